Source: an optimization exercise on an open RTL-to-GDS flow (aim: a short achievable clock period and few clock cycles). Production flows keep margins and buffers that such runs may drop.
At most, simulation tests tie the RTL to the original design; equivalence was not proved.
Order is by start time. A run may have started before the one above it ended, and the first run may already hold edits.
The series may have gaps, and a smaller design here may also do less where the tests do not look.
The RTL of runs 3 to 6 was laid out without a check of its function.
Power is estimated from default activity; no workload was simulated.

==> design/flow/design.v <==
module icache_dm #(
    parameter int NUM_SETS   = 16,
    parameter int LINE_WORDS = 4
) (
    input  logic        clk,
    input  logic        reset,
    input  logic        req_valid_i,
    output logic        req_ready_o,
    input  logic [31:0] req_addr_i,
    output logic        resp_valid_o,
    input  logic        resp_ready_i,
    output logic [31:0] resp_data_o,
    output logic [31:0] resp_addr_o,
    output logic        mem_req_valid_o,
    input  logic        mem_req_ready_i,
    output logic [31:0] mem_req_addr_o,
    input  logic        mem_resp_valid_i,
    input  logic [31:0] mem_resp_data_i,
    input  logic        flush_i
);
    localparam int OFF_W   = $clog2(LINE_WORDS);
    localparam int IDX_W   = $clog2(NUM_SETS);
    localparam int TAG_LSB = OFF_W + IDX_W + 2;
    localparam int TAG_W   = 32 - TAG_LSB;
    typedef enum logic [1:0] {S_IDLE, S_RESP, S_MISS_REQ, S_REFILL} state_t;
    state_t                state_q, state_d;
    logic [NUM_SETS-1:0]   valid_q;
    logic [TAG_W-1:0]      tag_q  [NUM_SETS];
    logic [31:0]           data_q [NUM_SETS][LINE_WORDS];
    logic [OFF_W-1:0]      beat_q;
    logic [31:2]           miss_addr_q;
    logic                  flush_seen_q;
    logic [OFF_W-1:0]      req_off, miss_off;
    logic [IDX_W-1:0]      req_idx, miss_idx;
    logic [TAG_W-1:0]      req_tag, miss_tag;
    logic                  hit, accept, beat_in, last_beat;
    assign req_off  = req_addr_i[OFF_W+1:2];
    assign req_idx  = req_addr_i[TAG_LSB-1:OFF_W+2];
    assign req_tag  = req_addr_i[31:TAG_LSB];
    assign miss_off = miss_addr_q[OFF_W+1:2];
    assign miss_idx = miss_addr_q[TAG_LSB-1:OFF_W+2];
    assign miss_tag = miss_addr_q[31:TAG_LSB];
    assign hit       = valid_q[req_idx] && (tag_q[req_idx] == req_tag) && !flush_i;
    assign accept    = req_valid_i && req_ready_o;
    assign beat_in   = (state_q == S_REFILL) && mem_resp_valid_i;
    assign last_beat = beat_in && (beat_q == OFF_W'(LINE_WORDS - 1));
    assign mem_req_addr_o = {miss_addr_q[31:OFF_W+2], {(OFF_W + 2){1'b0}}};
    always_ff @(posedge clk or posedge reset) begin
        if (reset) state_q <= S_IDLE;
        else       state_q <= state_d;
    end
    always_comb begin
        state_d         = state_q;
        req_ready_o     = (state_q == S_IDLE) || ((state_q == S_RESP) && resp_ready_i);
        resp_valid_o    = (state_q == S_RESP);
        mem_req_valid_o = (state_q == S_MISS_REQ);
        case (state_q)
            S_IDLE: begin
                if (accept) state_d = hit ? S_RESP : S_MISS_REQ;
            end
            S_RESP: begin
                if (resp_ready_i) begin
                    if (accept) state_d = hit ? S_RESP : S_MISS_REQ;
                    else        state_d = S_IDLE;
                end
            end
            S_MISS_REQ: begin
                if (mem_req_ready_i) state_d = S_REFILL;
            end
            S_REFILL: begin
                if (last_beat) state_d = S_RESP;
            end
            default: state_d = S_IDLE;
        endcase
    end
    always_ff @(posedge clk or posedge reset) begin
        if (reset) begin
            valid_q      <= '0;
            beat_q       <= '0;
            miss_addr_q  <= '0;
            flush_seen_q <= 1'b0;
            resp_data_o  <= '0;
            resp_addr_o  <= '0;
        end else begin
            if (accept) begin
                resp_addr_o <= req_addr_i;
                if (hit) begin
                    resp_data_o <= data_q[req_idx][req_off];
                end else begin
                    miss_addr_q      <= req_addr_i[31:2];
                    valid_q[req_idx] <= 1'b0;
                    flush_seen_q     <= 1'b0;
                end
            end
            if ((state_q == S_MISS_REQ) && mem_req_ready_i) beat_q <= '0;
            if (beat_in) begin
                beat_q <= beat_q + OFF_W'(1);
                if (beat_q == miss_off) resp_data_o <= mem_resp_data_i;
                if (last_beat && !flush_seen_q && !flush_i) valid_q[miss_idx] <= 1'b1;
            end
            if (flush_i && ((state_q == S_MISS_REQ) || (state_q == S_REFILL)))
                flush_seen_q <= 1'b1;
            if (flush_i) valid_q <= '0;
        end
    end
    always_ff @(posedge clk) begin
        if (beat_in) begin
            data_q[miss_idx][beat_q] <= mem_resp_data_i;
            if (last_beat) tag_q[miss_idx] <= miss_tag;
        end
    end
endmodule
==> design/flow/run.sh <==
#!/bin/bash
# synth_recipe.tcl (not shown) runs the flow's synth.tcl, then flattens the netlist and writes it again
# the make line also repeats each setting of config.mk as NAME=value (left out here)
make -C /OpenROAD-flow-scripts/flow DESIGN_CONFIG=/design/flow/config.mk WORK_HOME=/design/flow/orfs CLKGATE_MAP_FILE= SYNTH_SCRIPT=/design/flow/synth_recipe.tcl finish
==> design/flow/config.mk <==
export PLATFORM = sky130hd
export DESIGN_NAME = icache_dm
export DESIGN_NICKNAME = icache_dm
export VERILOG_FILES = /design/flow/design.v
export SDC_FILE = /design/flow/constraint.sdc
export NUM_CORES = 4
export LEC_CHECK = 0
export CAP_MARGIN = 20
export CORE_MARGIN = 2
export CORE_UTILIZATION = 40
export SLEW_MARGIN = 20
==> design/flow/constraint.sdc <==
create_clock -name core_clock -period 5.0 [get_ports {clk}]
set_input_delay 1.0000 -clock core_clock [delete_from_list [all_inputs] [get_ports {clk}]]
set_output_delay 1.0000 -clock core_clock [all_outputs]
set_load 0.01 [all_outputs]
==> results of run 1 <==
==> power groups by stage <==
stage                     logic (W)  clock network (W)  registers [W]
after floorplan             0.00240                  0         0.0257
after global placement      0.00470                  0         0.0262
after detailed placement    0.00474                  0         0.0263
after CTS                   0.00476             0.0184         0.0258
after global routing        0.00504             0.0192         0.0259
final                       0.00474             0.0181         0.0258
==> layer usage <==
layer | vias up | part of all wire
met1 | 25304 | 0.41
met5 | - | 0.00011
li1 | 18759 | -
met3 | 347 | 0.085
met4 | 4 | 0.023
met2 | 1858 | 0.49
==> cells by family after synthesis <==
group	after synthesis	synth area share
AO/OA/AOI/OAI	176	0.0113
XOR/XNOR	37	0.00330
adder cells (fa/ha/maj)	10	0.00127
buffers and inverters	272	0.0128
flip-flops	2547	0.773
multiplexers	827	0.181
other	1	0.0000382
AND/OR/NAND/NOR	391	0.0175
==> worst min path at each step <==
stage | start | endpoint | slack [ps] | depth (start not counted)
floorplan | valid_q[12] | valid_q[12] | 480 | 1
global placement | resp_addr_o[0] | resp_addr_o[0] | 460 | 2
detailed placement | resp_addr_o[27] | resp_addr_o[27] | 460 | 2
CTS | mem_resp_data_i[3] | data_q[58][3] | 410 | 1
global route | mem_resp_data_i[3] | data_q[58][3] | 430 | 1
finish | resp_addr_o[1] | resp_addr_o[1] | 470 | 2
==> metrics by stage <==
step                      instance area, um2   util
after floorplan                        98200      -
after global placement                105000  0.432
after detailed placement              105000  0.432
after CTS                             113000  0.464
after global routing                  113000  0.464
final                                 113000  0.464
==> layout make-up <==
class                           count  area, um2
Fill cell                       19880     131000
Sequential cell                  2547      75900
Multi-Input combinational cell   1445      21600
Clock buffer                      301       6400
Tap cell                         3202       4010
Timing Repair Buffer              393       3640
Clock inverter                    147       1410
Inverter                           18       81.3
Antenna cell                        6       15.0
==> cells in the final DEF (no fill, tap or decap), types with 25 or more instances in the layout <==
cell	count
edfxtp_1	2432
mux2_1	25
clkbuf_16	242
dfrtp_1	115
clkdlybuf4s50_1	127
buf_4	203
nor2_1	74
mux4_2	752
clkinv_2	54
nor2_4	77
a21oi_1	72
nand2_1	164
mux2i_1	46
clkbuf_1	47
buf_2	26
buf_12	33
clkinv_1	50
o22ai_1	33
==> flip-flops by register name (all words and copies together), names as in the netlist <==
signal,cells
miss_addr_q,30
flush_seen_q,1
beat_q,2
resp_addr_o,32
valid_q,16
state_q,2
resp_data_o,32
tag_q,384
data_q,2048
==> tightest hold or removal path, cell delays in order, from the launching register on <==
cell and delay, ps:
dfrtp_1 340, nand2_1 50, nand2_1 50
==> metrics.csv, run 1 <==
metric;value;unit
finalSetupTns;0;ps
synth_area_leaders;edfxtp_1 (74%), mux4_2 (17%), dfrtp_1 (2.9%);
die_w;499;um
grt_overflow;0;
synthDistinctLibCells;59;
grt_use_total;0.197;
finalHoldViolCount;0;
met1_usage;0.271;
pwr-share-clk;0.372;
yosys.area.top_type;edfxtp_1;
maxCapViolations;0;
cp_num_buf_inv;3;
crit_fanout;2;
endpoint;req_ready_o;
finClkSkew;56.1;ps
critPathRequiredTime;4000;ps
swShare;0.240;
hold_slack;471;ps
antenna_found_initial;30;
syn_area;98200;um2
ios;170;
ys_seq_elements;2547;
grt_max_degree;88;
pwr-share-seq;0.531;
hpwlAfterDp;144;mm
cts_tree;done;
critical_path_cell_count;4;
clock_sink_count;2547;
cts_buffers;239;
worstSetupPathType;input port to output port;
post_drt_wl_per_cell;30.7;um
critPathLaunch;resp_ready_i;
place_congestion;0.778;
crit_path_end_kind;output port;
max_slew_margin;0.310;
die_y;499;um
cts_buffer_depth;3;
ctsHoldBuffers;0;
crit_family;buffers and inverters;
crit_arrival;3180;ps
path_cells;clkdlybuf4s50_1 > inv_1 > a21oi_1 > clkdlybuf4s50_1;
switching_power;0.0117;W
crit_slowest_cell;a21oi_1;
syn2layout_area_growth;15.2;%
cts_setup_buffers;0;
final_max_slew_viol_count;0;
grt_pass1_wl;351;mm
r2r_end;miss_addr_q[8];
avgSynthCellArea;23.0;um2
vias_per_cell;5.74;
period_share;0.835;
path_clk_slew;60;ps
fin_nets;4725;
start_util;0.403;
rsz0062_at_grt;false;
ff2ff_path_depth;9;
first_pass_iters;6;
pwr-share-comb;0.098;
path_common_cell;clkdlybuf4s50_1;
die-area;249000;um2
ctsResizeCount;0;
yosysSeqAreaShare;0.773;
drc;0;
ant_nets;0;
yosysWarnings;1;
p_leak;35.6;nW
port_buffers;165;
synth_top_area_frac;0.744;
reg2reg_setup_slack;1330;ps
grt_util_met2;0.317;
synth-async-reset-ratio;0.0452;
fp.coreArea;244000;um2
drtIter0Drc;5103;
setup_viol;0;
fmax;239;MHz
htree_levels;4;
layout-drive-gt1-share;0.304;
power.density;430;nW/um2
finalWorstSetupSlack;825;ps
post-place-cells;7605;
grt_use_met3;0.0486;
synth_edf_count;2432;
wl;247;mm
hold_path.class;flop to flop;
ys_top_cells_by_count;edfxtp_1 (2,432), mux4_2 (752), clkbuf_1 (168);
r2r_start;tag_q[15][15];
rows;181;
post-route-min-period;4180;ps
root_buffer;clkbuf_16;
worst_pin_slew;1030;ps
status;timing/DRC/antenna clean;
stdcell_count;8059;
synth_cells;4261;
vias;46272;
grt.busiest_layer;met2;
yosysMostFrequentCell;edfxtp_1;
startpoint_type;input port;
max_stage_delay;760;ps
ir_worst_vdd;0.343;mV
p_int;0.0369;W
grt_pass1_vias;47094;
pre_cts_ws;187;ps
total_power;0.0486;W
ys.flop_type;edfxtp_1;
clock_latency;860;ps
Testbench counts, summed over its fixed seeds: cycles 51,912.
==> run 2, diff against run 1 <==
==> design/flow/design.v (replaced) <==
module icache_dm #(
    parameter int NUM_SETS   = 16,
    parameter int LINE_WORDS = 4
) (
    input  logic        clk,
    input  logic        reset,
    input  logic        req_valid_i,
    output logic        req_ready_o,
    input  logic [31:0] req_addr_i,
    output logic        resp_valid_o,
    input  logic        resp_ready_i,
    output logic [31:0] resp_data_o,
    output logic [31:0] resp_addr_o,
    output logic        mem_req_valid_o,
    input  logic        mem_req_ready_i,
    output logic [31:0] mem_req_addr_o,
    input  logic        mem_resp_valid_i,
    input  logic [31:0] mem_resp_data_i,
    input  logic        flush_i
);
    localparam int OFF_W   = $clog2(LINE_WORDS);
    localparam int IDX_W   = $clog2(NUM_SETS);
    localparam int TAG_LSB = OFF_W + IDX_W + 2;
    localparam int TAG_W   = 32 - TAG_LSB;
    localparam int LA_W    = 32 - OFF_W - 2;       
    localparam int OUTS    = 16;                   
    localparam int QD      = OUTS;                 
    localparam int LD      = OUTS;                 
    localparam int ID_W    = $clog2(OUTS) + 1;     
    localparam int CNT_W   = $clog2(OUTS + 1);
    logic [NUM_SETS-1:0]   valid_q;
    logic [TAG_W-1:0]      tag_q  [NUM_SETS];
    logic [31:0]           data_q [NUM_SETS][LINE_WORDS];
    logic [NUM_SETS-1:0]   pend_q;                 
    logic [ID_W-1:0]       pid_q  [NUM_SETS];      
    logic                  ref_act_q;
    logic [ID_W-1:0]       ref_id_q;
    logic [IDX_W-1:0]      ref_idx_q;
    logic [OFF_W-1:0]      ref_beat_q;             
    logic [ID_W-1:0]       iss_seq_q;              
    logic [ID_W-1:0]       miss_seq_q;             
    wire beat      = ref_act_q && mem_resp_valid_i;
    wire last_beat = beat && (ref_beat_q == OFF_W'(LINE_WORDS - 1));
    logic                  rdy_q;
    logic [CNT_W-1:0]      outs_q;                 
    logic                  a_v_q, a_f_q;
    logic [31:0]           a_addr_q;
    logic [NUM_SETS-1:0]   a_match_q;              
    logic [LINE_WORDS-1:0][31:0] a_line_q;         
    logic                  take;
    assign req_ready_o = rdy_q;
    wire acc = req_valid_i && rdy_q;
    wire [CNT_W-1:0] outs_d = outs_q + CNT_W'(acc) - CNT_W'(take);
    wire [IDX_W-1:0] r_idx = req_addr_i[TAG_LSB-1:OFF_W+2];
    wire [TAG_W-1:0] r_tag = req_addr_i[31:TAG_LSB];
    wire [OFF_W-1:0] l_off = a_addr_q[OFF_W+1:2];
    wire [IDX_W-1:0] l_idx = a_addr_q[TAG_LSB-1:OFF_W+2];
    wire [TAG_W-1:0] l_tag = a_addr_q[31:TAG_LSB];
    logic [NUM_SETS-1:0] a_match_d;
    logic [LINE_WORDS-1:0][31:0] a_line_d;
    always_comb begin
        for (int i = 0; i < NUM_SETS; i++) begin
            if (a_v_q && (l_idx == IDX_W'(i))) a_match_d[i] = (r_tag == l_tag);
            else                               a_match_d[i] = (r_tag == tag_q[i]);
        end
        for (int w = 0; w < LINE_WORDS; w++) begin
            if (beat && (ref_idx_q == r_idx) && (ref_beat_q == OFF_W'(w)))
                a_line_d[w] = mem_resp_data_i;
            else
                a_line_d[w] = data_q[r_idx][w];
        end
    end
    always_ff @(posedge clk or posedge reset) begin
        if (reset) begin
            rdy_q  <= 1'b0;
            outs_q <= '0;
            a_v_q  <= 1'b0;
            a_f_q  <= 1'b0;
        end else begin
            outs_q <= outs_d;
            rdy_q  <= (outs_d < CNT_W'(OUTS));
            a_v_q  <= acc;
            a_f_q  <= flush_i;
        end
    end
    always_ff @(posedge clk) begin
        if (acc) begin
            a_addr_q  <= req_addr_i;
            a_match_q <= a_match_d;
            a_line_q  <= a_line_d;
        end
    end
    wire l_hit  = valid_q[l_idx] && a_match_q[l_idx] && !a_f_q;
    wire l_miss = a_v_q && !l_hit;
    logic [NUM_SETS-1:0] pend_done;
    always_comb begin
        for (int i = 0; i < NUM_SETS; i++)
            pend_done[i] = last_beat && (ref_idx_q == IDX_W'(i)) && (pid_q[i] == ref_id_q);
    end
    logic            l1_v_q, l1_hit_q, l1_pend_q;
    logic [ID_W-1:0] l1_pid_q;
    logic [OFF_W-1:0] l1_off_q;
    logic [IDX_W-1:0] l1_idx_q;
    logic [31:0]     l1_addr_q, l1_data_q;
    always_ff @(posedge clk or posedge reset) begin
        if (reset) l1_v_q <= 1'b0;
        else       l1_v_q <= a_v_q;
    end
    always_ff @(posedge clk) begin
        if (a_v_q) begin
            l1_hit_q  <= l_hit;
            l1_pend_q <= pend_q[l_idx] && !pend_done[l_idx];
            l1_pid_q  <= l_hit ? pid_q[l_idx] : miss_seq_q;
            l1_off_q  <= l_off;
            l1_idx_q  <= l_idx;
            l1_addr_q <= a_addr_q;
            l1_data_q <= (beat && (ref_idx_q == l_idx) && (ref_beat_q == l_off))
                         ? mem_resp_data_i : a_line_q[l_off];
        end
    end
    wire l2_ract    = ref_act_q && (ref_id_q == l1_pid_q);
    wire l2_beatnow = beat && (ref_idx_q == l1_idx_q) && (ref_beat_q == l1_off_q);
    wire l2_have    = l1_hit_q && (!l1_pend_q || (l2_ract && ((ref_beat_q > l1_off_q) || l2_beatnow)));
    wire [31:0] l2_data = l2_beatnow ? mem_resp_data_i : l1_data_q;
    logic [QD-1:0]    s_v, s_have;
    logic [QD-1:0][ID_W-1:0]  s_wid;
    logic [QD-1:0][OFF_W-1:0] s_woff;
    logic [QD-1:0][31:0]      s_addr;
    logic [QD-1:0][31:0]      s_data;
    logic             out_v;
    assign resp_valid_o = out_v;
    assign resp_data_o  = s_data[0];
    assign resp_addr_o  = s_addr[0];
    assign take         = out_v && resp_ready_i;
    logic [QD-1:0] cap;
    always_comb begin
        for (int k = 0; k < QD; k++)
            cap[k] = beat && !s_have[k] && (s_wid[k] == ref_id_q) && (s_woff[k] == ref_beat_q);
    end
    logic [QD-1:0]    n_v, n_have;
    logic [QD-1:0][ID_W-1:0]  n_wid;
    logic [QD-1:0][OFF_W-1:0] n_woff;
    logic [QD-1:0][31:0]      n_addr;
    logic [QD-1:0][31:0]      n_data;
    logic                     src_v, src_have, src_cap, wr;
    logic [ID_W-1:0]          src_wid;
    logic [OFF_W-1:0]         src_woff;
    logic [31:0]              src_addr, src_data;
    always_comb begin
        for (int k = 0; k < QD; k++) begin
            if (k + 1 < QD) begin
                src_v    = take ? s_v[k+1]    : s_v[k];
                src_have = take ? s_have[k+1] : s_have[k];
                src_cap  = take ? cap[k+1]    : cap[k];
                src_wid  = take ? s_wid[k+1]  : s_wid[k];
                src_woff = take ? s_woff[k+1] : s_woff[k];
                src_addr = take ? s_addr[k+1] : s_addr[k];
                src_data = take ? s_data[k+1] : s_data[k];
            end else begin
                src_v    = take ? 1'b0 : s_v[k];
                src_have = s_have[k];
                src_cap  = take ? 1'b0 : cap[k];
                src_wid  = s_wid[k];
                src_woff = s_woff[k];
                src_addr = s_addr[k];
                src_data = s_data[k];
            end
            if (k == 0) wr = l1_v_q && !src_v;
            else        wr = l1_v_q && !src_v && (take ? s_v[k] : s_v[k-1]);
            if (wr) begin
                n_v[k]    = 1'b1;
                n_have[k] = l2_have;
                n_wid[k]  = l1_pid_q;
                n_woff[k] = l1_off_q;
                n_addr[k] = l1_addr_q;
                n_data[k] = l2_data;
            end else begin
                n_v[k]    = src_v;
                n_have[k] = src_have || src_cap;
                n_wid[k]  = src_wid;
                n_woff[k] = src_woff;
                n_addr[k] = src_addr;
                n_data[k] = src_cap ? mem_resp_data_i : src_data;
            end
        end
    end
    always_ff @(posedge clk or posedge reset) begin
        if (reset) begin
            s_v    <= '0;
            s_have <= '0;
            out_v  <= 1'b0;
        end else begin
            s_v    <= n_v;
            s_have <= n_have;
            out_v  <= n_v[0] && n_have[0];
        end
    end
    always_ff @(posedge clk) begin
        s_wid  <= n_wid;
        s_woff <= n_woff;
        s_addr <= n_addr;
        s_data <= n_data;
    end
    logic [LD-1:0]            m_v, m_src_v, m_wr;
    logic [LD-1:0][LA_W-1:0]  m_a, m_src_a;
    assign mem_req_valid_o = m_v[0];
    assign mem_req_addr_o  = {m_a[0], {(OFF_W + 2){1'b0}}};
    wire m_acc = m_v[0] && mem_req_ready_i;
    always_comb begin
        for (int k = 0; k < LD; k++) begin
            if (k + 1 < LD) begin
                m_src_v[k] = m_acc ? m_v[k+1] : m_v[k];
                m_src_a[k] = m_acc ? m_a[k+1] : m_a[k];
            end else begin
                m_src_v[k] = m_acc ? 1'b0 : m_v[k];
                m_src_a[k] = m_a[k];
            end
            if (k == 0) m_wr[k] = !m_src_v[k];
            else        m_wr[k] = !m_src_v[k] && (m_acc ? m_v[k] : m_v[k-1]);
        end
    end
    always_ff @(posedge clk or posedge reset) begin
        if (reset) begin
            m_v <= '0;
        end else begin
            for (int k = 0; k < LD; k++)
                m_v[k] <= m_wr[k] ? l_miss : m_src_v[k];
        end
    end
    always_ff @(posedge clk) begin
        for (int k = 0; k < LD; k++)
            m_a[k] <= m_wr[k] ? a_addr_q[31:OFF_W+2] : m_src_a[k];
    end
    always_ff @(posedge clk or posedge reset) begin
        if (reset) begin
            ref_act_q  <= 1'b0;
            ref_id_q   <= '0;
            ref_idx_q  <= '0;
            ref_beat_q <= '0;
            iss_seq_q  <= '0;
            miss_seq_q <= '0;
            valid_q    <= '0;
            pend_q     <= '0;
        end else begin
            if (beat) begin
                ref_beat_q <= ref_beat_q + OFF_W'(1);
                if (last_beat) ref_act_q <= 1'b0;
            end
            if (m_acc) begin
                ref_act_q  <= 1'b1;
                ref_id_q   <= iss_seq_q;
                ref_idx_q  <= m_a[0][IDX_W-1:0];
                ref_beat_q <= '0;
                iss_seq_q  <= iss_seq_q + ID_W'(1);
            end
            pend_q <= pend_q & ~pend_done;
            if (a_f_q) valid_q <= '0;
            if (l_miss) begin
                valid_q[l_idx] <= 1'b1;
                pend_q[l_idx]  <= 1'b1;
                miss_seq_q     <= miss_seq_q + ID_W'(1);
            end
        end
    end
    always_ff @(posedge clk) begin
        if (a_v_q)  tag_q[l_idx] <= l_tag;    
        if (l_miss) pid_q[l_idx] <= miss_seq_q;
        if (beat) data_q[ref_idx_q][ref_beat_q] <= mem_resp_data_i;
    end
endmodule
--- a/design/flow/config.mk
+++ b/design/flow/config.mk
@@ -7,5 +7,7 @@
 export LEC_CHECK = 0
+export ABC_CLOCK_PERIOD_IN_PS = 2000
 export CAP_MARGIN = 20
 export CORE_MARGIN = 2
-export CORE_UTILIZATION = 40
+export CORE_UTILIZATION = 55
+export SETUP_SLACK_MARGIN = 2.4
 export SLEW_MARGIN = 20
==> metrics.csv, run 2 <==
metric;value;unit
status;timing/DRC/antenna clean;
avgSynthCellArea;17.5;um2
setup_viol;0;
finalHoldViolCount;0;
final_cell_mix;edfxtp_1 (4,311), nand2_1 (1,461), mux2i_1 (951);
synth_cells;10625;
yosysMostFrequentCell;edfxtp_1;
finClkSkew;40.1;ps
die_w;586;um
yosys.area.top_type;edfxtp_1;
grt_overflow;0;
wl_met1;200;mm
p_leak;74.6;nW
rows;213;
finalSetupTns;0;ps
largest_reg_flops;2048;
hold_path.class;input port to flop;
synth_top_area_frac;0.695;
placement.cell_area;194000;um2
die_y;586;um
max_slew_margin;0.313;
ios;170;
fin_nets;11216;
grt_use_total;0.279;
first_pass_iters;6;
final_max_slew_viol_count;0;
top_layer;met5;
synth_edf_count;4311;
post-route-min-period;2770;ps
worst_pin_slew;1030;ps
root_buffer;clkbuf_16;
drc;0;
clock_latency;990;ps
clock_sink_count;4423;
cts_buffers;452;
layout_commonest_cell;edfxtp_1;
ys_seq_elements;4423;
synth_compound_area_frac;0.00847;
ys_top_cells_by_count;edfxtp_1 (4,311), nand2_1 (1,505), mux2i_1 (1,022);
layout-drive-gt1-share;0.276;
critPathRequiredTime;5700;ps
vias_per_cell;6.11;
regMostFlops;data_q;
pre_cts_ws;748;ps
grt_max_degree;113;
synth_adder_area_share;0.00132;
place_congestion;0.806;
n_fill_cell;23680;
fmax;362;MHz
startpoint_type;flop;
cts_tree;done;
ant_nets;0;
synth-async-reset-ratio;0.0253;
synth-simple-area-share;0.0454;
grt_pass1_wl;692;mm
die-area;344000;um2
routed-wl-met2;241;mm
ys.flop_type;edfxtp_1;
fp.coreArea;337000;um2
hold_slack;374;ps
synthXorXnorAreaFrac;0.0297;
port_buffers;165;
crit_arrival;3470;ps
dr_wl_met3;35.4;mm
cts_buffer_depth;4;
crit_fanout;8;
path_clk_slew;60;ps
yosysWarnings;1;
vias;97916;
crit_path_end_kind;flop;
synth_area_leaders;edfxtp_1 (69%), mux4_2 (8.5%), mux2i_1 (5.5%);
drtIter0Drc;10393;
top_regs;data_q (2048), s_addr (512), s_data (512);
wl;488;mm
rsz0062_at_grt;true;
worstSetupPathType;flop to flop;
syn2layout_area_growth;15.0;%
post_drt_wl_per_cell;30.5;um
power.density;477;nW/um2
muxShareOfSynthArea;0.182;
stdcell_area;214000;um2
synthDistinctLibCells;65;
ir_worst_vdd;0.326;mV
syn_area;186000;um2
period_share;0.553;
finalWorstSetupSlack;2230;ps
htree_levels;5;
start_util;0.553;
grt_pass1_vias;98666;
yosysSeqAreaShare;0.710;
maxCapViolations;0;
synth_comb_area_leader;multiplexers;
antenna_found_initial;45;
hpwlAfterDp;269;mm
[run 2: worst paths after layout]
| kind | slack, ps | cells past startpoint | end | start |
|---|---|---|---|---|
| worst max register to register | 2230 | 11 | s_data[157] | ref_beat_q[1] |
| worst min-delay path | 370 | 1 | a_addr_q[6] | req_addr_i[6] |
| worst max-delay path | 2230 | 11 | s_data[157] | ref_beat_q[1] |
| min in group asynchronous | 530 | 3 | s_v[10] | reset |
| worst min register to register | 430 | 0 | l1_addr_q[1] | a_addr_q[1] |
| max in group asynchronous | 3630 | 3 | a_v_q | reset |
[run 2: cells by family (layout without fill, tap and decap cells)]
| kind of cell | after synthesis | in the layout |
|---|---|---|
| xor+xnor | 632 | 632 |
| buf+inv | 883 | 1729 |
| fa+ha+maj | 19 | 19 |
| flops | 4423 | 4423 |
| other cells | 1 | 12 |
| compound gates | 243 | 245 |
| simple gates | 2015 | 2038 |
| mux | 2409 | 2409 |
[run 2: area by class of cell]
cell class	instances	area, um2	share of cell area
flip-flops and latches	4423	132000	0.617
multi-input cells	5347	52400	0.244
clock buffers	585	12000	0.0561
repair buffers	838	9800	0.0457
well taps	4515	5650	0.0264
clock inverters	242	1860	0.00866
inverters	55	293	0.00137
repair inverters	9	53.8	0.000251
diodes	8	20.0	0.0000934
[run 2: per-stage QoR]
stage / std cells / util / total power (W)
after global placement: 14859 / 0.577 / 0.0688
after floorplan: 10628 / - / 0.0626
after detailed placement: 14859 / 0.577 / 0.0693
after CTS: 15880 / 0.629 / 0.102
after global routing: 16016 / 0.636 / 0.106
final: 16022 / 0.636 / 0.102
[run 2: critical path, stage by stage, from the launching register on]
cell     delay (ps)
dfrtp_4         540
buf_12          160
buf_12          140
xor2_2          140
nor4_2          330
nand4_2         240
mux2i_4         250
buf_6           160
buf_16          120
buf_12          150
mux2i_1         180
mux2i_1          80
[run 2: timing repair]
| action | in CTS | in global routing |
|---|---|---|
| pin swaps | 49 | 33 |
| resized for setup | 759 | 166 |
| setup buffers | 131 | 91 |
| cloned | 63 | 42 |
| setup endpoints to repair | 4438 | 1962 |
| hold buffers | 0 | 0 |
[run 2: power breakdown]
group | switching, W | internal, W
sequential | 0.00222 | 0.0484
clock | 0.0141 | 0.0180
combinational | 0.0119 | 0.00755
total | 0.0282 | 0.0740
[run 2: routing by layer]
metal,vias up,track usage
met2,3506,0.461
li1,41937,-
met3,663,0.0423
met1,51794,0.396
met4,16,0.0593
met5,-,0
Testbench counts for the RTL of run 2, summed over its fixed seeds: cycles 35,750.
==> run 3, diff against run 2 <==
==> design/flow/design.v (replaced) <==
module icache_dm #(
    parameter int NUM_SETS   = 16,
    parameter int LINE_WORDS = 4
) (
    input  logic        clk,
    input  logic        reset,
    input  logic        req_valid_i,
    output logic        req_ready_o,
    input  logic [31:0] req_addr_i,
    output logic        resp_valid_o,
    input  logic        resp_ready_i,
    output logic [31:0] resp_data_o,
    output logic [31:0] resp_addr_o,
    output logic        mem_req_valid_o,
    input  logic        mem_req_ready_i,
    output logic [31:0] mem_req_addr_o,
    input  logic        mem_resp_valid_i,
    input  logic [31:0] mem_resp_data_i,
    input  logic        flush_i
);
    localparam int OFF_W   = $clog2(LINE_WORDS);
    localparam int IDX_W   = $clog2(NUM_SETS);
    localparam int TAG_LSB = OFF_W + IDX_W + 2;
    localparam int TAG_W   = 32 - TAG_LSB;
    localparam int LA_W    = 32 - OFF_W - 2;       
    localparam int OUTS    = 16;                   
    localparam int QD      = OUTS;                 
    localparam int LD      = OUTS;                 
    localparam int ID_W    = $clog2(OUTS) + 2;     
    localparam int BN_W    = ID_W + OFF_W;         
    localparam int CNT_W   = $clog2(OUTS + 1);
    localparam int WORDS   = NUM_SETS * LINE_WORDS;
    logic [NUM_SETS-1:0]   valid_q;
    logic [TAG_W-1:0]      tag_q  [NUM_SETS];
    logic [31:0]           data_q [WORDS];         
    logic [NUM_SETS-1:0][LINE_WORDS-1:0] arr_q;   
    logic [ID_W-1:0]       pid_q  [NUM_SETS];      
    logic                  ref_act_q;
    logic [IDX_W-1:0]      ref_idx_q;
    logic [BN_W-1:0]       beat_no_q;              
    logic [BN_W-1:0]       beat_no1_q;             
    logic [WORDS-1:0]      wsel_q;                 
    logic [ID_W-1:0]       miss_seq_q;             
    wire            beat      = ref_act_q && mem_resp_valid_i;
    wire            last_beat = beat && (beat_no_q[OFF_W-1:0] == OFF_W'(LINE_WORDS - 1));
    wire [ID_W-1:0] ref_id    = beat_no_q[BN_W-1:OFF_W];
    wire [BN_W-1:0] beat_no1  = beat_no1_q;
    wire [BN_W-1:0] beat_no_d = beat ? beat_no1_q : beat_no_q;
    logic                  rdy_q;
    logic [CNT_W-1:0]      outs_q;                 
    logic                  a_v_q, a_f_q, a_hit_q;
    logic [31:0]           a_addr_q;
    logic [LINE_WORDS-1:0][31:0] a_line_q;         
    logic                  a_fw_q;                 
    logic [OFF_W-1:0]      a_fw_off_q;
    logic [31:0]           lb_data_q;              
    logic                  take;
    assign req_ready_o = rdy_q;
    wire acc = req_valid_i && rdy_q;
    wire [CNT_W-1:0] outs_d = outs_q + CNT_W'(acc) - CNT_W'(take);
    wire [IDX_W-1:0] r_idx = req_addr_i[TAG_LSB-1:OFF_W+2];
    wire [TAG_W-1:0] r_tag = req_addr_i[31:TAG_LSB];
    wire [OFF_W-1:0] l_off = a_addr_q[OFF_W+1:2];
    wire [IDX_W-1:0] l_idx = a_addr_q[TAG_LSB-1:OFF_W+2];
    wire [TAG_W-1:0] l_tag = a_addr_q[31:TAG_LSB];
    logic [NUM_SETS-1:0] a_hitv;
    logic [LINE_WORDS-1:0][31:0] a_line_d;
    always_comb begin
        for (int i = 0; i < NUM_SETS; i++) begin
            if (a_v_q && (l_idx == IDX_W'(i)))
                a_hitv[i] = (r_tag == l_tag);
            else
                a_hitv[i] = valid_q[i] && !a_f_q && (r_tag == tag_q[i]);
        end
        for (int w = 0; w < LINE_WORDS; w++)
            a_line_d[w] = data_q[{r_idx, OFF_W'(w)}];
    end
    always_ff @(posedge clk or posedge reset) begin
        if (reset) begin
            rdy_q  <= 1'b0;
            outs_q <= '0;
            a_v_q  <= 1'b0;
            a_f_q  <= 1'b0;
        end else begin
            outs_q <= outs_d;
            rdy_q  <= (outs_d < CNT_W'(OUTS));
            a_v_q  <= acc;
            a_f_q  <= flush_i;
        end
    end
    always_ff @(posedge clk) begin
        if (acc) begin
            a_addr_q   <= req_addr_i;
            a_hit_q    <= a_hitv[r_idx];
            a_line_q   <= a_line_d;
            a_fw_q     <= beat && (ref_idx_q == r_idx);
            a_fw_off_q <= beat_no_q[OFF_W-1:0];
        end
        if (beat) lb_data_q <= mem_resp_data_i;
    end
    wire l_hit  = a_hit_q && !a_f_q;
    wire l_miss = a_v_q && !l_hit;
    wire [ID_W-1:0] l_id  = l_hit ? pid_q[l_idx] : miss_seq_q;
    logic [NUM_SETS-1:0] pidm;
    always_comb begin
        for (int i = 0; i < NUM_SETS; i++) pidm[i] = (pid_q[i] == ref_id);
    end
    wire ref_cur = pidm[ref_idx_q];
    wire l_beat_wr = beat && (ref_idx_q == l_idx) && (beat_no_q[OFF_W-1:0] == l_off);
    logic            l1_v_q, l1_hit_q, l1_have_q;
    logic [BN_W-1:0] l1_bn_q;
    logic [31:0]     l1_addr_q, l1_data_q;
    always_ff @(posedge clk or posedge reset) begin
        if (reset) l1_v_q <= 1'b0;
        else       l1_v_q <= a_v_q;
    end
    always_ff @(posedge clk) begin
        if (a_v_q) begin
            l1_hit_q  <= l_hit;
            l1_have_q <= l_hit && (arr_q[l_idx][l_off] || (l_beat_wr && pidm[l_idx]));
            l1_bn_q   <= {l_id, l_off};
            l1_addr_q <= a_addr_q;
            if (l_beat_wr)
                l1_data_q <= mem_resp_data_i;
            else if (a_fw_q && (a_fw_off_q == l_off))
                l1_data_q <= lb_data_q;
            else
                l1_data_q <= a_line_q[l_off];
        end
    end
    wire        l2_e0   = (l1_bn_q == beat_no_q);
    wire        l2_e1   = (l1_bn_q == beat_no1);
    wire        l2_now  = beat && l1_hit_q && !l1_have_q && l2_e0;
    wire        l2_have = l1_have_q || l2_now;
    wire [31:0] l2_data = l2_now ? mem_resp_data_i : l1_data_q;
    wire        l2_mt   = beat ? l2_e1 : l2_e0;
    logic [QD-1:0]           s_v, s_have, s_mt;    
    logic [QD-1:0][BN_W-1:0] s_bn;
    logic [QD-1:0][31:0]     s_addr;
    logic [QD-1:0][31:0]     s_data;
    logic                    out_v;
    assign resp_valid_o = out_v;
    assign resp_data_o  = s_data[0];
    assign resp_addr_o  = s_addr[0];
    assign take         = out_v && resp_ready_i;
    logic [QD-1:0] cap, mt1;
    always_comb begin
        for (int k = 0; k < QD; k++) begin
            cap[k] = beat && s_mt[k] && !s_have[k];
            mt1[k] = (s_bn[k] == beat_no1);
        end
    end
    logic [QD-1:0]           n_v, n_have, n_mt;
    logic [QD-1:0][BN_W-1:0] n_bn;
    logic [QD-1:0][31:0]     n_addr;
    logic [QD-1:0][31:0]     n_data;
    logic [QD-1:0]           c_v, c_have, c_cap, c_mt, c_wr;
    logic [QD-1:0][BN_W-1:0] c_bn;
    logic [QD-1:0][31:0]     c_addr, c_data;
    always_comb begin
        for (int k = 0; k < QD; k++) begin
            if (k + 1 < QD) begin
                c_v[k]    = take ? s_v[k+1]    : s_v[k];
                c_have[k] = take ? s_have[k+1] : s_have[k];
                c_cap[k]  = take ? cap[k+1]    : cap[k];
                c_mt[k]   = take ? (beat ? mt1[k+1] : s_mt[k+1]) : (beat ? mt1[k] : s_mt[k]);
                c_bn[k]   = take ? s_bn[k+1]   : s_bn[k];
                c_addr[k] = take ? s_addr[k+1] : s_addr[k];
                c_data[k] = take ? (cap[k+1] ? mem_resp_data_i : s_data[k+1])
                                 : (cap[k]   ? mem_resp_data_i : s_data[k]);
            end else begin
                c_v[k]    = take ? 1'b0 : s_v[k];
                c_have[k] = s_have[k];
                c_cap[k]  = cap[k];
                c_mt[k]   = beat ? mt1[k] : s_mt[k];
                c_bn[k]   = s_bn[k];
                c_addr[k] = s_addr[k];
                c_data[k] = cap[k] ? mem_resp_data_i : s_data[k];
            end
            if (k == 0) c_wr[k] = l1_v_q && !c_v[k];
            else        c_wr[k] = l1_v_q && !c_v[k] && (take ? s_v[k] : s_v[k-1]);
            if (c_wr[k]) begin
                n_v[k]    = 1'b1;
                n_have[k] = l2_have;
                n_mt[k]   = l2_mt;
                n_bn[k]   = l1_bn_q;
                n_addr[k] = l1_addr_q;
                n_data[k] = l2_data;
            end else begin
                n_v[k]    = c_v[k];
                n_have[k] = c_have[k] || c_cap[k];
                n_mt[k]   = c_mt[k];
                n_bn[k]   = c_bn[k];
                n_addr[k] = c_addr[k];
                n_data[k] = c_data[k];
            end
        end
    end
    always_ff @(posedge clk or posedge reset) begin
        if (reset) begin
            s_v    <= '0;
            s_have <= '0;
            out_v  <= 1'b0;
        end else begin
            s_v    <= n_v;
            s_have <= n_have;
            out_v  <= n_v[0] && n_have[0];
        end
    end
    always_ff @(posedge clk) begin
        s_mt   <= n_mt;
        s_bn   <= n_bn;
        s_addr <= n_addr;
        s_data <= n_data;
    end
    logic [LD-1:0]            m_v, m_src_v, m_wr;
    logic [LD-1:0][LA_W-1:0]  m_a, m_src_a;
    assign mem_req_valid_o = m_v[0];
    assign mem_req_addr_o  = {m_a[0], {(OFF_W + 2){1'b0}}};
    wire m_acc = m_v[0] && mem_req_ready_i;
    always_comb begin
        for (int k = 0; k < LD; k++) begin
            if (k + 1 < LD) begin
                m_src_v[k] = m_acc ? m_v[k+1] : m_v[k];
                m_src_a[k] = m_acc ? m_a[k+1] : m_a[k];
            end else begin
                m_src_v[k] = m_acc ? 1'b0 : m_v[k];
                m_src_a[k] = m_a[k];
            end
            if (k == 0) m_wr[k] = !m_src_v[k];
            else        m_wr[k] = !m_src_v[k] && (m_acc ? m_v[k] : m_v[k-1]);
        end
    end
    always_ff @(posedge clk or posedge reset) begin
        if (reset) begin
            m_v <= '0;
        end else begin
            for (int k = 0; k < LD; k++)
                m_v[k] <= m_wr[k] ? l_miss : m_src_v[k];
        end
    end
    always_ff @(posedge clk) begin
        for (int k = 0; k < LD; k++)
            m_a[k] <= m_wr[k] ? a_addr_q[31:OFF_W+2] : m_src_a[k];
    end
    logic                 ref_act_d;
    logic [IDX_W-1:0]     ref_idx_d;
    always_comb begin
        ref_act_d = ref_act_q && !last_beat;
        ref_idx_d = ref_idx_q;
        if (m_acc) begin
            ref_act_d = 1'b1;
            ref_idx_d = m_a[0][IDX_W-1:0];
        end
    end
    always_ff @(posedge clk or posedge reset) begin
        if (reset) begin
            ref_act_q  <= 1'b0;
            ref_idx_q  <= '0;
            beat_no_q  <= '0;
            beat_no1_q <= BN_W'(1);
            wsel_q     <= '0;
            miss_seq_q <= '0;
            valid_q    <= '0;
            arr_q      <= '0;
        end else begin
            ref_act_q <= ref_act_d;
            ref_idx_q <= ref_idx_d;
            beat_no_q <= beat_no_d;
            if (beat) beat_no1_q <= beat_no1_q + BN_W'(1);
            for (int j = 0; j < WORDS; j++)
                wsel_q[j] <= ref_act_d && ({ref_idx_d, beat_no_d[OFF_W-1:0]} == (IDX_W + OFF_W)'(j));
            if (beat && ref_cur) arr_q[ref_idx_q][beat_no_q[OFF_W-1:0]] <= 1'b1;
            if (a_f_q) valid_q <= '0;
            if (l_miss) begin
                valid_q[l_idx] <= 1'b1;
                arr_q[l_idx]   <= '0;
                miss_seq_q     <= miss_seq_q + ID_W'(1);
            end
        end
    end
    always_ff @(posedge clk) begin
        if (a_v_q)  tag_q[l_idx] <= l_tag;    
        if (l_miss) pid_q[l_idx] <= miss_seq_q;
        for (int j = 0; j < WORDS; j++)
            if (mem_resp_valid_i && wsel_q[j]) data_q[j] <= mem_resp_data_i;
    end
endmodule
==> metrics.csv, run 3 <==
metric;value;unit
status;timing/DRC/antenna clean;
cts_tree;done;
die_w;584;um
post-route-min-period;2870;ps
synth_cells;12028;
ctsHoldBuffers;0;
stdcell_count;17228;
vias_per_cell;6.78;
post_drt_wl_per_cell;35.2;um
rows;213;
crit_path_end_kind;flop;
finalSetupTns;0;ps
wl;607;mm
antenna_found_initial;60;
max_stage_delay;510;ps
syn2layout_area_growth;15.4;%
power.density;567;nW/um2
max_slew_margin;0.166;
setup_viol;0;
drtIter0Drc;18862;
ys_seq_elements;4609;
ios;170;
regMostFlops;data_q;
grt_pass1_vias;111539;
hold_path.class;input port to flop;
ant_nets;0;
port_buffers;165;
synth-async-reset-ratio;0.0497;
die-area;341000;um2
yosysWarnings;2;
synth_edf_count;3885;
final_cell_mix;edfxtp_1 (3,885), mux2_2 (949), a22oi_1 (660);
placement.cell_area;193000;um2
ys_top_cells_by_count;edfxtp_1 (3,885), mux2_2 (972), clkbuf_1 (722);
n_fill_cell;24097;
fp.coreArea;336000;um2
clock_latency;1030;ps
stdcell_area;214000;um2
layout-drive-gt1-share;0.241;
root_buffer;clkbuf_16;
critPathRequiredTime;5730;ps
cts_buffers;467;
p_leak;72.6;nW
yosys.area.top_type;edfxtp_1;
post-place-cells;16037;
finalWorstSetupSlack;2130;ps
grt_max_degree;109;
finClkSkew;52.2;ps
crit_arrival;3600;ps
cts_buffer_depth;4;
crit_slowest_cell;o211ai_1;
period_share;0.575;
final_max_slew_viol_count;0;
fmax;348;MHz
clock_sink_count;4609;
synth_area_leaders;edfxtp_1 (63%), mux2_2 (5.9%), dfxtp_1 (5.4%);
worst_pin_slew;1250;ps
fin_util;0.636;
syn_area;185000;um2
worstSetupPathType;flop to flop;
pre_cts_ws;616;ps
yosysSeqAreaShare;0.715;
hpwlAfterDp;351;mm
finalHoldViolCount;0;
layout_commonest_cell;edfxtp_1;
ys.flop_type;edfxtp_1;
place_congestion;0.894;
synth_top_area_frac;0.630;
drc;0;
grt_overflow;0;
avgSynthCellArea;15.4;um2
ir_worst_vdd;0.381;mV
maxCapViolations;0;
first_pass_iters;14;
synthDistinctLibCells;77;
htree_levels;5;
fin_nets;12489;
die_y;584;um
grt_pass1_wl;846;mm
path_cells;buf_4 > inv_4 > buf_12 > ha_4 > buf_12 > nand2_1 > o211ai_1 > nor4_1 > nand4_1 > nand3_2 > a21oi_1 > o311ai_1;
crit_fanout;6;
vias;116799;
startpoint_type;flop;
top_regs;data_q (2048), s_addr (512), s_data (512);
path_clk_slew;70;ps
rsz0062_at_grt;true;
grt_use_total;0.347;
largest_reg_flops;2048;
yosysMostFrequentCell;edfxtp_1;
path_common_cell;buf_12;
start_util;0.551;
==> run 3: power breakdown <==
part	internal, W	switching [W]	total, W	leakage, nW
clock network	0.0196	0.0149	0.0345	7.31
registers	0.0518	0.00410	0.0559	42.7
logic	0.0127	0.0180	0.0308	22.6
total	0.0841	0.0370	0.121	72.6
==> run 3: layout make-up <==
type / count / area (um2) / share of cell area
flip-flops and latches: 4609 / 132000 / 0.620
multi-input cells: 6316 / 51100 / 0.239
clock buffers: 628 / 12800 / 0.0597
repair buffers: 917 / 9230 / 0.0432
well taps: 4407 / 5510 / 0.0258
clock inverters: 238 / 2160 / 0.0101
inverters: 79 / 402 / 0.00188
diodes: 30 / 75.1 / 0.000351
repair inverters: 4 / 22.5 / 0.000105
==> run 3: worst max-delay path, delay by kind of cell (launching register included) <==
family | cells | cell delay [ps]
simple gates | 4 | 690
flops | 1 | 410
compound gates | 3 | 820
fa+ha+maj | 1 | 150
buf+inv | 4 | 540
==> run 3: path summary, 6_finish.rpt <==
| check | from | end | slack (ps) | cells after the start |
|---|---|---|---|---|
| worst max-delay path | a_addr_q[4] | a_hit_q | 2130 | 12 |
| worst min-delay path | mem_resp_valid_i | beat_no1_q[0] | 460 | 3 |
| worst max register to register | a_addr_q[4] | a_hit_q | 2130 | 12 |
| worst min register to register | arr_q[13] | arr_q[13] | 480 | 2 |
| max in group asynchronous | reset | ref_idx_q[0] | 3470 | 4 |
| min in group asynchronous | reset | m_v[14] | 470 | 2 |
==> run 3: timing repair <==
| item | CTS | global route |
|---|---|---|
| hold endpoints to repair | 0 | 0 |
| setup buffers | 173 | 87 |
| gates cloned | 22 | 12 |
| setup endpoints to repair | 2890 | 1195 |
| pin swaps | 72 | 60 |
| resized for setup | 778 | 229 |
==> run 3: per-layer routing <==
metal / global-route usage / vias to the layer above / wire length [um]
met5: 0 / - / 254
met3: 0.0784 / 1279 / 71000
li1: - / 48233 / -
met1: 0.478 / 60020 / 231000
met2: 0.539 / 7231 / 278000
met4: 0.137 / 36 / 27800
==> run 3: logic make-up after synthesis <==
kind of cell               after synthesis  share of synthesized area
and+or+nand+nor                       1798                     0.0462
DFF                                   4609                      0.715
adders and majority gates               24                    0.00166
AOI/OAI and AO/OA                     2583                      0.102
muxes                                 1214                     0.0782
other                                    1                  0.0000203
xor gates and xnor gates               678                     0.0321
buffers and inverters                 1121                     0.0257
==> run 3: metrics by stage <==
step,hold WS (ps),power (W)
finish,458,0.121
global route,433,0.125
CTS,391,0.119
detailed placement,468,0.0832
global placement,457,0.0823
floorplan,400,0.0727
==> run 4, diff against run 3 <==
--- a/design/flow/design.v
+++ b/design/flow/design.v
@@ -27,3 +27,3 @@
     localparam int QD      = OUTS;                 
-    localparam int LD      = OUTS;                 
+    localparam int LD      = (OUTS < 16) ? OUTS : 16;  
     localparam int ID_W    = $clog2(OUTS) + 2;     
@@ -43,2 +43,4 @@
     logic [ID_W-1:0]       miss_seq_q;             
+    logic           ref_act_d;                     
+    logic [IDX_W-1:0] ref_idx_d;
     wire            beat      = ref_act_q && mem_resp_valid_i;
@@ -53,2 +55,4 @@
     logic [LINE_WORDS-1:0][31:0] a_line_q;         
+    logic [NUM_SETS-1:0]   a_dec_q;                
+    logic                  a_rs_q;                 
     logic                  a_fw_q;                 
@@ -69,3 +73,3 @@
         for (int i = 0; i < NUM_SETS; i++) begin
-            if (a_v_q && (l_idx == IDX_W'(i)))
+            if (a_v_q && a_dec_q[i])
                 a_hitv[i] = (r_tag == l_tag);
@@ -85,3 +89,3 @@
             outs_q <= outs_d;
-            rdy_q  <= (outs_d < CNT_W'(OUTS));
+            rdy_q  <= (outs_d < CNT_W'(OUTS)) && !(acc ? m_v_d[LD-2] : m_v_d[LD-1]);
             a_v_q  <= acc;
@@ -96,2 +100,4 @@
             a_fw_q     <= beat && (ref_idx_q == r_idx);
+            a_rs_q     <= (ref_idx_d == r_idx);
+            for (int i = 0; i < NUM_SETS; i++) a_dec_q[i] <= (r_idx == IDX_W'(i));
             a_fw_off_q <= beat_no_q[OFF_W-1:0];
@@ -103,8 +109,4 @@
     wire [ID_W-1:0] l_id  = l_hit ? pid_q[l_idx] : miss_seq_q;
-    logic [NUM_SETS-1:0] pidm;
-    always_comb begin
-        for (int i = 0; i < NUM_SETS; i++) pidm[i] = (pid_q[i] == ref_id);
-    end
-    wire ref_cur = pidm[ref_idx_q];
-    wire l_beat_wr = beat && (ref_idx_q == l_idx) && (beat_no_q[OFF_W-1:0] == l_off);
+    logic ref_cur_q;
+    wire l_beat_wr = beat && a_rs_q && (beat_no_q[OFF_W-1:0] == l_off);
     logic            l1_v_q, l1_hit_q, l1_have_q;
@@ -119,3 +121,3 @@
             l1_hit_q  <= l_hit;
-            l1_have_q <= l_hit && (arr_q[l_idx][l_off] || (l_beat_wr && pidm[l_idx]));
+            l1_have_q <= l_hit && (arr_q[l_idx][l_off] || (l_beat_wr && ref_cur_q));
             l1_bn_q   <= {l_id, l_off};
@@ -215,3 +217,3 @@
     end
-    logic [LD-1:0]            m_v, m_src_v, m_wr;
+    logic [LD-1:0]            m_v, m_v_d, m_src_v, m_wr;
     logic [LD-1:0][LA_W-1:0]  m_a, m_src_a;
@@ -231,2 +233,3 @@
             else        m_wr[k] = !m_src_v[k] && (m_acc ? m_v[k] : m_v[k-1]);
+            m_v_d[k] = m_wr[k] ? l_miss : m_src_v[k];
         end
@@ -237,4 +240,3 @@
         end else begin
-            for (int k = 0; k < LD; k++)
-                m_v[k] <= m_wr[k] ? l_miss : m_src_v[k];
+            m_v <= m_v_d;
         end
@@ -245,4 +247,2 @@
     end
-    logic                 ref_act_d;
-    logic [IDX_W-1:0]     ref_idx_d;
     always_comb begin
@@ -258,2 +258,3 @@
             ref_act_q  <= 1'b0;
+            ref_cur_q  <= 1'b0;
             ref_idx_q  <= '0;
@@ -267,2 +268,7 @@
             ref_act_q <= ref_act_d;
+            if (m_acc)
+                ref_cur_q <= (pid_q[m_a[0][IDX_W-1:0]] == beat_no_d[BN_W-1:OFF_W]) &&
+                             !(l_miss && (l_idx == m_a[0][IDX_W-1:0]));
+            else if (l_miss && (l_idx == ref_idx_q))
+                ref_cur_q <= 1'b0;
             ref_idx_q <= ref_idx_d;
@@ -272,7 +278,11 @@
                 wsel_q[j] <= ref_act_d && ({ref_idx_d, beat_no_d[OFF_W-1:0]} == (IDX_W + OFF_W)'(j));
-            if (beat && ref_cur) arr_q[ref_idx_q][beat_no_q[OFF_W-1:0]] <= 1'b1;
+            if (beat && ref_cur_q) arr_q[ref_idx_q][beat_no_q[OFF_W-1:0]] <= 1'b1;
             if (a_f_q) valid_q <= '0;
+            for (int i = 0; i < NUM_SETS; i++) begin
+                if (l_miss && a_dec_q[i]) begin
+                    valid_q[i] <= 1'b1;
+                    arr_q[i]   <= '0;
+                end
+            end
             if (l_miss) begin
-                valid_q[l_idx] <= 1'b1;
-                arr_q[l_idx]   <= '0;
                 miss_seq_q     <= miss_seq_q + ID_W'(1);
@@ -282,4 +292,6 @@
     always_ff @(posedge clk) begin
-        if (a_v_q)  tag_q[l_idx] <= l_tag;    
-        if (l_miss) pid_q[l_idx] <= miss_seq_q;
+        for (int i = 0; i < NUM_SETS; i++) begin
+            if (a_v_q && a_dec_q[i])  tag_q[i] <= l_tag;    
+            if (l_miss && a_dec_q[i]) pid_q[i] <= miss_seq_q;
+        end
         for (int j = 0; j < WORDS; j++)
--- a/design/flow/config.mk
+++ b/design/flow/config.mk
@@ -10,3 +10,3 @@
 export CORE_MARGIN = 2
-export CORE_UTILIZATION = 55
+export CORE_UTILIZATION = 45
 export SETUP_SLACK_MARGIN = 2.4
==> metrics.csv, run 4 <==
metric;value;unit
status;timing/DRC/antenna clean;
fin_util;0.521;
max_slew_margin;0.207;
syn2layout_area_growth;15.4;%
path_common_cell;mux4_2;
layout_commonest_cell;edfxtp_1;
grt_use_met3;0.0551;
path_clk_slew;70;ps
drc;0;
met1_usage;0.373;
cts_buffer_depth;4;
vias;114440;
crit_fanout;7;
post-route-min-period;2800;ps
path_cells;buf_12 > buf_16 > mux4_2 > mux4_2 > mux4_2 > a21oi_2 > nor2_1;
synth_area_leaders;edfxtp_1 (63%), mux2_2 (6.2%), dfxtp_1 (5.4%);
ys_seq_elements;4627;
die-area;415000;um2
setup_viol;0;
final_max_slew_viol_count;0;
vias_per_cell;6.31;
maxCapViolations;0;
die_y;644;um
startpoint_type;flop;
start_util;0.451;
cts_buffers;465;
rsz0062_at_grt;true;
ir_worst_vdd;0.393;mV
worstSetupPathType;flop to flop;
rows;235;
ctsHoldBuffers;0;
swShare;0.300;
synth_top_area_frac;0.635;
grt_use_total;0.264;
post_drt_wl_per_cell;31.4;um
finalHoldViolCount;0;
yosysMostFrequentCell;edfxtp_1;
grt_max_degree;108;
ys_top_cells_by_count;edfxtp_1 (3,902), mux2_2 (1,011), clkbuf_1 (783);
antenna_found_initial;56;
cp_num_buf_inv;2;
drtIter0Drc;19085;
yosysWarnings;4;
regMostFlops;data_q;
crit_family;multiplexers;
wl;570;mm
final_cell_mix;edfxtp_1 (3,902), mux2_2 (996), a22oi_1 (700);
finalSetupTns;0;ps
die_w;644;um
total_power;0.119;W
avgSynthCellArea;15.4;um2
worst_pin_slew;1190;ps
switching_power;0.0358;W
htree_levels;5;
n_fill_cell;32755;
grt_pass1_wl;803;mm
ios;170;
p_leak;72.3;nW
crit_slowest_cell;mux4_2;
grt_overflow;0;
synth_edf_count;3902;
yosys.area.top_type;edfxtp_1;
clock_sink_count;4627;
pwr-share-seq;0.475;
hpwlAfterDp;325;mm
fp.coreArea;409000;um2
power.density;560;nW/um2
clock_latency;1020;ps
grt.busiest_layer;met2;
yosysSeqAreaShare;0.720;
hold_path.class;input port to flop;
pwr-share-clk;0.291;
grt_util_met2;0.412;
finClkSkew;86.6;ps
synth-async-reset-ratio;0.0497;
max_stage_delay;550;ps
synthDistinctLibCells;77;
stdcell_count;18147;
root_buffer;clkbuf_16;
ant_nets;0;
reg2reg_setup_slack;2200;ps
first_pass_iters;15;
cts_tree;done;
ys.flop_type;edfxtp_1;
period_share;0.561;
post-place-cells;17055;
port_buffers;165;
synth_cells;11991;
crit_path_end_kind;flop;
pwr-share-comb;0.234;
fin_nets;12369;
top_regs;data_q (2048), s_addr (512), s_data (512);
fmax;357;MHz
largest_reg_flops;2048;
hold_slack;404;ps
critPathRequiredTime;5750;ps
p_int;0.0835;W
crit_arrival;3560;ps
place_congestion;0.870;
grt_pass1_vias;110366;
layout-drive-gt1-share;0.233;
syn_area;185000;um2
run 4: changes by cell type in the layout (fill, tap and decap cells not counted), moves of 30 or more:
cell      before  now
a21oi_1      609  645
a22oi_1      660  700
a32o_1        34    1
buf_12       131   95
buf_4        542  501
clkinv_2      76  106
mux2_2       949  996
mux4_2        87   55
nand2_1      295  245
nor2_1       599  639
xnor2_1      444  365
run 4: cell families after synthesis:
logic type,share of synthesized area
compound gates,0.105
buf+inv,0.0250
fa+ha+maj,0.00126
flops,0.720
mux,0.0779
xor+xnor,0.0280
other cells,0.0000203
simple gates,0.0432
run 4: power by group through the flow:
stage               Sequential (W)  Clock (W)  Combinational [W]
global route                0.0574     0.0365             0.0300
global placement            0.0571          0             0.0251
floorplan                   0.0554          0             0.0182
finish                      0.0567     0.0347             0.0280
detailed placement          0.0574          0             0.0257
CTS                         0.0565     0.0350             0.0269
run 4: final cells by class:
| cell class | instances | area [um2] | area share |
|---|---|---|---|
| timing repair buffer | 809 | 7930 | 0.0372 |
| clock buffer | 597 | 12500 | 0.0589 |
| clock inverter | 265 | 2490 | 0.0117 |
| multi-input combinational | 6268 | 49800 | 0.234 |
| sequential | 4627 | 133000 | 0.624 |
| timing repair inverter | 11 | 55.1 | 0.000259 |
| tap | 5451 | 6820 | 0.0320 |
| antenna | 21 | 52.6 | 0.000247 |
| inverter | 98 | 472 | 0.00221 |
run 4: per-stage QoR:
stage | cell area (um2) | worst slack, ps
final | 213000 | 2200
after global routing | 213000 | 2160
after CTS | 211000 | 2180
after detailed placement | 194000 | 687
after global placement | 194000 | 584
after floorplan | 185000 | 721
run 4: worst reg2reg max path: stages, from the launching register on:
cell	delay (ps)
edfxtp_1	380
buf_12	170
buf_16	180
mux4_2	620
mux4_2	500
mux4_2	510
a21oi_2	120
nor2_1	50
run 4: metal layers:
layer,part of all wire,vias to the layer above
li1,-,47978
met1,0.40,58498
met2,0.45,6955
met3,0.12,985
met4,0.031,24
met5,0.00037,-
run 4: repair_timing:
action	CTS	global route
endpoints found under the hold margin	0	0
setup buffers	95	55
cloned	22	35
resized for setup	611	221
setup endpoints to repair	2464	1090
pin swaps	27	64
run 4: path summary, 6_finish.rpt:
check,to,start,depth (start not counted)
max in group asynchronous,wsel_q[42],reset,3
min,lb_data_q[19],mem_resp_data_i[19],1
min reg2reg,l1_addr_q[0],a_addr_q[0],0
max reg2reg,l1_have_q,a_addr_q[2],7
min in group asynchronous,miss_seq_q[3],reset,2
max,l1_have_q,a_addr_q[2],7
==> run 5, diff against run 4 <==
--- a/design/flow/design.v
+++ b/design/flow/design.v
@@ -36,2 +36,3 @@
     logic [NUM_SETS-1:0][LINE_WORDS-1:0] arr_q;   
+    logic [NUM_SETS-1:0][LINE_WORDS-1:0] arr_d;
     logic [ID_W-1:0]       pid_q  [NUM_SETS];      
@@ -50,3 +51,3 @@
     wire [BN_W-1:0] beat_no_d = beat ? beat_no1_q : beat_no_q;
-    logic                  rdy_q;
+    logic                  rdy_q, rdy_n_q;         
     logic [CNT_W-1:0]      outs_q;                 
@@ -57,2 +58,3 @@
     logic                  a_rs_q;                 
+    logic [LINE_WORDS-1:0] a_arr_q;                
     logic                  a_fw_q;                 
@@ -62,4 +64,5 @@
     assign req_ready_o = rdy_q;
-    wire acc = req_valid_i && rdy_q;
+    wire acc = req_valid_i && !rdy_n_q;
     wire [CNT_W-1:0] outs_d = outs_q + CNT_W'(acc) - CNT_W'(take);
+    logic            rdy_d;
     wire [IDX_W-1:0] r_idx = req_addr_i[TAG_LSB-1:OFF_W+2];
@@ -71,9 +74,7 @@
     logic [LINE_WORDS-1:0][31:0] a_line_d;
+    wire a_same = a_v_q && (l_idx == r_idx);       
+    wire a_hitl = (r_tag == l_tag);
     always_comb begin
-        for (int i = 0; i < NUM_SETS; i++) begin
-            if (a_v_q && a_dec_q[i])
-                a_hitv[i] = (r_tag == l_tag);
-            else
-                a_hitv[i] = valid_q[i] && !a_f_q && (r_tag == tag_q[i]);
-        end
+        for (int i = 0; i < NUM_SETS; i++)
+            a_hitv[i] = valid_q[i] && (r_tag == tag_q[i]);
         for (int w = 0; w < LINE_WORDS; w++)
@@ -84,2 +85,3 @@
             rdy_q  <= 1'b0;
+            rdy_n_q <= 1'b1;
             outs_q <= '0;
@@ -89,3 +91,4 @@
             outs_q <= outs_d;
-            rdy_q  <= (outs_d < CNT_W'(OUTS)) && !(acc ? m_v_d[LD-2] : m_v_d[LD-1]);
+            rdy_q  <= rdy_d;
+            rdy_n_q <= !rdy_d;
             a_v_q  <= acc;
@@ -97,3 +100,3 @@
             a_addr_q   <= req_addr_i;
-            a_hit_q    <= a_hitv[r_idx];
+            a_hit_q    <= a_same ? a_hitl : (a_hitv[r_idx] && !a_f_q);
             a_line_q   <= a_line_d;
@@ -101,2 +104,7 @@
             a_rs_q     <= (ref_idx_d == r_idx);
+            for (int w = 0; w < LINE_WORDS; w++)
+                a_arr_q[w] <= !(l_miss && (l_idx == r_idx)) &&
+                              (arr_q[r_idx][w] ||
+                               (beat && ref_cur_q && (ref_idx_q == r_idx) &&
+                                (beat_no_q[OFF_W-1:0] == OFF_W'(w))));
             for (int i = 0; i < NUM_SETS; i++) a_dec_q[i] <= (r_idx == IDX_W'(i));
@@ -121,3 +129,3 @@
             l1_hit_q  <= l_hit;
-            l1_have_q <= l_hit && (arr_q[l_idx][l_off] || (l_beat_wr && ref_cur_q));
+            l1_have_q <= l_hit && (a_arr_q[l_off] || (l_beat_wr && ref_cur_q));
             l1_bn_q   <= {l_id, l_off};
@@ -140,9 +148,11 @@
     logic [QD-1:0][BN_W-1:0] s_bn;
-    logic [QD-1:0][31:0]     s_addr;
-    logic [QD-1:0][31:0]     s_data;
-    logic                    out_v;
+    logic [QD-1:0][31:0]     s_addr_r, s_data_r;   
+    logic                    out_v, out_n_q;       
+    logic [31:0]             resp_addr_q, resp_data_q;
+    wire [QD-1:0][31:0] s_addr = {s_addr_r[QD-1:1], ~s_addr_r[0]};
+    wire [QD-1:0][31:0] s_data = {s_data_r[QD-1:1], ~s_data_r[0]};
     assign resp_valid_o = out_v;
-    assign resp_data_o  = s_data[0];
-    assign resp_addr_o  = s_addr[0];
-    assign take         = out_v && resp_ready_i;
+    assign resp_data_o  = resp_data_q;
+    assign resp_addr_o  = resp_addr_q;
+    assign take         = !out_n_q && resp_ready_i;
     logic [QD-1:0] cap, mt1;
@@ -205,2 +215,3 @@
             out_v  <= 1'b0;
+            out_n_q <= 1'b1;
         end else begin
@@ -209,2 +220,3 @@
             out_v  <= n_v[0] && n_have[0];
+            out_n_q <= !(n_v[0] && n_have[0]);
         end
@@ -214,9 +226,15 @@
         s_bn   <= n_bn;
-        s_addr <= n_addr;
-        s_data <= n_data;
-    end
-    logic [LD-1:0]            m_v, m_v_d, m_src_v, m_wr;
-    logic [LD-1:0][LA_W-1:0]  m_a, m_src_a;
-    assign mem_req_valid_o = m_v[0];
-    assign mem_req_addr_o  = {m_a[0], {(OFF_W + 2){1'b0}}};
+        s_addr_r    <= {n_addr[QD-1:1], ~n_addr[0]};
+        s_data_r    <= {n_data[QD-1:1], ~n_data[0]};
+        resp_addr_q <= n_addr[0];
+        resp_data_q <= n_data[0];
+    end
+    logic [LD-1:0]            m_v_r, m_v_d, m_src_v, m_wr;    
+    logic [LD-1:0][LA_W-1:0]  m_a_r, m_a_d, m_src_a;
+    logic                     mreq_v_q;
+    logic [LA_W-1:0]          mreq_a_q;
+    wire [LD-1:0]           m_v = {m_v_r[LD-1:1], ~m_v_r[0]};
+    wire [LD-1:0][LA_W-1:0] m_a = {m_a_r[LD-1:1], ~m_a_r[0]};
+    assign mem_req_valid_o = mreq_v_q;
+    assign mem_req_addr_o  = {mreq_a_q, {(OFF_W + 2){1'b0}}};
     wire m_acc = m_v[0] && mem_req_ready_i;
@@ -234,2 +252,3 @@
             m_v_d[k] = m_wr[k] ? l_miss : m_src_v[k];
+            m_a_d[k] = m_wr[k] ? a_addr_q[31:OFF_W+2] : m_src_a[k];
         end
@@ -238,5 +257,7 @@
         if (reset) begin
-            m_v <= '0;
+            m_v_r    <= LD'(1);
+            mreq_v_q <= 1'b0;
         end else begin
-            m_v <= m_v_d;
+            m_v_r    <= {m_v_d[LD-1:1], ~m_v_d[0]};
+            mreq_v_q <= m_v_d[0];
         end
@@ -244,6 +265,21 @@
     always_ff @(posedge clk) begin
-        for (int k = 0; k < LD; k++)
-            m_a[k] <= m_wr[k] ? a_addr_q[31:OFF_W+2] : m_src_a[k];
+        m_a_r    <= {m_a_d[LD-1:1], ~m_a_d[0]};
+        mreq_a_q <= m_a_d[0];
     end
     always_comb begin
+        for (int i = 0; i < NUM_SETS; i++)
+            for (int w = 0; w < LINE_WORDS; w++)
+                arr_d[i][w] = !(l_miss && a_dec_q[i]) &&
+                              (arr_q[i][w] || (beat && ref_cur_q && wsel_q[i * LINE_WORDS + w]));
+    end
+    generate
+        if (LD < OUTS) begin : g_lq_room
+            wire lq_over1 = m_v[LD-2] || (l_miss && m_v[LD-3]);    
+            wire lq_over0 = m_v[LD-1] || (l_miss && m_v[LD-2]);    
+            assign rdy_d = (outs_d < CNT_W'(OUTS)) && !(acc ? lq_over1 : lq_over0);
+        end else begin : g_no_lq_room
+            assign rdy_d = (outs_d < CNT_W'(OUTS));
+        end
+    endgenerate
+    always_comb begin
         ref_act_d = ref_act_q && !last_beat;
@@ -278,9 +314,6 @@
                 wsel_q[j] <= ref_act_d && ({ref_idx_d, beat_no_d[OFF_W-1:0]} == (IDX_W + OFF_W)'(j));
-            if (beat && ref_cur_q) arr_q[ref_idx_q][beat_no_q[OFF_W-1:0]] <= 1'b1;
+            arr_q <= arr_d;
             if (a_f_q) valid_q <= '0;
             for (int i = 0; i < NUM_SETS; i++) begin
-                if (l_miss && a_dec_q[i]) begin
-                    valid_q[i] <= 1'b1;
-                    arr_q[i]   <= '0;
-                end
+                if (l_miss && a_dec_q[i]) valid_q[i] <= 1'b1;
             end
==> metrics.csv, run 5 <==
metric;value;unit
status;timing/DRC/antenna clean;
critPathRequiredTime;5790;ps
wl;599;mm
die-area;420000;um2
synthDistinctLibCells;86;
ir_worst_vdd;0.484;mV
worstSetupPathType;input port to flop;
p_leak;73.3;nW
fin_util;0.520;
ant_nets;0;
die_y;648;um
final_max_slew_viol_count;0;
power.density;573;nW/um2
fin_nets;12657;
startpoint_type;input port;
regMostFlops;data_q;
crit_arrival;3650;ps
final_cell_mix;edfxtp_1 (3,816), mux2_2 (939), a22oi_1 (711);
fp.coreArea;413000;um2
vias;116880;
avgSynthCellArea;15.2;um2
drc;0;
synth_cells;12309;
period_share;0.571;
ios;170;
path_clk_slew;60;ps
hpwlAfterDp;339;mm
reg2reg_setup_slack;2240;ps
drtIter0Drc;17092;
hold_path.class;input port to asynchronous set/reset pin;
layout_commonest_cell;edfxtp_1;
antenna_found_initial;38;
yosysWarnings;4;
rows;236;
synth_top_area_frac;0.614;
vias_per_cell;6.33;
htree_levels;5;
pre_cts_ws;248;ps
place_congestion;0.852;
yosysMostFrequentCell;edfxtp_1;
ys_seq_elements;4728;
crit_fanout;10;
yosys.area.top_type;edfxtp_1;
synth_area_leaders;edfxtp_1 (61%), dfxtp_1 (7.3%), mux2_2 (5.7%);
die_w;648;um
clock_latency;1010;ps
ys_top_cells_by_count;edfxtp_1 (3,816), mux2_2 (942), clkbuf_1 (802);
total_power;0.123;W
max_slew_margin;0.185;
rsz0062_at_grt;true;
layout-drive-gt1-share;0.215;
ctsHoldBuffers;0;
worst_pin_slew;1210;ps
syn2layout_area_growth;15.1;%
largest_reg_flops;2048;
synth_edf_count;3816;
maxCapViolations;0;
crit_path_end_kind;flop;
yosysSeqAreaShare;0.719;
cts_buffers;477;
start_util;0.452;
grt_max_degree;142;
grt_overflow;0;
cts_buffer_depth;4;
syn_area;187000;um2
top_regs;data_q (2048), s_addr_r (512), s_data_r (512);
post-route-min-period;2860;ps
finalWorstSetupSlack;2140;ps
ys.flop_type;edfxtp_1;
fmax;350;MHz
setup_viol;0;
finalSetupTns;0;ps
first_pass_iters;14;
finalHoldViolCount;0;
grt_pass1_vias;114773;
grt_pass1_wl;842;mm
clock_sink_count;4728;
port_buffers;165;
synth-async-reset-ratio;0.0493;
post_drt_wl_per_cell;32.4;um
cts_tree;done;
finClkSkew;90.7;ps
root_buffer;clkbuf_16;
grt_use_total;0.277;
run 5: per-layer routing:
metal | part of all wire | vias to the layer above | track usage
met5 | 0.00033 | - | 0.00197
met4 | 0.045 | 14 | 0.109
met3 | 0.11 | 1340 | 0.0589
met2 | 0.46 | 6870 | 0.446
met1 | 0.38 | 59805 | 0.368
li1 | - | 48851 | -
run 5: layout make-up:
class	count	area [um2]
fill	33553	198000
sequential	4728	134000
multi-input combinational	6475	49900
clock buffer	642	13100
timing repair buffer	782	7720
tap	5474	6850
clock inverter	243	2540
inverter	112	470
antenna	16	40.0
timing repair inverter	2	13.8
run 5: cells by family (layout without fill, tap and decap cells):
kind of cell / after synthesis / after routing / synth area share
AO/OA/AOI/OAI: 2966 / 2966 / 0.113
XOR/XNOR: 593 / 593 / 0.0278
adder cells (fa/ha/maj): 8 / 8 / 0.000577
buffers and inverters: 1124 / 1781 / 0.0238
flip-flops: 4728 / 4728 / 0.719
multiplexers: 1139 / 1139 / 0.0716
other: 1 / 20 / 0.0000201
AND/OR/NAND/NOR: 1750 / 1765 / 0.0447
run 5: path summary, 6_finish.rpt:
kind                           startpoint           end  cells after the start
max in group asynchronous           reset  beat_no_q[1]                      3
max                        req_addr_i[22]       a_hit_q                      9
min                                 reset         a_f_q                      2
min in group core_clock       a_addr_q[1]  l1_addr_q[1]                      0
min reg2reg                   a_addr_q[1]  l1_addr_q[1]                      0
max reg2reg                  a_addr_q[28]       a_hit_q                      5
run 5: report_power, final:
| group | internal [W] | leakage [nW] | switching, W | total [W] |
|---|---|---|---|---|
| Sequential | 0.0535 | 43.8 | 0.00444 | 0.0580 |
| Clock | 0.0207 | 7.68 | 0.0153 | 0.0361 |
| Combinational | 0.0119 | 21.8 | 0.0172 | 0.0291 |
run 5: critical path, stage by stage:
cell	delay [ps]
clkdlybuf4s15_2	450
buf_4	320
xnor2_1	360
nand4_1	130
nor3_1	380
a22oi_1	220
mux2i_2	330
o22ai_1	150
o32ai_1	290
run 5: timing repair:
| item | in CTS | in global routing |
|---|---|---|
| setup buffers | 59 | 42 |
| gates cloned | 20 | 12 |
| gates resized for setup | 539 | 138 |
| pin swaps | 15 | 23 |
| endpoints found under the setup margin | 2292 | 1530 |
run 5: per-stage QoR:
stage / area [um2] / std cells / hold slack (ps)
3_3_place_gp: 196000 / 17438 / 417
2_1_floorplan: 187000 / 12312 / 400
3_5_place_dp: 196000 / 17439 / 418
4_1_cts: 214000 / 18403 / 256
5_1_grt: 215000 / 18462 / 282
6_report: 215000 / 18474 / 326
==> run 6, diff against run 5 <==
--- a/design/flow/design.v
+++ b/design/flow/design.v
@@ -42,2 +42,3 @@
     logic [BN_W-1:0]       beat_no1_q;             
+    logic [BN_W-1:0]       beat_no2_q;
     logic [WORDS-1:0]      wsel_q;                 
@@ -119,3 +120,3 @@
     wire l_beat_wr = beat && a_rs_q && (beat_no_q[OFF_W-1:0] == l_off);
-    logic            l1_v_q, l1_hit_q, l1_have_q;
+    logic            l1_v_q, l1_hit_q, l1_have_q, l1_e0_q, l1_e1_q;
     logic [BN_W-1:0] l1_bn_q;
@@ -131,2 +132,4 @@
             l1_bn_q   <= {l_id, l_off};
+            l1_e0_q   <= beat ? ({l_id, l_off} == beat_no1_q) : ({l_id, l_off} == beat_no_q);
+            l1_e1_q   <= beat ? ({l_id, l_off} == beat_no2_q) : ({l_id, l_off} == beat_no1_q);
             l1_addr_q <= a_addr_q;
@@ -140,8 +143,6 @@
     end
-    wire        l2_e0   = (l1_bn_q == beat_no_q);
-    wire        l2_e1   = (l1_bn_q == beat_no1);
-    wire        l2_now  = beat && l1_hit_q && !l1_have_q && l2_e0;
+    wire        l2_now  = beat && l1_hit_q && !l1_have_q && l1_e0_q;
     wire        l2_have = l1_have_q || l2_now;
     wire [31:0] l2_data = l2_now ? mem_resp_data_i : l1_data_q;
-    wire        l2_mt   = beat ? l2_e1 : l2_e0;
+    wire        l2_mt   = beat ? l1_e1_q : l1_e0_q;
     logic [QD-1:0]           s_v, s_have, s_mt;    
@@ -298,2 +299,3 @@
             beat_no1_q <= BN_W'(1);
+            beat_no2_q <= BN_W'(2);
             wsel_q     <= '0;
@@ -311,3 +313,6 @@
             beat_no_q <= beat_no_d;
-            if (beat) beat_no1_q <= beat_no1_q + BN_W'(1);
+            if (beat) begin
+                beat_no1_q <= beat_no2_q;
+                beat_no2_q <= beat_no2_q + BN_W'(1);
+            end
             for (int j = 0; j < WORDS; j++)
==> design/flow/flow/run.sh (new file) <==
#!/bin/bash
# The standard layout, with two changes after the standard synthesis (which
# runs unchanged first):
#  - the platform's delay cells (clkdlybuf4s*, dlygate4sd*, dlymetal6s*) are
#    added to its don't-use cells, so timing repair sizes with plain buffers;
#  - the port buffers that buffer_ports inserts are buf_4 (it otherwise picks
#    clkdlybuf4s50_1, a delay cell).
# Each make run writes its full output to a log here; ORFS's own per-step logs
# are under orfs/logs.
set -euo pipefail
PLATFORM_DONT_USE="sky130_fd_sc_hd__probe_p_8 sky130_fd_sc_hd__probec_p_8 sky130_fd_sc_hd__lpflow_bleeder_1 sky130_fd_sc_hd__lpflow_clkbufkapwr_1 sky130_fd_sc_hd__lpflow_clkbufkapwr_16 sky130_fd_sc_hd__lpflow_clkbufkapwr_2 sky130_fd_sc_hd__lpflow_clkbufkapwr_4 sky130_fd_sc_hd__lpflow_clkbufkapwr_8 sky130_fd_sc_hd__lpflow_clkinvkapwr_1 sky130_fd_sc_hd__lpflow_clkinvkapwr_16 sky130_fd_sc_hd__lpflow_clkinvkapwr_2 sky130_fd_sc_hd__lpflow_clkinvkapwr_4 sky130_fd_sc_hd__lpflow_clkinvkapwr_8 sky130_fd_sc_hd__lpflow_decapkapwr_12 sky130_fd_sc_hd__lpflow_decapkapwr_3 sky130_fd_sc_hd__lpflow_decapkapwr_4 sky130_fd_sc_hd__lpflow_decapkapwr_6 sky130_fd_sc_hd__lpflow_decapkapwr_8 sky130_fd_sc_hd__lpflow_inputiso0n_1 sky130_fd_sc_hd__lpflow_inputiso0p_1 sky130_fd_sc_hd__lpflow_inputiso1n_1 sky130_fd_sc_hd__lpflow_inputiso1p_1 sky130_fd_sc_hd__lpflow_inputisolatch_1 sky130_fd_sc_hd__lpflow_isobufsrc_1 sky130_fd_sc_hd__lpflow_isobufsrc_16 sky130_fd_sc_hd__lpflow_isobufsrc_2 sky130_fd_sc_hd__lpflow_isobufsrc_4 sky130_fd_sc_hd__lpflow_isobufsrc_8 sky130_fd_sc_hd__lpflow_isobufsrckapwr_16 sky130_fd_sc_hd__lpflow_lsbuf_lh_hl_isowell_tap_1 sky130_fd_sc_hd__lpflow_lsbuf_lh_hl_isowell_tap_2 sky130_fd_sc_hd__lpflow_lsbuf_lh_hl_isowell_tap_4 sky130_fd_sc_hd__lpflow_lsbuf_lh_isowell_4 sky130_fd_sc_hd__lpflow_lsbuf_lh_isowell_tap_1 sky130_fd_sc_hd__lpflow_lsbuf_lh_isowell_tap_2 sky130_fd_sc_hd__lpflow_lsbuf_lh_isowell_tap_4"
DELAY_CELLS="sky130_fd_sc_hd__clkdlybuf4s15_1 sky130_fd_sc_hd__clkdlybuf4s15_2 \
sky130_fd_sc_hd__clkdlybuf4s18_1 sky130_fd_sc_hd__clkdlybuf4s18_2 \
sky130_fd_sc_hd__clkdlybuf4s25_1 sky130_fd_sc_hd__clkdlybuf4s25_2 \
sky130_fd_sc_hd__clkdlybuf4s50_1 sky130_fd_sc_hd__clkdlybuf4s50_2 \
sky130_fd_sc_hd__dlygate4sd1_1 sky130_fd_sc_hd__dlygate4sd2_1 sky130_fd_sc_hd__dlygate4sd3_1 \
sky130_fd_sc_hd__dlymetal6s2s_1 sky130_fd_sc_hd__dlymetal6s4s_1 sky130_fd_sc_hd__dlymetal6s6s_1"
bash standard.sh synth > synth.log 2>&1
bash standard.sh "DONT_USE_CELLS=$PLATFORM_DONT_USE $DELAY_CELLS" \
  "BUFFER_PORTS_ARGS=-buffer_cell sky130_fd_sc_hd__buf_4" finish > layout.log 2>&1
==> design/flow/standard.sh (new file) <==
#!/bin/bash
# synth_recipe.tcl (not shown) runs the flow's synth.tcl, then flattens the netlist and writes it again
# the make line also repeats each setting of config.mk as NAME=value (left out here)
make -C /OpenROAD-flow-scripts/flow DESIGN_CONFIG=/design/flow/config.mk WORK_HOME=/design/flow/orfs CLKGATE_MAP_FILE= SYNTH_SCRIPT=/design/flow/synth_recipe.tcl "${@:-finish}"
removed: design/flow/run.sh
==> metrics.csv, run 6 <==
metric;value;unit
place_congestion;0.854;
r2r_end;l1_e1_q;
p_leak;73.0;nW
first_pass_iters;15;
yosysSeqAreaShare;0.718;
finClkSkew;103;ps
cts_buffer_depth;4;
hp-start;flush_i;
fin_nets;12834;
regMostFlops;data_q;
ir_worst_vdd;0.437;mV
r2r_start;a_addr_q[7];
clock_latency;1050;ps
layout_commonest_cell;edfxtp_1;
finalSetupTns;0;ps
grt_overflow;0;
worst_pin_slew;1180;ps
ff2ff_path_depth;10;
power.density;566;nW/um2
startpoint_type;flop;
yosysWarnings;4;
drtIter0Drc;18049;
yosys.area.top_type;edfxtp_1;
die_y;648;um
min_to;a_f_q;
start_util;0.452;
antenna_found_initial;52;
finalWorstSetupSlack;2260;ps
status;complete, but fails checks;
max_stage_delay;440;ps
vias;116613;
reg2reg_setup_slack;2260;ps
maxCapViolations;0;
root_buffer;clkbuf_16;
fp.coreArea;413000;um2
worstHoldPathCells;1;
finalHoldViolCount;0;
synth_edf_count;3818;
grt_max_degree;109;
path_cells;buf_1 > buf_6 > nor2b_4 > a22oi_2 > o221ai_2 > o31a_4 > xnor2_2 > nand3_4 > nor4_4 > a22o_1;
largest_reg_flops;2048;
cp_num_buf_inv;2;
setup_viol;0;
grt_pass1_vias;112910;
crit_slowest_cell;o31a_4;
stdcell_area;214000;um2
synth_cells;12423;
top_regs;data_q (2048), s_addr_r (512), s_data_r (512);
pre_cts_ws;738;ps
max_slew_margin;0.213;
cts_buffers;473;
grt_use_total;0.265;
critPathRequiredTime;5820;ps
ys.flop_type;edfxtp_1;
die_w;648;um
die-area;421000;um2
final_cell_mix;edfxtp_1 (3,818), mux2_2 (941), a22oi_1 (744);
fmax;365;MHz
htree_levels;5;
drc;0;
syn2layout_area_growth;14.3;%
hpwlAfterDp;338;mm
wl;573;mm
period_share;0.548;
port_buffers;165;
synth-async-reset-ratio;0.0509;
crit_path_end_kind;flop;
post-place-cells;17523;
ys_seq_elements;4738;
synth_area_leaders;edfxtp_1 (61%), dfxtp_1 (7.3%), mux2_2 (5.7%);
worstSetupPathType;flop to flop;
syn_area;187000;um2
crit_family;compound AO/OA/AOI/OAI gates;
rows;236;
hold_path.class;input port to flop;
crit_arrival;3560;ps
clock_sink_count;4738;
grt_pass1_wl;816;mm
ys_top_cells_by_count;edfxtp_1 (3,818), mux2_2 (941), clkbuf_1 (820);
ios;170;
placement.cell_area;195000;um2
stdcell_count;18643;
post_drt_wl_per_cell;30.8;um
path_clk_slew;60;ps
ant_nets;1;
avgSynthCellArea;15.0;um2
synthDistinctLibCells;83;
rsz0062_at_grt;true;
crit_fanout;21;
so_faults;antenna rules;
layout-drive-gt1-share;0.210;
synth_top_area_frac;0.613;
cts_tree;done;
vias_per_cell;6.26;
post-route-min-period;2740;ps
yosysMostFrequentCell;edfxtp_1;
final_max_slew_viol_count;0;
total_power;0.121;W
[run 6: cell count changes in the layout (fill, tap and decap cells not counted), moves of 46 or more]
cell,delta
o21ai_0,-182
buf_4,-159
buf_1,+154
nor2_1,+147
buf_2,+145
a21oi_1,+133
a222oi_1,+128
o22a_1,-125
o211ai_1,-123
inv_1,+51
buf_12,-50
buf_6,+46
[run 6: final cells by class]
| class | count | area, um2 |
|---|---|---|
| Fill cell | 33528 | 200000 |
| Sequential cell | 4738 | 134000 |
| Multi-Input combinational cell | 6498 | 49800 |
| Clock buffer | 642 | 12900 |
| Tap cell | 5474 | 6850 |
| Timing Repair Buffer | 876 | 6780 |
| Clock inverter | 226 | 2260 |
| Inverter | 165 | 689 |
| Antenna cell | 21 | 52.6 |
| Timing Repair inverter | 3 | 32.5 |
[run 6: report_power, final]
group | switching [W] | internal [W]
logic | 0.0164 | 0.0114
registers | 0.00453 | 0.0536
clock network | 0.0152 | 0.0199
[run 6: worst max path at each step]
stage / from / to / slack [ps] / cells past startpoint
after global placement: mem_resp_valid_i / s_data_r[13] / 730 / 9
final: a_addr_q[7] / l1_e1_q / 2260 / 10
after floorplan: req_valid_i / a_addr_q[0] / 790 / 2
after global routing: a_addr_q[7] / l1_e1_q / 2180 / 11
after detailed placement: resp_ready_i / s_data_r[398] / 740 / 7
after CTS: mreq_v_q / mem_req_valid_o / 2280 / 1
[run 6: cell families (layout without fill, tap and decap cells)]
kind of cell	count (synthesis)	in the layout	share of synthesized area
mux	1142	1142	0.0713
buf+inv	1204	1912	0.0253
other cells	1	25	0.0000201
fa+ha+maj	8	8	0.000576
compound gates	2841	2847	0.109
xor+xnor	593	593	0.0278
simple gates	1896	1904	0.0477
flops	4738	4738	0.718
[run 6: per-layer routing]
metal | share of wire | vias to the layer above | GRT usage
met1 | 0.40 | 59761 | 0.375
met5 | 0.00019 | - | 0
met4 | 0.027 | 18 | 0.0679
met2 | 0.46 | 6591 | 0.418
li1 | - | 49307 | -
met3 | 0.11 | 936 | 0.0538
[run 6: per-stage QoR]
step                       util  hold slack (ps)
after floorplan               -              400
after global placement    0.472              407
after detailed placement  0.473              410
after CTS                 0.514              178
after global routing      0.517              188
final                     0.517              246
[run 6: timing repair]
item / 4_1_cts / 5_1_grt
setup buffers: 118 / 83
setup endpoints to repair: 2787 / 1291
resized for setup: 284 / 125
hold buffers: 0 / 0
gates cloned: 17 / 12
pin swaps: 43 / 18
==> run 7, diff against run 6 <==
--- a/design/flow/design.v
+++ b/design/flow/design.v
@@ -25,3 +25,3 @@
     localparam int LA_W    = 32 - OFF_W - 2;       
-    localparam int OUTS    = 16;                   
+    localparam int OUTS    = 32;                   
     localparam int QD      = OUTS;                 
==> metrics.csv, run 7 <==
metric;value;unit
yosysMostFrequentCell;edfxtp_1;
htree_levels;6;
p_int;0.113;W
synth_area_leaders;edfxtp_1 (55%), dfxtp_1 (9.9%), mux2_2 (7.4%);
die_w;741;um
yosys.area.top_type;edfxtp_1;
layout-drive-gt1-share;0.228;
rsz0062_at_grt;true;
clock_latency;1120;ps
synth_cells;17532;
hold_slack;76.2;ps
total_power;0.166;W
syn_area;244000;um2
fin_nets;17999;
min_to;a_addr_q[0];
yosysSeqAreaShare;0.678;
place_congestion;0.893;
grt_overflow;0;
yosysWarnings;4;
synth_top_area_frac;0.550;
finalHoldViolCount;0;
power.density;588;nW/um2
status;timing/DRC/antenna clean;
r2r_end;l1_e0_q;
setup_viol;0;
drc;0;
switching_power;0.0535;W
pwr-share-comb;0.266;
ys_seq_elements;5960;
final_max_slew_viol_count;0;
period_share;0.588;
hp-start;req_addr_i[0];
grt_use_total;0.286;
reg2reg_setup_slack;2060;ps
hold_path.class;input port to flop;
ys_top_cells_by_count;edfxtp_1 (4,475), mux2_2 (1,603), clkbuf_1 (1,320);
synth-async-reset-ratio;0.0466;
regMostFlops;data_q;
finClkSkew;102;ps
largest_reg_flops;2048;
antenna_found_initial;38;
start_util;0.452;
first_pass_iters;13;
avgSynthCellArea;13.9;um2
root_buffer;clkbuf_16;
synth_edf_count;4475;
fmax;340;MHz
finalSetupTns;0;ps
r2r_start;a_addr_q[6];
n_fill_cell;44846;
cts_tree;done;
final_cell_mix;edfxtp_1 (4,475), mux2_2 (1,588), dfxtp_1 (1,144);
grt_pass1_vias;152618;
ios;170;
max_slew_margin;0.199;
stdcell_count;25653;
ir_worst_vdd;0.403;mV
ff2ff_path_depth;10;
port_buffers;165;
drtIter0Drc;24276;
die-area;549000;um2
crit_fanout;6;
worstSetupPathType;flop to flop;
worst_pin_slew;1200;ps
maxCapViolations;0;
cts_buffers;630;
critPathRequiredTime;5810;ps
clock_sink_count;5960;
pwr-share-clk;0.279;
vias;162403;
vias_per_cell;6.33;
crit_arrival;3750;ps
hpwlAfterDp;495;mm
die_y;741;um
grt_max_degree;121;
post-place-cells;24016;
layout_commonest_cell;edfxtp_1;
synthDistinctLibCells;89;
p_leak;100;nW
swShare;0.322;
startpoint_type;flop;
fin_util;0.524;
pwr-share-seq;0.455;
ant_nets;0;
grt_pass1_wl;1150;mm
cts_buffer_depth;4;
rows;270;
crit_path_end_kind;flop;
syn2layout_area_growth;15.9;%
path_clk_slew;60;ps
fp.coreArea;541000;um2
top_regs;data_q (2048), s_addr_r (1024), s_data_r (1024);
wl;840;mm
ys.flop_type;edfxtp_1;
critPathLaunch;a_addr_q[6];
post_drt_wl_per_cell;32.8;um
worstHoldPathCells;1;
post-route-min-period;2940;ps
run 7: changes by cell type after synthesis, moves of 247 or more:
| cell | delta |
|---|---|
| clkbuf_1 | +500 |
| dfxtp_1 | +528 |
| edfxtp_1 | +657 |
| mux2_2 | +662 |
| nand2_1 | +514 |
| nand3_1 | +297 |
| o211ai_1 | +256 |
| o21ai_0 | +485 |
| o22a_1 | +247 |
run 7: how the worst max path moves through the flow:
stage / end / slack (ps) / depth (start not counted)
finish: l1_e0_q / 2060 / 10
global route: l1_e1_q / 1990 / 12
CTS: l1_e0_q / 2110 / 9
detailed placement: resp_data_q[15] / 970 / 6
global placement: resp_data_q[15] / 990 / 6
floorplan: a_f_q / 320 / 1
run 7: kinds of logic after synthesis:
family / after synthesis / share of synthesized area
AOI/OAI and AO/OA: 4026 / 0.116
xor gates and xnor gates: 756 / 0.0271
adders and majority gates: 9 / 0.000492
buffers and inverters: 1791 / 0.0284
DFF: 5960 / 0.678
muxes: 2019 / 0.0938
other: 1 / 0.0000154
and+or+nand+nor: 2970 / 0.0562
run 7: layout make-up:
| cell class | instances | area [um2] | share of cell area |
|---|---|---|---|
| flip-flops and latches | 5960 | 166000 | 0.585 |
| multi-input cells | 9813 | 74900 | 0.265 |
| clock buffers | 858 | 17500 | 0.0618 |
| repair buffers | 1336 | 12300 | 0.0436 |
| well taps | 7208 | 9020 | 0.0319 |
| clock inverters | 280 | 2760 | 0.00976 |
| inverters | 174 | 724 | 0.00256 |
| repair inverters | 4 | 70.1 | 0.000248 |
| diodes | 20 | 50.0 | 0.000177 |
run 7: per-stage QoR:
| stage | cell area [um2] | worst slack [ps] |
|---|---|---|
| after floorplan | 245000 | 325 |
| after global placement | 255000 | 995 |
| after detailed placement | 255000 | 971 |
| after CTS | 279000 | 2110 |
| after global routing | 283000 | 1990 |
| final | 283000 | 2060 |
run 7: power by group through the flow:
| stage | clock [W] | sequential [W] | combinational [W] |
|---|---|---|---|
| floorplan | 0 | 0.0727 | 0.0273 |
| global placement | 0 | 0.0764 | 0.0386 |
| detailed placement | 0 | 0.0765 | 0.0393 |
| CTS | 0.0467 | 0.0756 | 0.0414 |
| global route | 0.0486 | 0.0765 | 0.0473 |
| finish | 0.0464 | 0.0757 | 0.0443 |
run 7: repair_timing:
action,4_1_cts,5_1_grt
gates cloned,25,78
pin swaps,49,72
endpoints found under the hold margin,12,0
gates resized for setup,515,504
setup endpoints to repair,4266,2443
setup buffers,167,206
hold buffers,2,0
run 7: per-layer routing:
layer | wire length (um) | global-route usage | share of wire | vias to the layer above
met5 | 147 | 0 | 0.00017 | -
li1 | - | - | - | 68507
met3 | 80100 | 0.0440 | 0.095 | 1681
met2 | 389000 | 0.460 | 0.46 | 9101
met1 | 328000 | 0.387 | 0.39 | 83102
met4 | 43400 | 0.126 | 0.052 | 12
run 7: worst max-delay path, stage by stage (launching register included):
cell	delay, ps
edfxtp_1	380
buf_6	160
buf_12	140
or4_4	550
buf_2	190
o21ai_0	310
o21bai_4	230
buf_1	130
nand2_2	180
o221ai_1	280
o22ai_2	130
Testbench counts for the RTL of run 7, summed over its fixed seeds: cycles 34,079.
==> run 8, diff against run 7 <==
==> design/flow/run.sh (new file) <==
#!/bin/bash
# synth_recipe.tcl (not shown) runs the flow's synth.tcl, then flattens the netlist and writes it again
# the make line also repeats each setting of config.mk as NAME=value (left out here)
make -C /OpenROAD-flow-scripts/flow DESIGN_CONFIG=/design/flow/config.mk WORK_HOME=/design/flow/orfs CLKGATE_MAP_FILE= SYNTH_SCRIPT=/design/flow/synth_recipe.tcl finish
removed: design/flow/flow/run.sh
removed: design/flow/standard.sh
==> metrics.csv, run 8 <==
metric;value;unit
power.density;586;nW/um2
place_congestion;0.877;
die-area;549000;um2
worstHoldPathCells;1;
crit_arrival;3790;ps
syn2layout_area_growth;16.8;%
pwr-share-clk;0.275;
p_int;0.113;W
rows;270;
status;timing/DRC/antenna clean;
drc;0;
antenna_found_initial;58;
fin_nets;17947;
finalHoldViolCount;0;
vias_per_cell;6.39;
switching_power;0.0539;W
die_w;741;um
layout-drive-gt1-share;0.237;
pwr-share-comb;0.272;
layout_commonest_cell;edfxtp_1;
yosysMostFrequentCell;edfxtp_1;
crit_path_end_kind;flop;
finalWorstSetupSlack;2170;ps
grt_use_total;0.291;
finClkSkew;76.0;ps
p_leak;101;nW
drtIter0Drc;25207;
clock_sink_count;5960;
rsz0062_at_grt;true;
cts_buffers;623;
port_buffers;165;
yosys.area.top_type;edfxtp_1;
final_max_slew_viol_count;0;
ff2ff_path_depth;9;
synth-async-reset-ratio;0.0466;
hold_path.class;input port to flop;
post_drt_wl_per_cell;33.4;um
grt_overflow;0;
period_share;0.566;
critPathRequiredTime;5960;ps
ios;170;
ys_seq_elements;5960;
syn_area;244000;um2
finalSetupTns;0;ps
yosysWarnings;4;
cts_buffer_depth;4;
start_util;0.452;
vias;163594;
pwr-share-seq;0.453;
synth_area_leaders;edfxtp_1 (55%), dfxtp_1 (9.9%), mux2_2 (7.4%);
synthDistinctLibCells;89;
worst_pin_slew;1170;ps
largest_reg_flops;2048;
avgSynthCellArea;13.9;um2
htree_levels;6;
grt_pass1_vias;154709;
ys_top_cells_by_count;edfxtp_1 (4,475), mux2_2 (1,603), clkbuf_1 (1,320);
startpoint_type;flop;
first_pass_iters;17;
top_regs;data_q (2048), s_addr_r (1024), s_data_r (1024);
hpwlAfterDp;489;mm
synth_cells;17532;
grt_pass1_wl;1160;mm
grt_max_degree;127;
maxCapViolations;0;
synth_edf_count;4475;
synth_top_area_frac;0.550;
fmax;354;MHz
worstSetupPathType;flop to flop;
ir_worst_vdd;0.375;mV
ant_nets;0;
die_y;741;um
setup_viol;0;
cts_tree;done;
ys.flop_type;edfxtp_1;
clock_latency;1130;ps
post-route-min-period;2830;ps
fp.coreArea;541000;um2
yosysSeqAreaShare;0.678;
swShare;0.322;
wl;855;mm
regMostFlops;data_q;
path_clk_slew;60;ps
final_cell_mix;edfxtp_1 (4,475), mux2_2 (1,576), dfxtp_1 (1,147);
crit_fanout;11;
max_slew_margin;0.219;
pre_cts_ws;399;ps
root_buffer;clkbuf_16;
[run 8: kinds of logic after synthesis]
logic type	Yosys count	synth area share
compound gates	4026	0.116
xor+xnor	756	0.0271
fa+ha+maj	9	0.000492
buf+inv	1791	0.0284
flops	5960	0.678
mux	2019	0.0938
other cells	1	0.0000154
simple gates	2970	0.0562
[run 8: worst max-delay path, cell delays in order (launching register included)]
cell	delay (ps)
edfxtp_1	420
buf_6	160
buf_12	150
or3b_4	290
o22ai_1	100
or4_4	590
o21bai_4	180
o22ai_1	110
or4_4	520
o22ai_2	150
[run 8: cell type report]
cell class | instances | area [um2]
Antenna cell | 26 | 65.1
Clock buffer | 849 | 17500
Clock inverter | 292 | 2620
Fill cell | 44441 | 255000
Inverter | 174 | 736
Multi-Input combinational cell | 9810 | 75000
Sequential cell | 5960 | 166000
Tap cell | 7208 | 9020
Timing Repair Buffer | 1294 | 14600
Timing Repair inverter | 4 | 66.3
[run 8: worst paths after layout]
| kind | startpoint | to | slack [ps] |
|---|---|---|---|
| worst max register to register | a_addr_q[6] | l1_e0_q | 2170 |
| worst max-delay path | a_addr_q[6] | l1_e0_q | 2170 |
| worst min-delay path | mem_resp_data_i[15] | lb_data_q[15] | 350 |
| min in group asynchronous | reset | beat_no2_q[2] | 360 |
| max in group asynchronous | reset | out_n_q | 3470 |
| worst min register to register | a_addr_q[0] | l1_addr_q[0] | 460 |
[run 8: through the flow]
step | power [W] | hold slack, ps | util | instances | area [um2]
final | 0.167 | 347 | 0.528 | 25617 | 285000
after global routing | 0.173 | 328 | 0.528 | 25598 | 285000
after CTS | 0.165 | 278 | 0.520 | 25414 | 281000
after detailed placement | 0.117 | 406 | 0.476 | 24070 | 257000
after global placement | 0.116 | 405 | 0.476 | 24070 | 257000
after floorplan | 0.100 | 400 | - | 17535 | 245000
[run 8: per-layer routing]
layer | vias up | wire, um | global-route usage
li1 | 68433 | - | -
met1 | 83676 | 325000 | 0.383
met2 | 9564 | 401000 | 0.477
met3 | 1913 | 83000 | 0.0482
met4 | 8 | 46300 | 0.130
met5 | - | 53 | 0
[run 8: repair_timing]
| item | 4_1_cts | 5_1_grt |
|---|---|---|
| hold buffers | 0 | 0 |
| gates cloned | 42 | 64 |
| gates resized for setup | 789 | 402 |
| hold endpoints to repair | 0 | 0 |
| pin swaps | 52 | 83 |
| setup buffers | 161 | 113 |
| endpoints found under the setup margin | 4470 | 2508 |
[run 8: power groups by stage]
stage	clock network [W]	logic (W)	registers (W)
3_3_place_gp	0	0.0399	0.0761
4_1_cts	0.0464	0.0428	0.0755
2_1_floorplan	0	0.0273	0.0727
3_5_place_dp	0	0.0407	0.0763
6_report	0.0460	0.0454	0.0757
5_1_grt	0.0483	0.0483	0.0764
==> run 9, diff against run 8 <==
--- a/design/flow/design.v
+++ b/design/flow/design.v
@@ -117,3 +117,4 @@
     wire l_miss = a_v_q && !l_hit;
-    wire [ID_W-1:0] l_id  = l_hit ? pid_q[l_idx] : miss_seq_q;
+    wire [ID_W-1:0] l_pid = pid_q[l_idx];
+    wire [ID_W-1:0] l_id  = l_hit ? l_pid : miss_seq_q;
     logic ref_cur_q;
@@ -132,4 +133,6 @@
             l1_bn_q   <= {l_id, l_off};
-            l1_e0_q   <= beat ? ({l_id, l_off} == beat_no1_q) : ({l_id, l_off} == beat_no_q);
-            l1_e1_q   <= beat ? ({l_id, l_off} == beat_no2_q) : ({l_id, l_off} == beat_no1_q);
+            l1_e0_q   <= l_hit ? (beat ? ({l_pid, l_off} == beat_no1_q) : ({l_pid, l_off} == beat_no_q))
+                               : (beat ? ({miss_seq_q, l_off} == beat_no1_q) : ({miss_seq_q, l_off} == beat_no_q));
+            l1_e1_q   <= l_hit ? (beat ? ({l_pid, l_off} == beat_no2_q) : ({l_pid, l_off} == beat_no1_q))
+                               : (beat ? ({miss_seq_q, l_off} == beat_no2_q) : ({miss_seq_q, l_off} == beat_no1_q));
             l1_addr_q <= a_addr_q;
==> metrics.csv, run 9 <==
metric;value;unit
status;timing/DRC/antenna clean;
period_share;0.575;
crit_fanout;7;
ctsHoldBuffers;0;
max_stage_delay;520;ps
drtIter0Drc;23345;
synth_top_area_frac;0.550;
die_y;741;um
ant_nets;0;
synth_cells;17549;
hpwlAfterDp;484;mm
avgSynthCellArea;13.9;um2
ys.flop_type;edfxtp_1;
layout_commonest_cell;edfxtp_1;
place_congestion;0.888;
ys_seq_elements;5960;
grt_use_total;0.282;
die_w;741;um
fin_util;0.521;
worst_pin_slew;1160;ps
fp.coreArea;541000;um2
endpoint;l1_e0_q;
crit_slowest_cell;edfxtp_1;
path_cells;buf_12 > buf_4 > and3_1 > a211oi_2 > a211oi_2 > o32ai_4 > xor2_1 > o211ai_1 > nor4_1 > a221o_1;
finClkSkew;91.6;ps
max_slew_margin;0.229;
r2r_end;l1_e0_q;
crit_path_end_kind;flop;
grt_overflow;0;
synth_edf_count;4475;
fin_nets;17802;
vias;161015;
vias_per_cell;6.32;
r2r_start;a_addr_q[4];
synth_area_leaders;edfxtp_1 (55%), dfxtp_1 (9.9%), mux2_2 (7.2%);
synthDistinctLibCells;81;
rsz0062_at_grt;true;
top_regs;data_q (2048), s_addr_r (1024), s_data_r (1024);
grt_max_degree;141;
multi_input_area;74100;um2
synth-async-reset-ratio;0.0466;
cts_buffer_depth;4;
yosysSeqAreaShare;0.678;
rows;270;
seq_area;166000;um2
crit_family;compound AO/OA/AOI/OAI gates;
critical_path_cell_count;10;
finalSetupTns;0;ps
setup_viol;0;
grt_pass1_wl;1140;mm
critPathRequiredTime;5990;ps
clock_latency;1140;ps
die-area;548000;um2
htree_levels;6;
drc;0;
grt_pass1_vias;154750;
final_cell_mix;edfxtp_1 (4,475), mux2_2 (1,545), dfxtp_1 (1,162);
cts_tree;done;
post_drt_wl_per_cell;31.6;um
path_clk_slew;70;ps
worstSetupPathType;flop to flop;
crit_arrival;3860;ps
syn2layout_area_growth;15.2;%
first_pass_iters;14;
fmax;348;MHz
root_buffer;clkbuf_16;
finalHoldViolCount;0;
regMostFlops;data_q;
grt_use_met3;0.0635;
grt.busiest_layer;met2;
grt_util_met2;0.448;
largest_reg_flops;2048;
final_max_slew_viol_count;0;
cts_buffers;631;
reg2reg_setup_slack;2120;ps
wl;804;mm
port_buffers;165;
antenna_found_initial;62;
ff2ff_path_depth;10;
clock_sink_count;5960;
critPathLaunch;a_addr_q[4];
syn_area;244000;um2
ys_top_cells_by_count;edfxtp_1 (4,475), mux2_2 (1,568), dfxtp_1 (1,207);
layout-drive-gt1-share;0.223;
start_util;0.452;
hold_path.class;input port to asynchronous set/reset pin;
yosysMostFrequentCell;edfxtp_1;
path_common_cell;a211oi_2;
met1_usage;0.371;
ir_worst_vdd;0.447;mV
startpoint_type;flop;
yosysWarnings;4;
power.density;580;nW/um2
cp_num_buf_inv;2;
n_fill_cell;44973;
post-route-min-period;2880;ps
yosys.area.top_type;edfxtp_1;
maxCapViolations;0;
p_leak;99.5;nW
ios;170;
run 9: cell count changes in the layout (fill, tap and decap cells not counted), sizes merged, moves of 29 or more:
cell,before,now
buf,1205,1097
a221oi,168,139
a22oi,675,731
nand2,936,968
nand4,231,261
o21ai,758,796
xnor2,329,374
mux2,1603,1569
run 9: worst reg2reg max path, cell delays in order, from the launching register on:
cell	delay, ps
edfxtp_1	520
buf_12	210
buf_4	170
and3_1	180
a211oi_2	350
a211oi_2	110
o32ai_4	370
xor2_1	230
o211ai_1	110
nor4_1	330
a221o_1	180
run 9: stage by stage:
step	power [W]	hold WS [ps]	std cells	cell area, um2	worst slack (ps)
after floorplan	0.100	400	17552	245000	325
after global placement	0.114	405	24038	257000	840
after detailed placement	0.115	405	24043	257000	814
after CTS	0.162	283	25345	280000	2210
after global routing	0.170	328	25436	281000	2080
final	0.163	294	25467	281000	2120
run 9: where the power goes:
group | leakage [nW] | internal, W | switching, W
combinational | 34.9 | 0.0176 | 0.0251
sequential | 54.9 | 0.0683 | 0.00643
clock | 9.72 | 0.0259 | 0.0198
total | 99.5 | 0.112 | 0.0514
run 9: worst min-delay path by stage:
stage | startpoint | endpoint | slack [ps] | cells after the start
floorplan | a_addr_q[0] | l1_addr_q[0] | 400 | 0
global placement | a_addr_q[0] | l1_addr_q[0] | 400 | 0
detailed placement | a_addr_q[0] | l1_addr_q[0] | 400 | 0
CTS | reset | outs_q[1] | 280 | 2
global route | reset | outs_q[1] | 330 | 2
finish | reset | outs_q[1] | 290 | 2
run 9: final cells by class:
cell class / count / area share
multi-input cells: 9812 / 0.263
flip-flops and latches: 5960 / 0.589
repair buffers: 1152 / 0.0424
well taps: 7208 / 0.0321
diodes: 34 / 0.000302
clock inverters: 265 / 0.00862
inverters: 162 / 0.00237
repair inverters: 3 / 0.000120
clock buffers: 871 / 0.0621
run 9: logic make-up (layout without fill, tap and decap cells):
family / Yosys count / after routing / share of synthesized area
flops: 5960 / 5960 / 0.678
compound gates: 4059 / 4062 / 0.117
simple gates: 2981 / 2989 / 0.0560
mux: 1960 / 1960 / 0.0913
buf+inv: 1791 / 2453 / 0.0293
xor+xnor: 788 / 788 / 0.0283
fa+ha+maj: 9 / 9 / 0.000492
other cells: 1 / 38 / 0.0000154
run 9: layer usage:
metal,up-vias,share of wire
met5,-,0.00029
met4,32,0.052
met3,1967,0.11
met2,9180,0.46
met1,81769,0.38
li1,68067,-
run 9: timing repair:
item,CTS,global route
setup buffers,141,75
pin swaps,38,46
gates cloned,25,13
gates resized for setup,694,143
endpoints found under the setup margin,3637,1681
Testbench counts for the RTL of run 9, summed over its fixed seeds: cycles 34,079.
==> run 10, diff against run 9 <==
==> design/flow/flow/run.sh: back to that of run 6 <==
==> design/flow/standard.sh (new file) <==
#!/bin/bash
# synth_recipe.tcl (not shown) runs the flow's synth.tcl, then flattens the netlist and writes it again
# the make line also repeats each setting of config.mk as NAME=value (left out here)
make -C /OpenROAD-flow-scripts/flow DESIGN_CONFIG=/design/flow/config.mk WORK_HOME=/design/flow/orfs CLKGATE_MAP_FILE= SYNTH_SCRIPT=/design/flow/synth_recipe.tcl "${@:-finish}"
removed: design/flow/run.sh
==> metrics.csv, run 10 <==
metric;value;unit
status;timing/DRC/antenna clean;
ant_nets;0;
clock_sink_count;5960;
yosysWarnings;4;
synth_top_area_frac;0.550;
yosys.area.top_type;edfxtp_1;
yosysMostFrequentCell;edfxtp_1;
start_util;0.452;
yosysSeqAreaShare;0.678;
crit_arrival;3720;ps
grt_pass1_vias;153429;
regMostFlops;data_q;
first_pass_iters;14;
finClkSkew;85.3;ps
ios;170;
hold_path.class;input port to flop;
r2r_end;l1_e0_q;
final_max_slew_viol_count;0;
reg2reg_setup_slack;2240;ps
switching_power;0.0520;W
antenna_found_initial;75;
swShare;0.318;
place_congestion;0.895;
grt_pass1_wl;1140;mm
pwr-share-clk;0.279;
fmax;363;MHz
period_share;0.551;
die-area;548000;um2
synth_area_leaders;edfxtp_1 (55%), dfxtp_1 (9.9%), mux2_2 (7.2%);
worstHoldPathCells;1;
syn2layout_area_growth;15.3;%
rows;270;
finalHoldViolCount;0;
rsz0062_at_grt;true;
grt_max_degree;153;
crit_path_end_kind;flop;
fin_util;0.521;
p_int;0.112;W
cts_tree;done;
maxCapViolations;0;
post-route-min-period;2760;ps
synth_cells;17549;
finalSetupTns;0;ps
fin_nets;18047;
top_regs;data_q (2048), s_addr_r (1024), s_data_r (1024);
path_clk_slew;60;ps
min_to;a_f_q;
synth_edf_count;4475;
fp.coreArea;541000;um2
crit_slowest_cell;edfxtp_1;
path_common_cell;buf_6;
cts_buffer_depth;4;
max_stage_delay;420;ps
ff2ff_path_depth;12;
grt_use_total;0.284;
drc;0;
worstSetupPathType;flop to flop;
ctsHoldBuffers;0;
vias_per_cell;6.32;
max_slew_margin;0.187;
syn_area;244000;um2
worst_pin_slew;1220;ps
root_buffer;clkbuf_16;
hold_slack;73.2;ps
startpoint_type;flop;
synthDistinctLibCells;81;
crit_fanout;8;
post_drt_wl_per_cell;32.0;um
stdcell_count;25732;
ys_top_cells_by_count;edfxtp_1 (4,475), mux2_2 (1,568), dfxtp_1 (1,207);
clock_latency;1140;ps
ir_worst_vdd;0.412;mV
hpwlAfterDp;482;mm
r2r_start;a_addr_q[4];
ys.flop_type;edfxtp_1;
final_cell_mix;edfxtp_1 (4,475), mux2_2 (1,566), dfxtp_1 (1,161);
htree_levels;6;
hp-start;flush_i;
pwr-share-comb;0.263;
largest_reg_flops;2048;
die_w;741;um
ys_seq_elements;5960;
synth-async-reset-ratio;0.0466;
post-place-cells;24073;
path_cells;buf_6 > buf_4 > buf_16 > and3_4 > a211oi_4 > a211oi_2 > o32ai_4 > buf_6 > xor2_1 > nand3_1 > nor4_2 > a221o_1;
vias;162595;
setup_viol;0;
layout_commonest_cell;edfxtp_1;
avgSynthCellArea;13.9;um2
p_leak;99.5;nW
cts_buffers;632;
power.density;582;nW/um2
pwr-share-seq;0.458;
die_y;741;um
port_buffers;165;
layout-drive-gt1-share;0.223;
drtIter0Drc;24465;
critPathRequiredTime;5970;ps
wl;823;mm
grt_overflow;0;
[run 10: power by group through the flow]
stage | logic, W | clock network, W | registers, W
CTS | 0.0409 | 0.0461 | 0.0749
global route | 0.0460 | 0.0480 | 0.0759
finish | 0.0430 | 0.0457 | 0.0751
floorplan | 0.0273 | 0 | 0.0727
detailed placement | 0.0390 | 0 | 0.0758
global placement | 0.0383 | 0 | 0.0755
[run 10: cells by family (layout without fill, tap and decap cells)]
group                    count (synthesis)  after routing  synth area share
AO/OA/AOI/OAI                         4059           4062             0.117
XOR/XNOR                               788            788            0.0283
adder cells (fa/ha/maj)                  9              9          0.000492
buffers and inverters                 1791           2706            0.0293
flip-flops                            5960           5960             0.678
multiplexers                          1960           1960            0.0913
other                                    1             47         0.0000154
AND/OR/NAND/NOR                       2981           2992            0.0560
[run 10: final cells by class]
class | count | area (um2)
Multi-Input combinational cell | 9815 | 74300
Clock inverter | 265 | 2130
Timing Repair inverter | 2 | 17.5
Inverter | 162 | 662
Sequential cell | 5960 | 166000
Antenna cell | 43 | 108
Fill cell | 44989 | 259000
Timing Repair Buffer | 1394 | 12000
Clock buffer | 883 | 17700
Tap cell | 7208 | 9020
[run 10: timing repair]
item,CTS,global route
gates cloned,32,41
setup buffers,209,182
setup endpoints to repair,4477,3158
resized for setup,451,240
pin swaps,53,38
[run 10: worst max path at each step]
| stage | start | to | slack [ps] | depth (start not counted) |
|---|---|---|---|---|
| after floorplan | reset | a_f_q | 320 | 1 |
| after global placement | req_addr_i[4] | a_line_q[69] | 1000 | 8 |
| after detailed placement | resp_ready_i | s_addr_r[945] | 960 | 7 |
| after CTS | out_n_q | s_bn[268] | 2220 | 9 |
| after global routing | a_addr_q[5] | l1_e1_q | 2160 | 12 |
| final | a_addr_q[4] | l1_e0_q | 2240 | 12 |
[run 10: worst max-delay path, delay by kind of cell (launching register included)]
family / cells / cell delay [ps]
AOI/OAI and AO/OA: 4 / 810
xor gates and xnor gates: 1 / 150
buffers and inverters: 4 / 630
DFF: 1 / 420
and+or+nand+nor: 3 / 620
[run 10: routing by layer]
metal / share of wire / track usage / vias up
met1: 0.38 / 0.375 / 82438
met4: 0.059 / 0.144 / 40
li1: - / - / 68596
met2: 0.45 / 0.440 / 9444
met5: 0.00055 / 0.00227 / -
met3: 0.11 / 0.0683 / 2077
[run 10: per-stage QoR]
stage	total power [W]	setup slack [ps]	instance area, um2
floorplan	0.100	325	245000
global placement	0.114	1000	255000
detailed placement	0.115	961	255000
CTS	0.162	2220	279000
global route	0.170	2160	281000
finish	0.164	2240	282000

==> port drivers added, routing unchanged <==
In the flow no input, the clock included, has a driving cell. The finished layouts below were timed again as built, in two steps. Step 1 sets driving cells, clkbuf_16 on the clock port and buf_2 on the other inputs (assumed; they add their load-dependent delay and slew). Step 2 times the ports against the registers' clock, not the clock port: input delays grow and output delays shrink by t, the midpoint of the rising clock arrivals with the driver on. a / b / c = ideal ports / drivers / drivers and shift; a / b = the first two.
run	t (ns)	setup WS [ns]	worst hold slack (ns)	worst setup path at the end
run 1	0.938	0.825 / 0.779 / 0.236	0.471 / 0.433 / 0.471	input to register
run 2	1.067	2.234 / 2.199 / 1.132	0.374 / 0.324 / 0.432	input to register
run 3	1.117	2.127 / 2.127 / 1.174	0.458 / 0.381 / 0.481	input to register
run 4	1.121	2.196 / 2.138 / 1.079	0.404 / 0.301 / 0.470	input to register
run 5	1.097	2.143 / 2.232 / 1.134	0.326 / 0.241 / 0.429	input to register
run 6	1.104	2.258 / 2.213 / 1.109	0.246 / 0.163 / 0.425	input to register
run 7	1.208	2.061 / 2.061 / 0.997	0.076 / -0.019 / 0.425	input to register
run 8	1.222	2.171 / 2.163 / 1.092	0.347 / 0.252 / 0.464	input to register
run 9	1.232	2.125 / 2.125 / 1.035	0.294 / 0.194 / 0.416	input to register
run 10	1.227	2.244 / 2.185 / 1.055	0.073 / -0.023 / 0.420	input to register
For run 10, which loses most, drivers alone change the setup slack by -0.059 ns; drivers and shift together by -1.189 ns.
